Background: an optimization exercise with open tools, aiming at small area, a short achievable clock period and few clock cycles. Do not read the settings as production practice. The RTL was checked by simulation tests, not by an equivalence proof against the original design. The runs stand in the order in which they began. Some may have run side by side, so a run need not build on the results above it, and the first need not be the original design. Some runs may be left out. An edit can pass the tests and still lose a function that they never use. No activity file was given, so power comes from the tool's default toggle rates.

File: flow/run.sh
#!/bin/bash
# synth_recipe.tcl (not shown) runs the flow's synth.tcl, then flattens the netlist and writes it again
# the make line also repeats each setting of config.mk as NAME=value (left out here)
make -C /OpenROAD-flow-scripts/flow DESIGN_CONFIG=/design/flow/config.mk WORK_HOME=/design/flow/orfs CLKGATE_MAP_FILE= SYNTH_SCRIPT=/design/flow/synth_recipe.tcl finish
File: flow/design.v
package rv_core_pkg;
  typedef logic [32-1:0]       word_t;
  typedef logic [5-1:0] reg_addr_t;
  typedef enum logic [6:0] {
    OPC_OP     = 7'b0110011,
    OPC_OP_IMM = 7'b0010011,
    OPC_LUI    = 7'b0110111,
    OPC_LOAD   = 7'b0000011,
    OPC_STORE  = 7'b0100011,
    OPC_BRANCH = 7'b1100011,
    OPC_JAL    = 7'b1101111,
    OPC_SYSTEM = 7'b1110011
  } opcode_e;
  typedef enum logic [2:0] {
    ALU_ADD,
    ALU_SUB,
    ALU_AND,
    ALU_OR,
    ALU_XOR,
    ALU_SLT,
    ALU_PASS_B
  } alu_op_e;
  typedef enum logic [2:0] {
    S_FETCH,
    S_DECODE,
    S_EXECUTE,
    S_MEM,
    S_WRITEBACK,
    S_HALT
  } seq_state_e;
  typedef enum logic [1:0] {
    B_IDLE,
    B_ADDR,
    B_DATA
  } ahb_state_e;
endpackage
`timescale 1ns/100ps
module rv_ahb_master (
  input  logic       HCLK,
  input  logic       reset_i,
  input  logic       start_i,
  input  rv_core_pkg::word_t      addr_i,
  input  logic       write_i,
  input  rv_core_pkg::word_t      wdata_i,
  output logic       done_o,
  output rv_core_pkg::word_t      rdata_o,
  output logic       err_o,
  output rv_core_pkg::word_t      haddr_o,
  output logic [1:0] htrans_o,
  output logic       hwrite_o,
  output rv_core_pkg::word_t      hwdata_o,
  input  rv_core_pkg::word_t      hrdata_i,
  input  logic       hready_i,
  input  logic       hresp_i
);
  rv_core_pkg::ahb_state_e state_q;
  rv_core_pkg::word_t      addr_q;
  rv_core_pkg::word_t      wdata_q;
  rv_core_pkg::word_t      rdata_q;
  logic       write_q;
  logic       launch;
  assign launch = (state_q == rv_core_pkg::B_IDLE) && start_i;
  always_ff @(posedge HCLK) begin
    if (reset_i) begin
      state_q <= rv_core_pkg::B_IDLE;
    end else begin
      case (state_q)
        rv_core_pkg::B_IDLE:  if (start_i) state_q <= hready_i ? rv_core_pkg::B_DATA : rv_core_pkg::B_ADDR;
        rv_core_pkg::B_ADDR:  if (hready_i) state_q <= rv_core_pkg::B_DATA;
        rv_core_pkg::B_DATA:  if (hready_i) state_q <= rv_core_pkg::B_IDLE;
        default: state_q <= rv_core_pkg::B_IDLE;
      endcase
    end
  end
  always_ff @(posedge HCLK) begin
    if (launch) begin
      addr_q  <= addr_i;
      write_q <= write_i;
      wdata_q <= wdata_i;
    end
    if (done_o) begin
      rdata_q <= hrdata_i;
    end
  end
  assign htrans_o = (launch || state_q == rv_core_pkg::B_ADDR) ? 2'b10 : 2'b00;
  assign haddr_o  = launch ? addr_i : addr_q;
  assign hwrite_o = launch ? write_i : write_q;
  assign hwdata_o = wdata_q;
  assign done_o  = (state_q == rv_core_pkg::B_DATA) && hready_i;
  assign err_o   = done_o && hresp_i;
  assign rdata_o = rdata_q;
endmodule
`timescale 1ns/100ps
module rv_sequencer (
  input  logic  HCLK,
  input  logic  reset_i,
  input  logic  ifetch_done_i,
  input  logic  ifetch_err_i,
  input  logic  mem_done_i,
  input  logic  mem_err_i,
  input  logic  is_mem_i,
  input  logic  is_illegal_i,
  input  logic  is_halt_i,
  input  rv_core_pkg::word_t next_pc_i,
  output logic  ifetch_start_o,
  output logic  mem_start_o,
  output rv_core_pkg::word_t pc_o,
  output logic  decode_en_o,
  output logic  exec_en_o,
  output logic  wb_en_o,
  output logic  halted_o
);
  rv_core_pkg::seq_state_e state_q;
  rv_core_pkg::seq_state_e state_d;
  rv_core_pkg::word_t      pc_q;
  logic       run_q;
  logic       busy_q;
  logic       bus_go;
  always_comb begin
    state_d = state_q;
    case (state_q)
      rv_core_pkg::S_FETCH: begin
        if (ifetch_done_i) begin
          state_d = ifetch_err_i ? rv_core_pkg::S_HALT : rv_core_pkg::S_DECODE;
        end
      end
      rv_core_pkg::S_DECODE: state_d = rv_core_pkg::S_EXECUTE;
      rv_core_pkg::S_EXECUTE: begin
        if (is_illegal_i || is_halt_i) begin
          state_d = rv_core_pkg::S_HALT;
        end else begin
          state_d = is_mem_i ? rv_core_pkg::S_MEM : rv_core_pkg::S_WRITEBACK;
        end
      end
      rv_core_pkg::S_MEM: begin
        if (mem_done_i) begin
          state_d = mem_err_i ? rv_core_pkg::S_HALT : rv_core_pkg::S_WRITEBACK;
        end
      end
      rv_core_pkg::S_WRITEBACK: state_d = rv_core_pkg::S_FETCH;
      default: state_d = rv_core_pkg::S_HALT;
    endcase
  end
  always_ff @(posedge HCLK) begin
    if (reset_i) begin
      state_q <= rv_core_pkg::S_FETCH;
      pc_q    <= 32'h0000_0200;
      run_q   <= 1'b0;
      busy_q  <= 1'b0;
    end else begin
      state_q <= state_d;
      run_q   <= 1'b1;
      if (wb_en_o) begin
        pc_q <= next_pc_i;
      end
      if (ifetch_start_o || mem_start_o) begin
        busy_q <= 1'b1;
      end else if (ifetch_done_i || mem_done_i) begin
        busy_q <= 1'b0;
      end
    end
  end
  assign bus_go         = run_q && !busy_q;
  assign ifetch_start_o = (state_q == rv_core_pkg::S_FETCH) && bus_go;
  assign mem_start_o    = (state_q == rv_core_pkg::S_MEM) && bus_go;
  assign decode_en_o = (state_q == rv_core_pkg::S_DECODE);
  assign exec_en_o   = (state_q == rv_core_pkg::S_EXECUTE);
  assign wb_en_o     = (state_q == rv_core_pkg::S_WRITEBACK);
  assign halted_o    = (state_q == rv_core_pkg::S_HALT);
  assign pc_o        = pc_q;
endmodule
`timescale 1ns/100ps
module rv_decode (
  input  logic      HCLK,
  input  logic      reset_i,
  input  logic      decode_en_i,
  input  rv_core_pkg::word_t     instr_i,
  input  rv_core_pkg::word_t     rs1_data_i,
  input  rv_core_pkg::word_t     rs2_data_i,
  output rv_core_pkg::reg_addr_t rs1_addr_o,
  output rv_core_pkg::reg_addr_t rs2_addr_o,
  output rv_core_pkg::reg_addr_t rd_addr_o,
  output rv_core_pkg::word_t     op_a_o,
  output rv_core_pkg::word_t     op_b_o,
  output rv_core_pkg::word_t     store_data_o,
  output rv_core_pkg::word_t     imm_o,
  output rv_core_pkg::alu_op_e   alu_op_o,
  output rv_core_pkg::opcode_e   opcode_o,
  output logic      branch_ne_o,
  output logic      reg_write_o,
  output logic      is_mem_o,
  output logic      is_illegal_o,
  output logic      is_halt_o
);
  rv_core_pkg::opcode_e    opcode;
  logic [2:0] funct3;
  rv_core_pkg::word_t      imm;
  rv_core_pkg::alu_op_e    alu_op;
  logic       use_imm;
  logic       reg_write;
  logic       illegal;
  assign opcode = rv_core_pkg::opcode_e'(instr_i[6:0]);
  assign funct3 = instr_i[14:12];
  assign rs1_addr_o = instr_i[19:15];
  assign rs2_addr_o = instr_i[24:20];
  always_comb begin
    imm       = {{20{instr_i[31]}}, instr_i[31:20]};
    alu_op    = rv_core_pkg::ALU_ADD;
    use_imm   = 1'b1;
    reg_write = 1'b1;
    illegal   = 1'b0;
    case (opcode)
      rv_core_pkg::OPC_OP, rv_core_pkg::OPC_OP_IMM: begin
        use_imm = (opcode == rv_core_pkg::OPC_OP_IMM);
        case (funct3)
          3'b000: alu_op = (!use_imm && instr_i[30]) ? rv_core_pkg::ALU_SUB : rv_core_pkg::ALU_ADD;
          3'b100: alu_op = rv_core_pkg::ALU_XOR;
          3'b110: alu_op = rv_core_pkg::ALU_OR;
          3'b111: alu_op = rv_core_pkg::ALU_AND;
          3'b010: begin
            alu_op  = rv_core_pkg::ALU_SLT;
            illegal = use_imm;
          end
          default: illegal = 1'b1;
        endcase
      end
      rv_core_pkg::OPC_LUI: begin
        imm    = {instr_i[31:12], 12'b0};
        alu_op = rv_core_pkg::ALU_PASS_B;
      end
      rv_core_pkg::OPC_LOAD: illegal = (funct3 != 3'b010);
      rv_core_pkg::OPC_STORE: begin
        imm       = {{20{instr_i[31]}}, instr_i[31:25], instr_i[11:7]};
        reg_write = 1'b0;
        illegal   = (funct3 != 3'b010);
      end
      rv_core_pkg::OPC_BRANCH: begin
        imm       = {{19{instr_i[31]}}, instr_i[31], instr_i[7],
                     instr_i[30:25], instr_i[11:8], 1'b0};
        use_imm   = 1'b0;
        reg_write = 1'b0;
        illegal   = (funct3[2:1] != 2'b00);
      end
      rv_core_pkg::OPC_JAL: begin
        imm = {{11{instr_i[31]}}, instr_i[31], instr_i[19:12],
               instr_i[20], instr_i[30:21], 1'b0};
      end
      rv_core_pkg::OPC_SYSTEM: begin
        reg_write = 1'b0;
        illegal   = (instr_i[31:7] != 25'h0002000);
      end
      default: begin
        reg_write = 1'b0;
        illegal   = 1'b1;
      end
    endcase
  end
  always_ff @(posedge HCLK) begin
    if (reset_i) begin
      reg_write_o  <= 1'b0;
      is_mem_o     <= 1'b0;
      is_illegal_o <= 1'b0;
      is_halt_o    <= 1'b0;
    end else if (decode_en_i) begin
      reg_write_o  <= reg_write;
      is_mem_o     <= (opcode == rv_core_pkg::OPC_LOAD) || (opcode == rv_core_pkg::OPC_STORE);
      is_illegal_o <= illegal;
      is_halt_o    <= (opcode == rv_core_pkg::OPC_SYSTEM) && !illegal;
    end
  end
  always_ff @(posedge HCLK) begin
    if (decode_en_i) begin
      rd_addr_o    <= instr_i[11:7];
      op_a_o       <= rs1_data_i;
      op_b_o       <= use_imm ? imm : rs2_data_i;
      store_data_o <= rs2_data_i;
      imm_o        <= imm;
      alu_op_o     <= alu_op;
      opcode_o     <= opcode;
      branch_ne_o  <= funct3[0];
    end
  end
endmodule
`timescale 1ns/100ps
module rv_execute (
  input  logic    HCLK,
  input  logic    reset_i,
  input  logic    exec_en_i,
  input  rv_core_pkg::word_t   pc_i,
  input  rv_core_pkg::word_t   op_a_i,
  input  rv_core_pkg::word_t   op_b_i,
  input  rv_core_pkg::word_t   imm_i,
  input  rv_core_pkg::alu_op_e alu_op_i,
  input  rv_core_pkg::opcode_e opcode_i,
  input  logic    branch_ne_i,
  output rv_core_pkg::word_t   alu_result_o,
  output rv_core_pkg::word_t   next_pc_o,
  output rv_core_pkg::word_t   link_o
);
  rv_core_pkg::word_t alu_out;
  logic  taken;
  always_comb begin
    case (alu_op_i)
      rv_core_pkg::ALU_ADD:    alu_out = op_a_i + op_b_i;
      rv_core_pkg::ALU_SUB:    alu_out = op_a_i - op_b_i;
      rv_core_pkg::ALU_AND:    alu_out = op_a_i & op_b_i;
      rv_core_pkg::ALU_OR:     alu_out = op_a_i | op_b_i;
      rv_core_pkg::ALU_XOR:    alu_out = op_a_i ^ op_b_i;
      rv_core_pkg::ALU_SLT:    alu_out = rv_core_pkg::word_t'($signed(op_a_i) < $signed(op_b_i));
      rv_core_pkg::ALU_PASS_B: alu_out = op_b_i;
      default:    alu_out = op_a_i + op_b_i;
    endcase
  end
  assign taken = (opcode_i == rv_core_pkg::OPC_JAL) ||
                 ((opcode_i == rv_core_pkg::OPC_BRANCH) && ((op_a_i == op_b_i) != branch_ne_i));
  always_ff @(posedge HCLK) begin
    if (reset_i) begin
      next_pc_o <= 32'h0000_0200;
    end else if (exec_en_i) begin
      next_pc_o <= taken ? pc_i + imm_i : pc_i + 32'd4;
    end
  end
  always_ff @(posedge HCLK) begin
    if (exec_en_i) begin
      alu_result_o <= alu_out;
      link_o       <= pc_i + 32'd4;
    end
  end
endmodule
`timescale 1ns/100ps
module rv_result (
  input  logic      HCLK,
  input  logic      reset_i,
  input  logic      wb_en_i,
  input  rv_core_pkg::reg_addr_t rs1_addr_i,
  input  rv_core_pkg::reg_addr_t rs2_addr_i,
  input  rv_core_pkg::reg_addr_t rd_addr_i,
  input  logic      reg_write_i,
  input  rv_core_pkg::opcode_e   opcode_i,
  input  rv_core_pkg::word_t     alu_result_i,
  input  rv_core_pkg::word_t     load_data_i,
  input  rv_core_pkg::word_t     link_i,
  output rv_core_pkg::word_t     rs1_data_o,
  output rv_core_pkg::word_t     rs2_data_o
);
  rv_core_pkg::word_t regs [1:32-1];
  rv_core_pkg::word_t wb_data;
  always_comb begin
    case (opcode_i)
      rv_core_pkg::OPC_LOAD: wb_data = load_data_i;
      rv_core_pkg::OPC_JAL:  wb_data = link_i;
      default:  wb_data = alu_result_i;
    endcase
  end
  always_ff @(posedge HCLK) begin
    if (reset_i) begin
      for (int i = 1; i < 32; i++) begin
        regs[i] <= '0;
      end
    end else if (wb_en_i && reg_write_i && (rd_addr_i != '0)) begin
      regs[rd_addr_i] <= wb_data;
    end
  end
  assign rs1_data_o = (rs1_addr_i == '0) ? '0 : regs[rs1_addr_i];
  assign rs2_data_o = (rs2_addr_i == '0) ? '0 : regs[rs2_addr_i];
endmodule
`timescale 1ns/100ps
module rv_core_ahb (
  input  logic       HCLK,
  input  logic       reset_i,
  output rv_core_pkg::word_t      ins_haddr_o,
  output logic [1:0] ins_htrans_o,
  input  rv_core_pkg::word_t      ins_hrdata_i,
  input  logic       ins_hready_i,
  input  logic       ins_hresp_i,
  output rv_core_pkg::word_t      dat_haddr_o,
  output logic [1:0] dat_htrans_o,
  output logic       dat_hwrite_o,
  output rv_core_pkg::word_t      dat_hwdata_o,
  input  rv_core_pkg::word_t      dat_hrdata_i,
  input  logic       dat_hready_i,
  input  logic       dat_hresp_i,
  output logic       halted_o
);
  logic      ifetch_start;
  logic      ifetch_done;
  logic      ifetch_err;
  logic      mem_start;
  logic      mem_done;
  logic      mem_err;
  logic      decode_en;
  logic      exec_en;
  logic      wb_en;
  rv_core_pkg::word_t     pc;
  rv_core_pkg::word_t     next_pc;
  rv_core_pkg::word_t     instr;
  rv_core_pkg::reg_addr_t rs1_addr;
  rv_core_pkg::reg_addr_t rs2_addr;
  rv_core_pkg::reg_addr_t rd_addr;
  rv_core_pkg::word_t     rs1_data;
  rv_core_pkg::word_t     rs2_data;
  rv_core_pkg::word_t     op_a;
  rv_core_pkg::word_t     op_b;
  rv_core_pkg::word_t     store_data;
  rv_core_pkg::word_t     imm;
  rv_core_pkg::alu_op_e   alu_op;
  rv_core_pkg::opcode_e   opcode;
  logic      branch_ne;
  logic      reg_write;
  logic      is_mem;
  logic      is_illegal;
  logic      is_halt;
  rv_core_pkg::word_t     alu_result;
  rv_core_pkg::word_t     link;
  rv_core_pkg::word_t     load_data;
  rv_sequencer sequencer (
    .HCLK (HCLK), .reset_i (reset_i),
    .ifetch_done_i (ifetch_done), .ifetch_err_i (ifetch_err),
    .mem_done_i (mem_done), .mem_err_i (mem_err),
    .is_mem_i (is_mem), .is_illegal_i (is_illegal), .is_halt_i (is_halt),
    .next_pc_i (next_pc), .ifetch_start_o (ifetch_start), .mem_start_o (mem_start),
    .pc_o (pc), .decode_en_o (decode_en), .exec_en_o (exec_en), .wb_en_o (wb_en),
    .halted_o (halted_o)
  );
  rv_decode decode (
    .HCLK (HCLK), .reset_i (reset_i), .decode_en_i (decode_en),
    .instr_i (instr), .rs1_data_i (rs1_data), .rs2_data_i (rs2_data),
    .rs1_addr_o (rs1_addr), .rs2_addr_o (rs2_addr), .rd_addr_o (rd_addr),
    .op_a_o (op_a), .op_b_o (op_b), .store_data_o (store_data), .imm_o (imm),
    .alu_op_o (alu_op), .opcode_o (opcode), .branch_ne_o (branch_ne),
    .reg_write_o (reg_write), .is_mem_o (is_mem),
    .is_illegal_o (is_illegal), .is_halt_o (is_halt)
  );
  rv_execute execute (
    .HCLK (HCLK), .reset_i (reset_i), .exec_en_i (exec_en), .pc_i (pc),
    .op_a_i (op_a), .op_b_i (op_b), .imm_i (imm), .alu_op_i (alu_op),
    .opcode_i (opcode), .branch_ne_i (branch_ne),
    .alu_result_o (alu_result), .next_pc_o (next_pc), .link_o (link)
  );
  rv_result result (
    .HCLK (HCLK), .reset_i (reset_i), .wb_en_i (wb_en),
    .rs1_addr_i (rs1_addr), .rs2_addr_i (rs2_addr), .rd_addr_i (rd_addr),
    .reg_write_i (reg_write), .opcode_i (opcode), .alu_result_i (alu_result),
    .load_data_i (load_data), .link_i (link),
    .rs1_data_o (rs1_data), .rs2_data_o (rs2_data)
  );
  rv_ahb_master ins_master (
    .HCLK (HCLK), .reset_i (reset_i),
    .start_i (ifetch_start), .addr_i (pc), .write_i (1'b0), .wdata_i ('0),
    .done_o (ifetch_done), .rdata_o (instr), .err_o (ifetch_err),
    .haddr_o (ins_haddr_o), .htrans_o (ins_htrans_o), .hwrite_o (), .hwdata_o (),
    .hrdata_i (ins_hrdata_i), .hready_i (ins_hready_i), .hresp_i (ins_hresp_i)
  );
  rv_ahb_master dat_master (
    .HCLK (HCLK), .reset_i (reset_i),
    .start_i (mem_start), .addr_i (alu_result), .write_i (opcode == rv_core_pkg::OPC_STORE),
    .wdata_i (store_data), .done_o (mem_done), .rdata_o (load_data), .err_o (mem_err),
    .haddr_o (dat_haddr_o), .htrans_o (dat_htrans_o),
    .hwrite_o (dat_hwrite_o), .hwdata_o (dat_hwdata_o),
    .hrdata_i (dat_hrdata_i), .hready_i (dat_hready_i), .hresp_i (dat_hresp_i)
  );
endmodule
File: flow/config.mk
export PLATFORM = sky130hd
export DESIGN_NAME = rv_core_ahb
export DESIGN_NICKNAME = rv_core_ahb
export VERILOG_FILES = /design/flow/design.v
export SDC_FILE = /design/flow/constraint.sdc
export NUM_CORES = 4
export LEC_CHECK = 0
export CAP_MARGIN = 20
export CORE_MARGIN = 2
export CORE_UTILIZATION = 40
export SLEW_MARGIN = 20
File: flow/constraint.sdc
create_clock -name core_clock -period 8.0 [get_ports {HCLK}]
set_input_delay 1.6000 -clock core_clock [delete_from_list [all_inputs] [get_ports {HCLK}]]
set_output_delay 1.6000 -clock core_clock [all_outputs]
set_load 0.01 [all_outputs]
==> results of run 1 <==
per-stage QoR:
stage	setup slack (ps)	power, mW	cells
after floorplan	387	11.0	5590
after global placement	2720	12.1	7886
after detailed placement	2680	12.2	7886
after CTS	2180	19.9	8182
after global routing	1960	20.5	8184
final	2250	19.9	8186
cell type report:
type                       instances  share of cell area (%)
timing repair buffer             278                    3.08
clock buffer                     188                    5.01
multi-input combinational       3481                    35.8
antenna                            3                 0.00882
clock inverter                   108                    1.42
sequential                      1475                    50.3
inverter                         158                   0.700
tap                             2495                    3.67
power breakdown:
| part | internal [mW] | total [mW] | switching, mW |
|---|---|---|---|
| registers | 8.83 | 9.09 | 0.260 |
| logic | 1.09 | 3.00 | 1.91 |
| clock network | 4.57 | 7.81 | 3.24 |
Yosys cell counts (all sizes together) (5+ instances only):
cell,number
nor3b,11
ha,128
nand2b,17
o31ai,12
buf,128
nor3,36
nor2,1196
clkbuf,348
a21oi,226
nor4,14
a21o,51
and3,13
a22o,32
o221ai,14
dfxtp,147
nor2b,17
mux2,69
a22oi,11
a221oi,6
a221o,6
nand2,374
edfxtp,1328
a31oi,20
o21ai,128
nand3,36
nand4,24
xor2,28
o21a,12
mux2i,71
a2111oi,5
or3,8
and2,12
a211oi,22
or4,10
a211o,7
xnor2,56
inv,154
o211ai,17
o22ai,14
a311oi,13
o21bai,21
mux4,642
final timing paths:
| path | to | slack [ps] | cells past startpoint |
|---|---|---|---|
| max reg2reg | result.regs[28][19] | 3160 | 6 |
| min reg2reg | dat_master.wdata_q[23] | 410 | 0 |
| min | dat_master.wdata_q[23] | 410 | 0 |
| max | dat_haddr_o[18] | 2250 | 8 |
per-layer routing:
layer	global-route usage [%]	vias up
li1	-	20900
met1	34.8	25900
met2	40.1	2749
met3	5.76	382
met4	7.54	6
met5	0	-
layout by cell type (no fill, tap or decap), drive strengths merged, types with 20 or more instances in the layout:
cell           count
buf              110
clkbuf           188
nand2            374
mux2              69
xnor2             56
a211oi            22
mux4             642
clkinv            70
ha               128
o21bai            21
a21o              51
nand4             24
edfxtp          1328
a22o              32
o21ai            128
bufinv            23
xor2              28
nand3             36
dfxtp            147
a31oi             20
inv              165
nor2            1196
clkdlybuf4s50    168
nor3              36
a21oi            226
conb              34
mux2i             71
cell families (layout without fill, tap and decap cells):
kind of cell | Yosys count | in the layout | synth area share (%)
and+or+nand+nor | 1792 | 1792 | 9.71
DFF | 1475 | 1475 | 56.9
muxes | 782 | 782 | 21.2
AOI/OAI and AO/OA | 658 | 658 | 5.63
buffers and inverters | 634 | 732 | 3.33
adders and majority gates | 131 | 131 | 2.21
xor gates and xnor gates | 84 | 84 | 0.978
other | 1 | 37 | 0.00499
state kept, by name (all words and copies together) (netlist names), 7 cells and up, named ones only:
name and count:
sequencer.pc_q 32, decode.store_data_o 32, dat_master.addr_q 32, decode.imm_o 32, dat_master.rdata_q 32, decode.op_a_o 32
dat_master.wdata_q 32, decode.opcode_o 7, decode.op_b_o 32, result.regs 1024, execute.next_pc_o 32, ins_master.addr_q 32
ins_master.rdata_q 32, execute.link_o 32, execute.alu_result_o 32
worst max-delay path, stage by stage, from the launching register on:
cell	delay [ps]
dfxtp_1	590
nand4_1	210
or3_1	350
buf_4	250
inv_2	510
buf_4	560
nand2_1	140
nand2_1	110
clkdlybuf4s50_1	540
==> results.toml, run 1 <==
[layout]
multiInputGateArea_um2 = 30500
drive_gt1_share_pct = 21.6
area_growth_pct = 13.2
design_area_um2 = 85100
n_fill_cell = 16600
seq_area_um2 = 42800
fin_nets = 5755
final_util_pct = 45.5

[cts]
cts_buffer_depth = 3
post_cts_resized = 0
cts_sinks = 1475
cts-root-buf = "clkbuf_16"
ctsHtreeMaxLevel = 4
hold_buffers = 0
postCtsSetupBuffers = 0
cts_made_buffers = 160
clk-insertion-delay-late_ps = 820
path_clk_slew_ps = 60
cts_tree = "built"

[worst_setup_path]
startpoint = "sequencer.state_q[1]"
endpoint_kind = "output pin"
cp-start-kind = "register"
critPathKind = "register to output pin"
cp_max_fo = 43
reg2reg_from = "sequencer.state_q[2]"
cp.required_ps = 6400
critPathArrivalTime_ps = 4150

[power_and_ir_drop]
p_per_area_nw_per_um2 = 234
irDropWorstVdd_uv = 188
p_leak_nw = 30.8

[synth]
synth.area.top_cells = "edfxtp_1 53%, mux4_2 19%, nor2_1 6.0%"
synth_cells = 5557
synth_edf_count = 1328
async_reset_ff_share_pct = 0
ys.flop_type = "edfxtp_1"
yosysTopAreaCellShare_pct = 53.0
yosysTopAreaCell = "edfxtp_1"
ys_seq_area_share_pct = 56.9
synth_cell_types = 92
ys.warnings.count = 5
netlist_area_um2 = 75200
avgSynthCellArea_um2 = 13.5
ys_seq_elements = 1475

[placement]
place_area_um2 = 79600
io_buffers = 169
place.detailed.hpwl_um = 166000
place.gp.congestion = 0.934

[timing]
setup_tns_ps = 0
rsz0062_at_grt = "false"
min_period_ps = 5750
post-route-period-util_pct = 71.8
hold_viol_final = 0
max_slew_margin_pct = 22.9
finalSetupViolCount = 0
clock_skew_ps = 54.3
slew_viol_final = 0
whs_ps = 406
worst_pin_slew_ps = 1160
clock.fmax_mhz = 174

[status]
run_status = "complete, no violations"

[grt]
grt_max_degree = 130
overflow = 0
antenna_found_initial = 9
grt_pass1_vias = 48500
grt_pass1_wl_um = 351000
track_usage_pct = 25.3

[flow_run]
drv_cap = 0

[min_path]
hp-class = "register to register"
hold_start = "decode.store_data_o[23]"

[detailed_routing]
wl_met3_um = 25800
drt-pass1-iter-count = 6
drc = 0
top_layer = "met5"
wl_per_cell_um = 29.8
drt_iter0_drc = 7714
viasPerCell = 6.10
finalWirelength_um = 244000
wl_met2_um = 115000
drt-met1-wl_um = 95800
dr_total_vias = 50000
ant_nets = 0

[floorplan]
die_h_um = 438
dieArea_um2 = 191000
initial_core_util_pct = 40.2
coreArea_um2 = 187000
rows = 159
boundaryPins = 172
die_x_um = 438
Testbench counts, summed over its fixed seeds: cycles 100,471.
==> inputs of run 2 (changes only) <==
==> flow/design.v (replaced) <==
package rv_core_pkg;
  typedef logic [32-1:0]       word_t;
  typedef logic [5-1:0] reg_addr_t;
  typedef enum logic [6:0] {
    OPC_OP     = 7'b0110011,
    OPC_OP_IMM = 7'b0010011,
    OPC_LUI    = 7'b0110111,
    OPC_LOAD   = 7'b0000011,
    OPC_STORE  = 7'b0100011,
    OPC_BRANCH = 7'b1100011,
    OPC_JAL    = 7'b1101111,
    OPC_SYSTEM = 7'b1110011
  } opcode_e;
  typedef enum logic [2:0] {
    ALU_ADD,
    ALU_SUB,
    ALU_AND,
    ALU_OR,
    ALU_XOR,
    ALU_SLT,
    ALU_PASS_B
  } alu_op_e;
  typedef enum logic [2:0] {
    S_FETCH,
    S_DECODE,
    S_EXECUTE,
    S_MEM,
    S_WRITEBACK,
    S_HALT
  } seq_state_e;
  typedef enum logic [1:0] {
    B_IDLE,
    B_ADDR,
    B_DATA
  } ahb_state_e;
endpackage
`timescale 1ns/100ps
module rv_core_ahb (
  input  logic       HCLK,
  input  logic       reset_i,
  output rv_core_pkg::word_t      ins_haddr_o,
  output logic [1:0] ins_htrans_o,
  input  rv_core_pkg::word_t      ins_hrdata_i,
  input  logic       ins_hready_i,
  input  logic       ins_hresp_i,
  output rv_core_pkg::word_t      dat_haddr_o,
  output logic [1:0] dat_htrans_o,
  output logic       dat_hwrite_o,
  output rv_core_pkg::word_t      dat_hwdata_o,
  input  rv_core_pkg::word_t      dat_hrdata_i,
  input  logic       dat_hready_i,
  input  logic       dat_hresp_i,
  output logic       halted_o
);
  logic        halt_q;
  logic [31:0] f_pc;
  logic        i_pend;
  logic        i_drop;
  logic        buf_v;
  logic        buf_ferr;
  logic [31:0] buf_ins;
  logic [31:0] d_pc;
  logic        x_v, x_we, x_load, x_store, x_mem, x_take, x_halt;
  logic        x_sadd, x_sslt, x_sxor, x_sor, x_sand, x_cin;
  logic [4:0]  x_rd;
  logic [31:0] x_a, x_b, x_tgt;
  logic        w_we, w_load, w_mem;
  logic [4:0]  w_rd;
  logic [31:0] w_res;
  logic [31:0] rf [1:31];
  logic [31:1] rf_v;
  logic [31:0] sum, addr, res;
  logic        slt, taken;
  rv_add32 alu_add (.a_i (x_a), .b_i (x_b), .c_i (x_cin), .s_o (sum));
  rv_add32 addr_add (.a_i (x_a), .b_i (x_tgt), .c_i (1'b0), .s_o (addr));
  assign slt = (x_a[31] == x_b[31]) ? x_a[31] : sum[31];
  assign res = ({32{x_sadd}}  & sum) |
               ({32{x_sxor}}  & (x_a ^ x_b)) |
               ({32{x_sor}}   & (x_a | x_b)) |
               ({32{x_sand}}  & (x_a & x_b)) |
               ({32{x_store}} & x_b) |
               {31'b0, x_sslt & slt};
  assign taken = x_v && x_take;
  logic w_done, mem_ok, x_adv, halt_now, redirect;
  assign w_done   = !w_mem || dat_hready_i;
  assign mem_ok   = !w_mem || (dat_hready_i && !dat_hresp_i);
  assign x_adv    = x_v && !halt_q && !x_halt && (x_mem ? mem_ok : w_done);
  assign halt_now = x_v && x_halt && !halt_q && w_done;
  assign redirect = taken && x_adv;
  assign dat_htrans_o = (x_v && x_mem && !halt_q && mem_ok) ? 2'b10 : 2'b00;
  assign dat_haddr_o  = addr;
  assign dat_hwrite_o = x_store;
  assign dat_hwdata_o = w_res;
  assign halted_o     = halt_q || halt_now;
  logic i_req, acc, arr, d_v, d_adv, overflow;
  logic [31:0] d_ins;
  logic        d_ferr;
  assign i_req = !reset_i && !halt_q && !halt_now && (!i_pend || ins_hready_i) &&
                 !(taken && !x_adv);
  assign acc   = i_req && ins_hready_i;
  assign ins_htrans_o = i_req ? 2'b10 : 2'b00;
  assign ins_haddr_o  = taken ? x_tgt : f_pc;
  assign arr    = i_pend && ins_hready_i && !i_drop;
  assign d_v    = buf_v || arr;
  assign d_ins  = buf_v ? buf_ins : ins_hrdata_i;
  assign d_ferr = buf_v ? buf_ferr : ins_hresp_i;
  assign overflow = arr && buf_v && !d_adv && !redirect;
  always_ff @(posedge HCLK) begin
    if (reset_i) begin
      f_pc   <= 32'h0000_0200;
      d_pc   <= 32'h0000_0200;
      i_pend <= 1'b0;
      i_drop <= 1'b0;
      buf_v  <= 1'b0;
    end else begin
      i_pend <= acc || (i_pend && !ins_hready_i);
      i_drop <= (i_pend && !ins_hready_i) ? (i_drop || redirect) : (acc && overflow);
      if (redirect) begin
        f_pc <= acc ? x_tgt + 32'd4 : x_tgt;
      end else if (overflow) begin
        f_pc <= d_pc + 32'd4;
      end else if (acc) begin
        f_pc <= f_pc + 32'd4;
      end
      if (redirect) begin
        d_pc <= x_tgt;
      end else if (d_adv) begin
        d_pc <= d_pc + 32'd4;
      end
      if (redirect) begin
        buf_v <= 1'b0;
      end else if (!(buf_v && !d_adv)) begin
        buf_v <= arr && (buf_v || !d_adv);
      end
    end
  end
  always_ff @(posedge HCLK) begin
    if (!(buf_v && !d_adv)) begin
      buf_ins  <= ins_hrdata_i;
      buf_ferr <= ins_hresp_i;
    end
  end
  logic [6:0] opc;
  logic [2:0] f3;
  logic [4:0] rs1, rs2, rd;
  logic o_op, o_opi, o_lui, o_ld, o_st, o_br, o_jal;
  logic f_add, f_xor, f_or, f_and, f_slt;
  logic v_op, v_opi, v_ld, v_st, v_br, legal, d_halt, d_we, d_sub, alu;
  logic use1, use2, lu;
  logic [31:0] imm_i, imm_s, imm_u, imm_b, imm_j;
  assign opc = d_ins[6:0];
  assign f3  = d_ins[14:12];
  assign rd  = d_ins[11:7];
  assign rs1 = d_ins[19:15];
  assign rs2 = d_ins[24:20];
  assign o_op  = (opc == 7'b0110011);
  assign o_opi = (opc == 7'b0010011);
  assign o_lui = (opc == 7'b0110111);
  assign o_ld  = (opc == 7'b0000011);
  assign o_st  = (opc == 7'b0100011);
  assign o_br  = (opc == 7'b1100011);
  assign o_jal = (opc == 7'b1101111);
  assign f_add = (f3 == 3'b000);
  assign f_xor = (f3 == 3'b100);
  assign f_or  = (f3 == 3'b110);
  assign f_and = (f3 == 3'b111);
  assign f_slt = (f3 == 3'b010);
  assign v_op  = o_op && (f_add || f_xor || f_or || f_and || f_slt);
  assign v_opi = o_opi && (f_add || f_xor || f_or || f_and);
  assign v_ld  = o_ld && f_slt;
  assign v_st  = o_st && f_slt;
  assign v_br  = o_br && (f3[2:1] == 2'b00);
  assign legal  = v_op || v_opi || o_lui || v_ld || v_st || v_br || o_jal;
  assign d_halt = d_ferr || !legal;
  assign d_we   = !d_halt && (o_op || o_opi || o_lui || o_ld || o_jal) && (rd != 5'd0);
  assign d_sub  = o_op && ((f_add && d_ins[30]) || f_slt);
  assign alu    = o_op || o_opi;
  assign use1 = o_op || o_opi || o_ld || o_st || o_br;
  assign use2 = o_op || o_st || o_br;
  assign lu = x_v && x_load && x_we &&
              ((use1 && (x_rd == rs1)) || (use2 && (x_rd == rs2)));
  assign imm_i = {{20{d_ins[31]}}, d_ins[31:20]};
  assign imm_s = {{20{d_ins[31]}}, d_ins[31:25], d_ins[11:7]};
  assign imm_u = {d_ins[31:12], 12'b0};
  assign imm_b = {{19{d_ins[31]}}, d_ins[31], d_ins[7], d_ins[30:25], d_ins[11:8], 1'b0};
  assign imm_j = {{11{d_ins[31]}}, d_ins[31], d_ins[19:12], d_ins[20], d_ins[30:21], 1'b0};
  logic        rf_wen;
  logic [31:0] w_data, rd1, rd2, v1, v2, op_a, op_b, d_tgt, d_btgt;
  logic        d_take, d_eq;
  assign rf_wen = w_we && (!w_load || (dat_hready_i && !dat_hresp_i));
  assign w_data = w_load ? dat_hrdata_i : w_res;
  always_comb begin
    rd1 = '0;
    rd2 = '0;
    for (int i = 1; i < 32; i++) begin
      rd1 = rd1 | ({32{rf_v[i] && (rs1 == 5'(i))}} & rf[i]);
      rd2 = rd2 | ({32{rf_v[i] && (rs2 == 5'(i))}} & rf[i]);
    end
  end
  assign v1 = (x_v && x_we && !x_load && (x_rd == rs1)) ? res :
              (w_we && (w_rd == rs1)) ? w_data : rd1;
  assign v2 = (x_v && x_we && !x_load && (x_rd == rs2)) ? res :
              (w_we && (w_rd == rs2)) ? w_data : rd2;
  assign op_a = o_lui ? 32'd0 : (o_jal ? d_pc : v1);
  assign op_b = (o_op || o_st) ? (d_sub ? ~v2 : v2) :
                o_jal ? 32'd4 :
                o_lui ? imm_u : imm_i;
  rv_eq32 br_eq (.a_i (v1), .b_i (v2), .eq_o (d_eq));
  assign d_take = !d_ferr && (o_jal || (v_br && (d_eq != f3[0])));
  assign d_btgt = d_pc + (o_jal ? imm_j : imm_b);
  assign d_tgt  = o_ld ? imm_i : o_st ? imm_s : d_btgt;
  assign d_adv = d_v && !redirect && !halt_q && !lu && w_done && (x_adv || !x_v);
  always_ff @(posedge HCLK) begin
    if (reset_i) begin
      x_v <= 1'b0;
    end else if (d_adv) begin
      x_v <= 1'b1;
    end else if (x_adv) begin
      x_v <= 1'b0;
    end
  end
  always_ff @(posedge HCLK) begin
    if (d_adv) begin
      x_halt  <= d_halt;
      x_we    <= d_we;
      x_load  <= !d_ferr && v_ld;
      x_store <= !d_ferr && v_st;
      x_mem   <= !d_ferr && (v_ld || v_st);
      x_take  <= d_take;
      x_sadd  <= alu ? f_add : (o_lui || o_jal);
      x_sxor  <= alu && f_xor;
      x_sor   <= alu && f_or;
      x_sand  <= alu && f_and;
      x_sslt  <= o_op && f_slt;
      x_cin   <= d_sub;
      x_rd    <= rd;
      x_a     <= op_a;
      x_b     <= op_b;
      x_tgt   <= d_tgt;
    end
  end
  always_ff @(posedge HCLK) begin
    if (reset_i) begin
      w_we   <= 1'b0;
      w_load <= 1'b0;
      w_mem  <= 1'b0;
      halt_q <= 1'b0;
    end else begin
      if (x_adv) begin
        w_we   <= x_we;
        w_load <= x_load;
        w_mem  <= x_mem;
      end else if (w_done) begin
        w_we   <= 1'b0;
        w_load <= 1'b0;
        w_mem  <= 1'b0;
      end
      if (halt_now || (w_mem && dat_hready_i && dat_hresp_i)) begin
        halt_q <= 1'b1;
      end
    end
  end
  always_ff @(posedge HCLK) begin
    if (x_adv) begin
      w_rd  <= x_rd;
      w_res <= res;
    end
  end
  always_ff @(posedge HCLK) begin
    if (reset_i) begin
      rf_v <= '0;
    end else if (rf_wen) begin
      for (int i = 1; i < 32; i++) begin
        if (w_rd == 5'(i)) rf_v[i] <= 1'b1;
      end
    end
  end
  always_ff @(posedge HCLK) begin
    if (rf_wen) begin
      for (int i = 1; i < 32; i++) begin
        if (w_rd == 5'(i)) rf[i] <= w_data;
      end
    end
  end
endmodule
module rv_add32 (
  input  logic [31:0] a_i,
  input  logic [31:0] b_i,
  input  logic        c_i,
  output logic [31:0] s_o
);
  logic [31:0] p, g, pp, gg, pn, gn;
  always_comb begin
    p  = a_i ^ b_i;
    g  = a_i & b_i;
    pp = p;
    gg = g;
    gg[0] = g[0] | (p[0] & c_i);
    for (int l = 0; l < 5; l++) begin
      pn = pp;
      gn = gg;
      for (int i = 0; i < 32; i++) begin
        if (i[l]) begin
          gn[i] = gg[i] | (pp[i] & gg[((i >> l) << l) - 1]);
          pn[i] = pp[i] & pp[((i >> l) << l) - 1];
        end
      end
      pp = pn;
      gg = gn;
    end
    s_o = p ^ {gg[30:0], c_i};
  end
endmodule
module rv_eq32 (
  input  logic [31:0] a_i,
  input  logic [31:0] b_i,
  output logic        eq_o
);
  assign eq_o = (a_i == b_i);
endmodule
--- a/flow/config.mk
+++ b/flow/config.mk
@@ -8,4 +8,9 @@
 export CAP_MARGIN = 20
+export CELL_PAD_IN_SITES_DETAIL_PLACEMENT = 1
+export CELL_PAD_IN_SITES_GLOBAL_PLACEMENT = 1
 export CORE_MARGIN = 2
 export CORE_UTILIZATION = 40
+export PLACE_DENSITY = 0.45
+export SETUP_SLACK_MARGIN = 4.0
 export SLEW_MARGIN = 20
+export SYNTH_HIERARCHICAL = 1
==> run 2 against run 1 <==
Net effect:
- still clean on timing, DRC and antenna
- register-to-register slack got worse by 660 ps
- synthesized cell count is 0.76% lower
- clock power down 8.7%
- sequential cell count decreased by 197
- first-iteration DRC count increased by 60%
- via count up 27%
- combinational power fell by 52%
- clock skew is 2.8 ps higher
- power fell by 20%
- global-route usage rose by 22 points
==> results.toml, run 2 <==
[timing]
setup_tns_ps = 0
finalSetupViolCount = 0
clock_skew_ps = 57.1
worst_pin_slew_ps = 1260
rsz0062_at_grt = "true"
post-route-period-util_pct = 68.7
hold_viol_final = 0
slew_viol_final = 0
whs_ps = 464
min_period_ps = 5500
clock.fmax_mhz = 182
max_slew_margin_pct = 13.7
final.setup.worst_slack_ps = 2500

[power_and_ir_drop]
pwr-share-comb_pct = 9.0
p_leak_nw = 29.8
p_int_mw = 11.9
switching_share_pct = 25.8
p_seq_share_pct = 46.4
irDropWorstVdd_uv = 250
p_per_area_nw_per_um2 = 188
p_clk_share_pct = 44.6
switchingPower_mw = 4.12

[flow_run]
drv_cap = 0

[worst_setup_path]
critPathArrivalTime_ps = 6070
critPathKind = "register to register"
cp_max_fo = 3
critical-path-top-delay-family = "compound AO/OA/AOI/OAI gates"
reg2reg_from = "x_a[0]"
critPathBufInv = 7
cp-start-kind = "register"
endpoint_kind = "register"
slowest_stage = "edfxtp_1"
max_stage_delay_ps = 420
cpMostUsedCell = "buf_6"
cp.required_ps = 8580
startpoint = "x_a[0]"

[floorplan]
dieArea_um2 = 169000
initial_core_util_pct = 40.3
boundaryPins = 172
die_x_um = 411
die_h_um = 411
rows = 149
coreArea_um2 = 165000

[detailed_routing]
dr_total_vias = 63400
ant_nets = 0
drt-pass1-iter-count = 9
wl_per_cell_um = 48.4
drt_iter0_drc = 12300
drc = 0
viasPerCell = 7.44
finalWirelength_um = 413000

[synth]
ys_seq_elements = 1278
ys.flop_type = "edfxtp_1"
yosysTopAreaCellShare_pct = 53.2
netlist_area_um2 = 66300
synth-compound-area-share_pct = 19.1
yosys.area_share.simple_pct = 12.6
synthXorXnorAreaFrac_pct = 2.72
synthTopCellsByCount = "1,175 x edfxtp_1, 416 x nand3_1, 283 x nor2_1"
yosysTopAreaCell = "edfxtp_1"
async_reset_ff_share_pct = 0
synth_cells = 5515
ys.warnings.count = 9
avgSynthCellArea_um2 = 12.0
synth.area.top_cells = "edfxtp_1 53%, a22o_1 3.5%, nand3_1 3.1%"
synth_edf_count = 1175
synth.most_common_cell = "edfxtp_1"
synthAdderAreaFrac_pct = 3.33
synth_cell_types = 106
ys_seq_area_share_pct = 56.3
synthMuxAreaShare_pct = 2.18
synth_comb_area_leader = "compound AO/OA/AOI/OAI gates"

[layout]
n_fill_cell = 16500
seq_area_um2 = 37400
largest_reg_flops = 992
top_register = "rf"
final_common_cell = "edfxtp_1"
drive_gt1_share_pct = 25.8
area_growth_pct = 28.0
multiInputGateArea_um2 = 30000
fin_nets = 6423
final_cell_mix = "1,175 x edfxtp_1, 495 x buf_4, 402 x nand3_1"

[cts]
clk-insertion-delay-late_ps = 860
path_clk_slew_ps = 60
cts-root-buf = "clkbuf_16"
cts_buffer_depth = 3
cts_tree = "built"
ctsHtreeMaxLevel = 4
cts_made_buffers = 151
cts_sinks = 1278

[status]
run_status = "complete, no violations"

[placement]
io_buffers = 169
place.gp.congestion = 0.986
place.detailed.hpwl_um = 255000
pre_cts_slack_ps = 778

[grt]
overflow = 0
grt_max_degree = 60
antenna_found_initial = 26
grt_pass1_vias = 59800
grt_pass1_wl_um = 538000
track_usage_pct = 47.1

[min_path]
hp-class = "register to register"
hold_start = "w_load"
-- run 2: worst reg2reg max path, cell delays in order, from the launching register on --
cell,delay [ps]
edfxtp_1,420
buf_6,160
inv_4,50
fa_2,200
inv_2,40
fa_2,380
a211oi_4,260
o211ai_1,220
a32oi_1,290
o21ai_2,140
a21boi_4,190
buf_6,120
buf_6,100
xnor2_1,110
a222oi_1,110
o211ai_1,140
buf_4,250
nor2_4,70
a31oi_4,390
o31a_4,330
xor2_1,110
nor4_2,310
buf_4,190
nand4_1,150
nor2_2,150
xnor2_1,130
nor2_1,60
o21a_1,170
-- run 2: repair_timing --
action / 4_1_cts / 5_1_grt
setup buffers: 277 / 121
resized for setup: 721 / 240
hold buffers: 0 / 0
gates cloned: 15 / 4
setup endpoints to repair: 648 / 260
pin swaps: 222 / 166
-- run 2: logic make-up (layout without fill, tap and decap cells) --
logic type      after synthesis  count (layout)
flops                      1278            1278
compound gates             1574            1574
xor+xnor                    206             206
simple gates               1600            1601
other cells                   1              26
mux                         135             135
buf+inv                     552            1342
fa+ha+maj                   169             169
-- run 2: path summary, 6_finish.rpt --
check                end  slack, ps  cells past startpoint
setup / recovery  x_take       2500                     27
hold / removal    w_load        460                      2
setup reg to reg  x_take       2500                     27
hold reg to reg   w_load        460                      2
-- run 2: final cells by class --
type,instances,share of cell area [%]
well taps,2189,3.22
clock inverters,91,1.15
clock buffers,185,4.73
inverters,166,0.769
diodes,23,0.0678
multi-input cells,3688,35.3
repair buffers,900,10.8
flip-flops and latches,1278,44.0
-- run 2: power groups by stage --
stage	clock network [mW]	logic, mW	registers [mW]
2_1_floorplan	0	0.596	7.50
3_3_place_gp	0	1.07	7.57
3_5_place_dp	0	1.08	7.57
4_1_cts	7.13	1.29	7.42
5_1_grt	7.35	1.49	7.42
6_report	7.13	1.44	7.42
-- run 2: Yosys stat by module, one instance, submodules excluded --
| module | times used | flops+latches |
|---|---|---|
| rv_add32 | 2 | 0 |
| rv_core_ahb | 1 | 1278 |
| rv_eq32 | 1 | 0 |
-- run 2: routing by layer --
layer / vias to the layer above / wire [µm] / track usage (%)
li1: 23700 / - / -
met5: - / 284 / 0
met3: 1940 / 58700 / 19.1
met2: 5844 / 173000 / 69.0
met1: 31900 / 142000 / 55.8
met4: 30 / 39500 / 34.4
-- run 2: through the flow --
| stage | utilization (%) | instances | total power, mW | area [µm²] |
|---|---|---|---|---|
| detailed placement | 44.2 | 7802 | 8.66 | 72800 |
| floorplan | - | 5517 | 8.10 | 66700 |
| finish | 51.5 | 8520 | 16.0 | 84900 |
| global placement | 44.1 | 7797 | 8.64 | 72600 |
| global route | 51.5 | 8498 | 16.3 | 84900 |
| CTS | 50.2 | 8370 | 15.8 | 82800 |
Testbench counts for the RTL of run 2, summed over its fixed seeds: cycles 20,284.
==> inputs of run 3 (changes only) <==
--- a/flow/design.v
+++ b/flow/design.v
@@ -62,6 +62,11 @@
   logic [31:0] d_pc;
-  logic        x_v, x_we, x_load, x_store, x_mem, x_take, x_halt;
+  logic        x_v, x_we, x_load, x_store, x_mem, x_br, x_ne, x_jal, x_halt;
   logic        x_sadd, x_sslt, x_sxor, x_sor, x_sand, x_cin;
+  logic        x_la, x_lb, x_fa, x_fb;
   logic [4:0]  x_rd;
   logic [31:0] x_a, x_b, x_tgt;
+  logic        m_v, m_we, m_load, m_store, m_mem, m_ls;
+  logic [4:0]  m_rd;
+  logic [31:0] m_addr, m_res;
+  logic        x_lsm;
   logic        w_we, w_load, w_mem;
@@ -71,23 +76,32 @@
   logic [31:1] rf_v;
-  logic [31:0] sum, addr, res;
-  logic        slt, taken;
-  rv_add32 alu_add (.a_i (x_a), .b_i (x_b), .c_i (x_cin), .s_o (sum));
-  rv_add32 addr_add (.a_i (x_a), .b_i (x_tgt), .c_i (1'b0), .s_o (addr));
-  assign slt = (x_a[31] == x_b[31]) ? x_a[31] : sum[31];
+  logic [31:0] sum, addr, res, ea, eb;
+  logic        slt, eq, taken;
+  logic [31:0] fb;
+  assign fb = x_fb ? m_res : dat_hrdata_i;
+  assign ea = x_fa ? m_res : x_la ? dat_hrdata_i : x_a;
+  assign eb = (x_fb || x_lb) ? (x_cin ? ~fb : fb) : x_b;
+  rv_add32 alu_add (.a_i (ea), .b_i (eb), .c_i (x_cin), .s_o (sum));
+  assign addr = ea + x_tgt;
+  assign slt = (ea[31] == eb[31]) ? ea[31] : sum[31];
   assign res = ({32{x_sadd}}  & sum) |
-               ({32{x_sxor}}  & (x_a ^ x_b)) |
-               ({32{x_sor}}   & (x_a | x_b)) |
-               ({32{x_sand}}  & (x_a & x_b)) |
-               ({32{x_store}} & x_b) |
+               ({32{x_sxor}}  & (ea ^ eb)) |
+               ({32{x_sor}}   & (ea | eb)) |
+               ({32{x_sand}}  & (ea & eb)) |
+               ({32{x_store}} & eb) |
                {31'b0, x_sslt & slt};
-  assign taken = x_v && x_take;
-  logic w_done, mem_ok, x_adv, halt_now, redirect;
+  rv_eq32 br_eq (.a_i (ea), .b_i (eb), .eq_o (eq));
+  assign taken = x_v && (x_jal || (x_br && (eq != x_ne)));
+  logic x_bj, nt_spec;
+  assign x_bj = x_v && (x_jal || x_br);
+  logic w_done, mem_ok, m_adv, x_adv, halt_now, redirect;
   assign w_done   = !w_mem || dat_hready_i;
   assign mem_ok   = !w_mem || (dat_hready_i && !dat_hresp_i);
-  assign x_adv    = x_v && !halt_q && !x_halt && (x_mem ? mem_ok : w_done);
-  assign halt_now = x_v && x_halt && !halt_q && w_done;
+  assign m_adv    = m_v && !halt_q && (m_mem ? mem_ok : w_done);
+  assign x_adv    = x_v && !halt_q && !x_halt && w_done && (!m_v || m_adv);
+  assign halt_now = x_v && x_halt && !halt_q && w_done && !(m_v && m_mem);
   assign redirect = taken && x_adv;
-  assign dat_htrans_o = (x_v && x_mem && !halt_q && mem_ok) ? 2'b10 : 2'b00;
-  assign dat_haddr_o  = addr;
-  assign dat_hwrite_o = x_store;
+  assign nt_spec  = x_bj && x_adv && !taken;
+  assign dat_htrans_o = (m_v && m_mem && !halt_q && mem_ok) ? 2'b10 : 2'b00;
+  assign dat_haddr_o  = m_addr;
+  assign dat_hwrite_o = m_store;
   assign dat_hwdata_o = w_res;
@@ -98,6 +112,6 @@
   assign i_req = !reset_i && !halt_q && !halt_now && (!i_pend || ins_hready_i) &&
-                 !(taken && !x_adv);
+                 !(x_bj && !x_adv);
   assign acc   = i_req && ins_hready_i;
   assign ins_htrans_o = i_req ? 2'b10 : 2'b00;
-  assign ins_haddr_o  = taken ? x_tgt : f_pc;
+  assign ins_haddr_o  = x_bj ? x_tgt : f_pc;
   assign arr    = i_pend && ins_hready_i && !i_drop;
@@ -116,3 +130,3 @@
       i_pend <= acc || (i_pend && !ins_hready_i);
-      i_drop <= (i_pend && !ins_hready_i) ? (i_drop || redirect) : (acc && overflow);
+      i_drop <= (i_pend && !ins_hready_i) ? (i_drop || redirect) : (acc && (overflow || nt_spec));
       if (redirect) begin
@@ -121,3 +135,3 @@
         f_pc <= d_pc + 32'd4;
-      end else if (acc) begin
+      end else if (acc && !nt_spec) begin
         f_pc <= f_pc + 32'd4;
@@ -148,3 +162,3 @@
   logic v_op, v_opi, v_ld, v_st, v_br, legal, d_halt, d_we, d_sub, alu;
-  logic use1, use2, lu;
+  logic lu, lx1, lx2, lm1, lm2, fx1, fx2, fm1, fm2, fw1, fw2;
   logic [31:0] imm_i, imm_s, imm_u, imm_b, imm_j;
@@ -177,6 +191,14 @@
   assign alu    = o_op || o_opi;
-  assign use1 = o_op || o_opi || o_ld || o_st || o_br;
-  assign use2 = o_op || o_st || o_br;
-  assign lu = x_v && x_load && x_we &&
-              ((use1 && (x_rd == rs1)) || (use2 && (x_rd == rs2)));
+  assign fx1 = x_v && x_we && !x_load && (x_rd == rs1);
+  assign fx2 = x_v && x_we && !x_load && (x_rd == rs2);
+  assign fm1 = m_v && m_we && !m_load && (m_rd == rs1);
+  assign fm2 = m_v && m_we && !m_load && (m_rd == rs2);
+  assign fw1 = w_we && (w_rd == rs1);
+  assign fw2 = w_we && (w_rd == rs2);
+  assign lx1 = x_v && x_load && x_we && (x_rd == rs1);
+  assign lx2 = x_v && x_load && x_we && (x_rd == rs2);
+  assign lm1 = m_v && m_load && m_we && (m_rd == rs1) && !(x_v && x_we && (x_rd == rs1));
+  assign lm2 = m_v && m_load && m_we && (m_rd == rs2) && !(x_v && x_we && (x_rd == rs2));
+  assign lu  = (lx1 && (o_op || o_opi || o_ld || o_st || o_br)) || (lx2 && (o_op || o_br)) ||
+               (lm1 && (o_ld || o_st || o_br)) || (lm2 && o_br);
   assign imm_i = {{20{d_ins[31]}}, d_ins[31:20]};
@@ -188,3 +210,2 @@
   logic [31:0] w_data, rd1, rd2, v1, v2, op_a, op_b, d_tgt, d_btgt;
-  logic        d_take, d_eq;
   assign rf_wen = w_we && (!w_load || (dat_hready_i && !dat_hresp_i));
@@ -199,15 +220,14 @@
   end
-  assign v1 = (x_v && x_we && !x_load && (x_rd == rs1)) ? res :
-              (w_we && (w_rd == rs1)) ? w_data : rd1;
-  assign v2 = (x_v && x_we && !x_load && (x_rd == rs2)) ? res :
-              (w_we && (w_rd == rs2)) ? w_data : rd2;
+  logic [31:0] fv1, fv2;
+  assign fv1 = fm1 ? m_res : w_data;
+  assign fv2 = fm2 ? m_res : w_data;
+  assign v1  = (fm1 || fw1) ? fv1 : rd1;
+  assign v2  = (fm2 || fw2) ? fv2 : rd2;
   assign op_a = o_lui ? 32'd0 : (o_jal ? d_pc : v1);
-  assign op_b = (o_op || o_st) ? (d_sub ? ~v2 : v2) :
+  assign op_b = (o_op || o_st || o_br) ? (d_sub ? ~v2 : v2) :
                 o_jal ? 32'd4 :
                 o_lui ? imm_u : imm_i;
-  rv_eq32 br_eq (.a_i (v1), .b_i (v2), .eq_o (d_eq));
-  assign d_take = !d_ferr && (o_jal || (v_br && (d_eq != f3[0])));
   assign d_btgt = d_pc + (o_jal ? imm_j : imm_b);
   assign d_tgt  = o_ld ? imm_i : o_st ? imm_s : d_btgt;
-  assign d_adv = d_v && !redirect && !halt_q && !lu && w_done && (x_adv || !x_v);
+  assign d_adv = d_v && !redirect && !halt_q && !lu && w_done && (x_v ? x_adv : (!m_v || m_adv));
   always_ff @(posedge HCLK) begin
@@ -228,3 +248,5 @@
       x_mem   <= !d_ferr && (v_ld || v_st);
-      x_take  <= d_take;
+      x_br    <= !d_ferr && v_br;
+      x_jal   <= !d_ferr && o_jal;
+      x_ne    <= f3[0];
       x_sadd  <= alu ? f_add : (o_lui || o_jal);
@@ -235,2 +257,7 @@
       x_cin   <= d_sub;
+      x_la    <= lm1 && alu;
+      x_lb    <= lm2 && (o_op || o_st);
+      x_fa    <= fx1 && !o_lui && !o_jal;
+      x_fb    <= fx2 && (o_op || o_st || o_br);
+      x_lsm   <= lx2 && o_st;
       x_rd    <= rd;
@@ -243,2 +270,3 @@
     if (reset_i) begin
+      m_v    <= 1'b0;
       w_we   <= 1'b0;
@@ -249,5 +277,10 @@
       if (x_adv) begin
-        w_we   <= x_we;
-        w_load <= x_load;
-        w_mem  <= x_mem;
+        m_v <= 1'b1;
+      end else if (m_adv) begin
+        m_v <= 1'b0;
+      end
+      if (m_adv) begin
+        w_we   <= m_we;
+        w_load <= m_load;
+        w_mem  <= m_mem;
       end else if (w_done) begin
@@ -264,4 +297,16 @@
     if (x_adv) begin
-      w_rd  <= x_rd;
-      w_res <= res;
+      m_we    <= x_we;
+      m_load  <= x_load;
+      m_store <= x_store;
+      m_mem   <= x_mem;
+      m_ls    <= x_lsm;
+      m_rd    <= x_rd;
+      m_addr  <= addr;
+      m_res   <= res;
+    end
+  end
+  always_ff @(posedge HCLK) begin
+    if (m_adv) begin
+      w_rd  <= m_rd;
+      w_res <= m_ls ? dat_hrdata_i : m_res;
     end
--- a/flow/config.mk
+++ b/flow/config.mk
@@ -11,3 +11,4 @@
 export CORE_MARGIN = 2
-export CORE_UTILIZATION = 40
+export CORE_UTILIZATION = 35
+export CTS_BUF_LIST = sky130_fd_sc_hd__clkbuf_8
 export PLACE_DENSITY = 0.45
==> run 3 against run 2 <==
Net effect:
- worst setup slack improved by 1100 ps
- largest power group unchanged
- wire length up 1.4%
- final cell count grew 7.7%
- sequential share of layout area is 0.89 points higher
- largest cell class unchanged
- still clean on timing, DRC and antenna
- critical path type unchanged
==> results.toml, run 3 <==
[status]
run_status = "complete, no violations"

[layout]
drive_gt1_share_pct = 27.8
final_cell_mix = "1,256 x edfxtp_1, 459 x buf_4, 326 x a22o_1"
design_area_um2 = 88700
top_register = "rf"
final_util_pct = 45.4
fin_nets = 6570
largest_reg_flops = 992
final_common_cell = "edfxtp_1"
area_growth_pct = 28.7

[worst_setup_path]
path_cells = "buf_4 -> buf_4 -> buf_16 -> mux2i_1 -> o21a_1 -> inv_1 -> xor2_1 -> nor4_1 -> nand4_1 -> nor2_4 -> xor2_2 -> a21oi_2 -> inv_2 -> o21ai_2 -> o2111ai_2 -> a211oi_4 -> buf_6 -> a21o_4 -> buf_6 -> mux2_4 -> o211ai_1 -> a21oi_1"
critPathArrivalTime_ps = 5250
cp.required_ps = 8870
startpoint = "x_la"
cp_max_fo = 16
critical_path_depth = 22
critical-path-top-delay-family = "compound AO/OA/AOI/OAI gates"
slowest_stage = "edfxtp_1"
max_stage_delay_ps = 400
critPathBufInv = 7
endpoint_kind = "register"
critPathKind = "register to register"
reg2reg_depth = 22
cp-start-kind = "register"
reg2reg_from = "x_la"

[timing]
clock.fmax_mhz = 228
hold_viol_final = 0
max_slew_margin_pct = 18.2
setup_tns_ps = 0
final.setup.worst_slack_ps = 3620
slew_viol_final = 0
clock_skew_ps = 110
finalSetupViolCount = 0
worst_pin_slew_ps = 1230
whs_ps = 422
min_period_ps = 4380
post-route-period-util_pct = 54.7
rsz0062_at_grt = "true"

[min_path]
hold_start = "x_lsm"
hp-class = "register to register"
hold_depth = 0

[power_and_ir_drop]
switchingPower_mw = 4.47
p_int_mw = 12.2
p_seq_share_pct = 47.4
p_leak_nw = 31.1
p_per_area_nw_per_um2 = 188
irDropWorstVdd_uv = 164
p_clk_share_pct = 42.2
switching_share_pct = 26.8
pwr-share-comb_pct = 10.3

[floorplan]
dieArea_um2 = 201000
boundaryPins = 172
coreArea_um2 = 195000
rows = 162
die_h_um = 448
die_x_um = 448
initial_core_util_pct = 35.3

[cts]
cts_sinks = 1360
cts-root-buf = "clkbuf_8"
ctsHtreeMaxLevel = 5
hold_buffers = 0
cts_buffer_depth = 4
cts_tree = "built"
path_clk_slew_ps = 60
cts_made_buffers = 275
clk-insertion-delay-late_ps = 1100

[synth]
synth_cells = 5602
synth_edf_count = 1256
yosys.area_share.simple_pct = 8.74
netlist_area_um2 = 69000
synthTopCellsByCount = "1,256 x edfxtp_1, 337 x nor2_1, 327 x a221oi_1"
synth_comb_area_leader = "compound AO/OA/AOI/OAI gates"
avgSynthCellArea_um2 = 12.3
synthXorXnorAreaFrac_pct = 4.13
synthMuxAreaShare_pct = 2.79
async_reset_ff_share_pct = 0
yosysTopAreaCellShare_pct = 54.7
synth_cell_types = 98
synth-compound-area-share_pct = 20.0
ys_seq_area_share_pct = 57.7
synthAdderAreaFrac_pct = 3.08
ys.flop_type = "edfxtp_1"
synth.area.top_cells = "edfxtp_1 55%, a221oi_1 4.2%, a22o_1 4.1%"
ys_seq_elements = 1360
yosysTopAreaCell = "edfxtp_1"
ys.warnings.count = 9
synth.most_common_cell = "edfxtp_1"

[grt]
grt_pass1_wl_um = 546000
track_usage_pct = 40.3
grt_max_degree = 65
overflow = 0
antenna_found_initial = 33
grt_pass1_vias = 60200

[detailed_routing]
ant_nets = 0
drt-pass1-iter-count = 9
wl_per_cell_um = 45.6
finalWirelength_um = 419000
drc = 0
drt_iter0_drc = 9382
dr_total_vias = 61700
viasPerCell = 6.73

[placement]
place_area_um2 = 75400
pre_cts_slack_ps = 464
place.detailed.hpwl_um = 248000
io_buffers = 169
place.gp.congestion = 0.898

[flow_run]
drv_cap = 0
run 3: logic make-up after synthesis:
logic type | Yosys count
buf+inv | 585
other cells | 1
xor+xnor | 325
compound gates | 1771
flops | 1360
fa+ha+maj | 165
mux | 171
simple gates | 1224
run 3: area by class of cell:
cell class / count / area (µm²)
Antenna cell: 20 / 50.0
Timing Repair Buffer: 848 / 9250
Multi-Input combinational cell: 3671 / 30500
Timing Repair inverter: 6 / 131
Clock buffer: 293 / 4030
Clock inverter: 178 / 1010
Sequential cell: 1360 / 39800
Inverter: 173 / 679
Fill cell: 20000 / 107000
Tap cell: 2624 / 3280
run 3: final timing paths:
kind                            slack, ps       to
worst max register to register       3620  f_pc[3]
worst min-delay path                  420     m_ls
worst max-delay path                 3620  f_pc[3]
worst min register to register        420     m_ls
run 3: what timing repair did:
| item | CTS | global route |
|---|---|---|
| gates resized for setup | 756 | 295 |
| setup endpoints to repair | 675 | 350 |
| cloned | 50 | 13 |
| hold endpoints to repair | 0 | 0 |
| pin swaps | 170 | 173 |
| setup buffers | 300 | 99 |
run 3: routing by layer:
metal	share of wire [%]	wire (µm)	GRT usage (%)	up-vias
li1	-	-	-	24000
met5	0.072	303	0.659	-
met1	37	154000	48.9	31900
met4	8.7	36600	27.5	22
met2	45	187000	63.2	4405
met3	9.9	41300	9.92	1413
run 3: per-stage QoR:
step / cells / power, mW
2_1_floorplan: 5603 / 8.80
3_3_place_gp: 8210 / 9.31
6_report: 9173 / 16.7
5_1_grt: 9162 / 17.1
3_5_place_dp: 8219 / 9.32
4_1_cts: 9040 / 16.6
run 3: power groups by stage:
| stage | clock (mW) | combinational (mW) | sequential [mW] |
|---|---|---|---|
| floorplan | 0 | 0.819 | 7.98 |
| global placement | 0 | 1.25 | 8.06 |
| detailed placement | 0 | 1.26 | 8.06 |
| CTS | 7.10 | 1.58 | 7.92 |
| global route | 7.37 | 1.83 | 7.92 |
| finish | 7.05 | 1.73 | 7.92 |
run 3: worst reg2reg max path: cells and delay by family, from the launching register on:
kind / cells / cell delay (ps)
buffers and inverters: 7 / 960
flip-flops: 1 / 400
multiplexers: 2 / 460
XOR/XNOR: 2 / 320
AO/OA/AOI/OAI: 8 / 1370
AND/OR/NAND/NOR: 3 / 760
run 3: modules after synthesis (local to each module, per instance):
| module | area, µm² | copies in the design | flip-flops and latches |
|---|---|---|---|
| rv_add32 | 1280 | 1 | 0 |
| rv_core_ahb | 67300 | 1 | 1360 |
| rv_eq32 | 347 | 1 | 0 |
Testbench counts for the RTL of run 3, summed over its fixed seeds: cycles 21,009.
==> inputs of run 4 (changes only) <==
--- a/flow/design.v
+++ b/flow/design.v
@@ -58,5 +58,2 @@
   logic        i_drop;
-  logic        buf_v;
-  logic        buf_ferr;
-  logic [31:0] buf_ins;
   logic [31:0] d_pc;
@@ -93,4 +90,3 @@
   assign taken = x_v && (x_jal || (x_br && (eq != x_ne)));
-  logic x_bj, nt_spec;
-  assign x_bj = x_v && (x_jal || x_br);
+  logic x_bj, nt_spec, bj_wait;
   logic w_done, mem_ok, m_adv, x_adv, halt_now, redirect;
@@ -100,5 +96,6 @@
   assign x_adv    = x_v && !halt_q && !x_halt && w_done && (!m_v || m_adv);
-  assign halt_now = x_v && x_halt && !halt_q && w_done && !(m_v && m_mem);
+  assign halt_now = x_v && x_halt && !halt_q && !(m_v && m_mem) && !w_mem;
   assign redirect = taken && x_adv;
   assign nt_spec  = x_bj && x_adv && !taken;
+  assign bj_wait  = x_bj && !x_adv;
   assign dat_htrans_o = (m_v && m_mem && !halt_q && mem_ok) ? 2'b10 : 2'b00;
@@ -108,7 +105,6 @@
   assign halted_o     = halt_q || halt_now;
-  logic i_req, acc, arr, d_v, d_adv, overflow;
+  logic i_req, acc, arr, d_v, d_adv, drop_d;
   logic [31:0] d_ins;
   logic        d_ferr;
-  assign i_req = !reset_i && !halt_q && !halt_now && (!i_pend || ins_hready_i) &&
-                 !(x_bj && !x_adv);
+  assign i_req = !reset_i && !halt_q && !halt_now && (!i_pend || ins_hready_i);
   assign acc   = i_req && ins_hready_i;
@@ -117,6 +113,6 @@
   assign arr    = i_pend && ins_hready_i && !i_drop;
-  assign d_v    = buf_v || arr;
-  assign d_ins  = buf_v ? buf_ins : ins_hrdata_i;
-  assign d_ferr = buf_v ? buf_ferr : ins_hresp_i;
-  assign overflow = arr && buf_v && !d_adv && !redirect;
+  assign d_v    = arr;
+  assign d_ins  = ins_hrdata_i;
+  assign d_ferr = ins_hresp_i;
+  assign drop_d = arr && !d_adv && !redirect;
   always_ff @(posedge HCLK) begin
@@ -127,11 +123,11 @@
       i_drop <= 1'b0;
-      buf_v  <= 1'b0;
     end else begin
       i_pend <= acc || (i_pend && !ins_hready_i);
-      i_drop <= (i_pend && !ins_hready_i) ? (i_drop || redirect) : (acc && (overflow || nt_spec));
+      i_drop <= (i_pend && !ins_hready_i) ? (i_drop || redirect) :
+                (acc && (drop_d || nt_spec || bj_wait));
       if (redirect) begin
         f_pc <= acc ? x_tgt + 32'd4 : x_tgt;
-      end else if (overflow) begin
-        f_pc <= d_pc + 32'd4;
-      end else if (acc && !nt_spec) begin
+      end else if (drop_d) begin
+        f_pc <= d_pc;
+      end else if (acc && !x_bj) begin
         f_pc <= f_pc + 32'd4;
@@ -143,13 +139,2 @@
       end
-      if (redirect) begin
-        buf_v <= 1'b0;
-      end else if (!(buf_v && !d_adv)) begin
-        buf_v <= arr && (buf_v || !d_adv);
-      end
-    end
-  end
-  always_ff @(posedge HCLK) begin
-    if (!(buf_v && !d_adv)) begin
-      buf_ins  <= ins_hrdata_i;
-      buf_ferr <= ins_hresp_i;
     end
@@ -234,7 +219,10 @@
     if (reset_i) begin
-      x_v <= 1'b0;
+      x_v  <= 1'b0;
+      x_bj <= 1'b0;
     end else if (d_adv) begin
-      x_v <= 1'b1;
+      x_v  <= 1'b1;
+      x_bj <= !d_ferr && (o_jal || v_br);
     end else if (x_adv) begin
-      x_v <= 1'b0;
+      x_v  <= 1'b0;
+      x_bj <= 1'b0;
     end
==> run 4 against run 3 <==
Net effect:
- still clean on timing, DRC and antenna
- die area down 3.1%
- clock-buffer cell count fell by 41
- sequential cell count decreased by 33
- final area decreased by 4.4%
- register-to-register slack improved by 220 ps
- sequential share of layout area is 0.89 points higher
- clock skew fell by 55 ps
- first-iteration DRC count grew 4.2%
- worst hold slack about the same
- largest power group unchanged
==> results.toml, run 4 <==
[status]
run_status = "complete, no violations"

[power_and_ir_drop]
switching_share_pct = 26.3
p_leak_nw = 29.5
p_per_area_nw_per_um2 = 181
pwr-share-comb_pct = 8.6
p_int_mw = 11.3
irDropWorstVdd_uv = 139
p_clk_share_pct = 41.8
p_seq_share_pct = 49.6
switchingPower_mw = 4.04

[layout]
largest_reg_flops = 992
top_register = "rf"
fin_nets = 6304
final_common_cell = "edfxtp_1"
drive_gt1_share_pct = 26.4
final_util_pct = 44.7
n_fill_cell = 19500
area_growth_pct = 27.0
final_cell_mix = "1,223 x edfxtp_1, 475 x buf_4, 448 x a22o_1"

[grt]
grt_max_degree = 66
use_met2_pct = 62.9
track_usage_pct = 40.5
grt_pass1_vias = 58000
busiest_layer = "met2"
antenna_found_initial = 41
met3_usage_pct = 10.8
overflow = 0
grtUsageMet1_pct = 49.8
grt_pass1_wl_um = 532000

[floorplan]
boundaryPins = 172
dieArea_um2 = 194000
rows = 160
coreArea_um2 = 190000
die_x_um = 441
die_h_um = 441
initial_core_util_pct = 35.2

[worst_setup_path]
critical-path-top-delay-family = "compound AO/OA/AOI/OAI gates"
cp_max_fo = 7
critPathBufInv = 4
rr_endpoint = "f_pc[26]"
reg2reg_depth = 21
cp.required_ps = 8950
critPathKind = "input port to register"
slowest_stage = "dlygate4sd2_1"
endpoint_kind = "register"
reg2reg_from = "x_cin"
path_cells = "dlygate4sd2_1 -> xnor2_1 -> a21oi_1 -> nor2_1 -> a21oi_2 -> xor2_2 -> nor4_2 -> nand4_1 -> nor2_4 -> xor2_2 -> a21oi_4 -> buf_12 -> or2_4 -> buf_12 -> buf_4 -> nand3_2 -> o22ai_4 -> o21ai_1 -> a211oi_1"
max_stage_delay_ps = 310
r2r_setup_slack_ps = 3840
critPathArrivalTime_ps = 5140
cp-start-kind = "input port"

[synth]
yosysTopAreaCellShare_pct = 55.0
avgSynthCellArea_um2 = 12.4
synth.area.top_cells = "edfxtp_1 55%, a22o_1 5.9%, a221oi_1 5.8%"
async_reset_ff_share_pct = 0
synth_cell_types = 92
ys.warnings.count = 9
yosysTopAreaCell = "edfxtp_1"
synth_edf_count = 1223
ys_seq_elements = 1327
ys_seq_area_share_pct = 58.1
synthTopCellsByCount = "1,223 x edfxtp_1, 448 x a22o_1, 441 x a221oi_1"
ys.flop_type = "edfxtp_1"
netlist_area_um2 = 66800
synth.most_common_cell = "edfxtp_1"
synth_cells = 5407

[timing]
hold_viol_final = 0
finalSetupViolCount = 0
clock.fmax_mhz = 239
min_period_ps = 4190
setup_tns_ps = 0
max_slew_margin_pct = 19.5
final.setup.worst_slack_ps = 3810
clock_skew_ps = 55.0
rsz0062_at_grt = "true"
slew_viol_final = 0
post-route-period-util_pct = 52.3
worst_pin_slew_ps = 1210

[cts]
cts_sinks = 1327
cts_made_buffers = 235
cts_tree = "built"
clk-insertion-delay-late_ps = 1050
path_clk_slew_ps = 60
cts-root-buf = "clkbuf_8"
ctsHtreeMaxLevel = 4
hold_buffers = 0
cts_buffer_depth = 3

[detailed_routing]
ant_nets = 0
viasPerCell = 6.85
drt_iter0_drc = 9775
dr_total_vias = 60300
drc = 0
drt-pass1-iter-count = 9
wl_per_cell_um = 46.4
finalWirelength_um = 409000

[placement]
place.detailed.hpwl_um = 252000
pre_cts_slack_ps = 1340
io_buffers = 169
place.gp.congestion = 0.926

[flow_run]
drv_cap = 0

[min_path]
hp-class = "register to register"
min_to = "m_mem"
hold_start = "x_mem"
hold_depth = 0
## run 4: cell count changes after synthesis, sizes merged, moves of 23 or more
cell | previous run | this run
a22oi | 313 | 94
a22o | 326 | 448
a221oi | 344 | 443
clkbuf | 254 | 340
buf | 158 | 89
nand3 | 159 | 101
edfxtp | 1256 | 1223
a211oi | 119 | 87
xnor2 | 212 | 180
nor3 | 118 | 93
nand2 | 244 | 221
## run 4: layout make-up
type                       count  area (µm²)  area share [%]
sequential                  1327       38800            45.8
multi-input combinational   3516       29100            34.4
timing repair buffer         837        8550            10.1
clock buffer                 252        3470            4.09
tap                         2511        3140            3.70
clock inverter               184        1080            1.27
inverter                     152         577           0.680
antenna                       26        65.1          0.0767
## run 4: Yosys stat by module (local to each module, per instance)
module	times used	cells inside	flip-flops and latches
rv_core_ahb	1	5209	1327
rv_eq32	1	43	0
rv_add32	1	155	0
## run 4: how the worst max path moves through the flow
| stage | cells after the start | slack (ps) | to | from |
|---|---|---|---|---|
| 3_3_place_gp | 16 | 1440 | f_pc[3] | dat_hrdata_i[26] |
| 2_1_floorplan | 15 | 2470 | x_bj | dat_hrdata_i[7] |
| 6_report | 19 | 3810 | f_pc[26] | dat_hrdata_i[5] |
| 3_5_place_dp | 16 | 1340 | f_pc[3] | dat_hrdata_i[26] |
| 5_1_grt | 24 | 3640 | m_res[0] | x_cin |
| 4_1_cts | 21 | 3900 | f_pc[9] | x_cin |
## run 4: power by group through the flow
stage	Combinational (mW)	Sequential (mW)	Clock, mW
CTS	1.18	7.61	6.46
global route	1.41	7.61	6.75
finish	1.33	7.61	6.42
global placement	0.965	7.79	0
floorplan	0.625	7.73	0
detailed placement	0.975	7.79	0
## run 4: per-stage QoR
| stage | instance area [µm²] | total power, mW | cells | hold slack, ps |
|---|---|---|---|---|
| after CTS | 82000 | 15.3 | 8642 | 420 |
| final | 84800 | 15.4 | 8805 | 422 |
| after global placement | 73000 | 8.75 | 7914 | 405 |
| after detailed placement | 73100 | 8.76 | 7917 | 405 |
| after global routing | 84800 | 15.8 | 8793 | 438 |
| after floorplan | 67500 | 8.36 | 5408 | 400 |
## run 4: kinds of logic after synthesis
kind of cell | Yosys count | synth area share (%)
buf+inv | 581 | 3.37
mux | 163 | 2.61
other cells | 1 | 0.00561
flops | 1327 | 58.1
compound gates | 1730 | 20.5
fa+ha+maj | 165 | 3.18
simple gates | 1157 | 8.50
xor+xnor | 283 | 3.71
## run 4: per-layer routing
metal | wire length [µm] | up-vias | part of all wire [%]
li1 | - | 23300 | -
met1 | 152000 | 30900 | 37
met2 | 181000 | 4674 | 44
met3 | 42400 | 1378 | 10
met4 | 33700 | 14 | 8.2
met5 | 99 | - | 0.024
## run 4: repair_timing
action | in CTS | in global routing
setup buffers | 263 | 109
cloned | 26 | 28
setup endpoints to repair | 923 | 301
pin swaps | 143 | 160
resized for setup | 501 | 358
Testbench counts for the RTL of run 4, summed over its fixed seeds: cycles 21,622.
==> inputs of run 5 (changes only) <==
--- a/flow/config.mk
+++ b/flow/config.mk
@@ -14,3 +14,3 @@
 export PLACE_DENSITY = 0.45
-export SETUP_SLACK_MARGIN = 4.0
+export SETUP_SLACK_MARGIN = 4.3
 export SLEW_MARGIN = 20
==> run 5 against run 4 <==
Net effect:
- sequential share of layout area is 1.3 points lower
- clock-buffer cell count is 6 lower
- final cell count is 1.5% higher
- power is 0.77% lower
- global-route usage is 1.2 points higher
- wire length is 2.6% higher
- synthesized cell count stayed put
- final area is 3.0% higher
- combinational power is 6% higher
- critical path type unchanged
- critical endpoint is now x_tgt[23]
==> results.toml, run 5 <==
[layout]
final_common_cell = "edfxtp_1"
final_cell_mix = "1,223 x edfxtp_1, 524 x buf_4, 448 x a22o_1"
fin_nets = 6434
final_util_pct = 46.0
drive_gt1_share_pct = 29.8
largest_reg_flops = 992
top_register = "rf"
n_fill_cell = 19400
area_growth_pct = 30.8

[timing]
max_slew_margin_pct = 12.2
post-route-period-util_pct = 53.1
hold_viol_final = 0
final.setup.worst_slack_ps = 3750
rsz0062_at_grt = "true"
finalSetupViolCount = 0
slew_viol_final = 0
clock_skew_ps = 69.8
whs_ps = 405
min_period_ps = 4250
setup_tns_ps = 0
worst_pin_slew_ps = 1320
clock.fmax_mhz = 235

[grt]
track_usage_pct = 41.6
overflow = 0
antenna_found_initial = 34
grt_pass1_wl_um = 545000
grt_max_degree = 68
grt_pass1_vias = 59200

[detailed_routing]
finalWirelength_um = 420000
drt-pass1-iter-count = 13
wl_per_cell_um = 47.0
dr_total_vias = 61400
drt_iter0_drc = 10000
ant_nets = 0
viasPerCell = 6.87
drc = 0

[power_and_ir_drop]
p_seq_share_pct = 49.9
p_int_mw = 11.1
p_per_area_nw_per_um2 = 174
switching_share_pct = 27.1
pwr-share-comb_pct = 9.2
p_clk_share_pct = 40.8
finalPower_mw = 15.2
irDropWorstVdd_uv = 148
p_leak_nw = 30.6
switchingPower_mw = 4.14

[worst_setup_path]
cp.required_ps = 8850
endpoint_kind = "register"
reg2reg_depth = 20
cp_max_fo = 6
cpMostUsedCell = "o21a_1"
critPathArrivalTime_ps = 5100
path_cells = "buf_12 -> clkinvlp_4 -> nor3_4 -> nand3_4 -> nand2_2 -> nand2_4 -> buf_4 -> fa_2 -> a211oi_4 -> nor2_4 -> a31oi_4 -> a21boi_2 -> o41a_1 -> o21a_1 -> o31a_1 -> o21a_1 -> o31ai_2"
cp-start-kind = "input port"
critPathKind = "input port to register"
max_stage_delay_ps = 380
slowest_stage = "fa_2"

[synth]
netlist_area_um2 = 66800
avgSynthCellArea_um2 = 12.4
ys.warnings.count = 9
synth.area.top_cells = "edfxtp_1 55%, a22o_1 5.9%, a221oi_1 5.8%"
yosysTopAreaCell = "edfxtp_1"
ys.flop_type = "edfxtp_1"
yosysTopAreaCellShare_pct = 55.0
synth_edf_count = 1223
synthTopCellsByCount = "1,223 x edfxtp_1, 448 x a22o_1, 441 x a221oi_1"
synth_cell_types = 92
async_reset_ff_share_pct = 0
synth_cells = 5407
ys_seq_elements = 1327
synth.most_common_cell = "edfxtp_1"
ys_seq_area_share_pct = 58.1

[placement]
pre_cts_slack_ps = 1620
place.gp.congestion = 0.912
place.detailed.hpwl_um = 248000
io_buffers = 169

[min_path]
hold_depth = 0
hp-class = "register to register"

[cts]
cts_made_buffers = 240
cts-root-buf = "clkbuf_8"
ctsHtreeMaxLevel = 4
cts_tree = "built"
cts_buffer_depth = 3
cts_sinks = 1327
clk-insertion-delay-late_ps = 1080
path_clk_slew_ps = 60

[floorplan]
initial_core_util_pct = 35.2
coreArea_um2 = 190000
rows = 160
boundaryPins = 172
dieArea_um2 = 194000
die_h_um = 441
die_x_um = 441

[flow_run]
drv_cap = 0

[status]
run_status = "complete, no violations"
==> run 5: per-module statistics from Yosys, one instance, submodules excluded <==
| module | area (µm²) | flops+latches | cells | times used |
|---|---|---|---|---|
| rv_add32 | 1280 | 0 | 155 | 1 |
| rv_core_ahb | 65200 | 1327 | 5209 | 1 |
| rv_eq32 | 347 | 0 | 43 | 1 |
==> run 5: cell type report <==
cell class / instances / area (µm²) / share of cell area, %
sequential: 1327 / 38800 / 44.4
timing repair buffer: 964 / 10600 / 12.2
antenna: 21 / 52.6 / 0.0601
clock buffer: 246 / 3390 / 3.87
inverter: 152 / 618 / 0.707
tap: 2511 / 3140 / 3.60
multi-input combinational: 3514 / 29700 / 34.0
clock inverter: 202 / 1010 / 1.16
==> run 5: metrics by stage <==
step / std cells / area [µm²]
3_5_place_dp: 7916 / 73300
4_1_cts: 8748 / 84000
6_report: 8937 / 87400
2_1_floorplan: 5408 / 67500
3_3_place_gp: 7914 / 73200
5_1_grt: 8923 / 87300
==> run 5: power by group through the flow <==
stage	logic, mW	clock network, mW	registers (mW)
after CTS	1.26	6.26	7.60
final	1.41	6.23	7.61
after global placement	0.992	0	7.78
after floorplan	0.621	0	7.73
after global routing	1.48	6.54	7.61
after detailed placement	1.00	0	7.78
==> run 5: worst paths after layout <==
check	start	endpoint	slack, ps
setup / recovery	ins_hrdata_i[5]	x_tgt[23]	3750
hold / removal	x_mem	m_mem	410
setup reg to reg	x_cin	d_pc[9]	3900
hold reg to reg	x_mem	m_mem	410
==> run 5: layer usage <==
layer / GRT usage, % / vias up / part of all wire [%]
li1: - / 23500 / -
met1: 50.1 / 31600 / 36
met2: 64.2 / 4761 / 44
met3: 12.0 / 1468 / 11
met4: 29.1 / 24 / 8.7
met5: 0 / - / 0.050
==> run 5: cell families (layout without fill, tap and decap cells) <==
kind of cell | after synthesis | after routing | share of synthesized area (%)
compound gates | 1730 | 1733 | 20.5
flops | 1327 | 1327 | 58.1
simple gates | 1157 | 1168 | 8.50
buf+inv | 581 | 1564 | 3.37
xor+xnor | 283 | 283 | 3.71
fa+ha+maj | 165 | 165 | 3.18
mux | 163 | 163 | 2.61
other cells | 1 | 23 | 0.00561
==> run 5: repair_timing <==
| action | in CTS | in global routing |
|---|---|---|
| hold buffers | 0 | 0 |
| setup endpoints to repair | 1029 | 368 |
| setup buffers | 342 | 152 |
| gates resized for setup | 872 | 432 |
| cloned | 42 | 16 |
| pin swaps | 201 | 213 |
==> run 5: worst max-delay path: cells and delay by family <==
kind            cells  cell delay [ps]
compound gates      8             1980
buf+inv             3              320
fa+ha+maj           1              380
simple gates        5              770
==> inputs of run 6 (changes only) <==
--- a/flow/config.mk
+++ b/flow/config.mk
@@ -11,6 +11,6 @@
 export CORE_MARGIN = 2
-export CORE_UTILIZATION = 35
+export CORE_UTILIZATION = 45
 export CTS_BUF_LIST = sky130_fd_sc_hd__clkbuf_8
-export PLACE_DENSITY = 0.45
-export SETUP_SLACK_MARGIN = 4.3
+export PLACE_DENSITY = 0.55
+export SETUP_SLACK_MARGIN = 4.0
 export SLEW_MARGIN = 20
==> run 6 against run 5 <==
Net effect:
- highest routed layer unchanged
- sequential share of layout area increased by 2.6 points
- maximum frequency decreased by 3.0%
- non-clock buffer count decreased by 246
- via count increased by 2.1%
- critical endpoint is now x_a[1]
- synthesized cell count unchanged
- still clean
- power decreased by 1.8%
- critical path type unchanged
==> results.toml, run 6 <==
[timing]
worst_pin_slew_ps = 1200
slew_viol_final = 0
max_slew_margin_pct = 19.7
clock_skew_ps = 122
clock.fmax_mhz = 228
hold_viol_final = 0
rsz0062_at_grt = "true"
min_period_ps = 4380
post-route-period-util_pct = 54.8
setup_tns_ps = 0
finalSetupViolCount = 0

[placement]
place_area_um2 = 71800
place.gp.congestion = 0.957
place.detailed.hpwl_um = 216000
io_buffers = 169

[layout]
final_common_cell = "edfxtp_1"
n_fill_cell = 14600
fin_nets = 6195
final_cell_mix = "1,223 x edfxtp_1, 447 x a22o_1, 418 x buf_4"
largest_reg_flops = 992
design_area_um2 = 82500
drive_gt1_share_pct = 24.2
area_growth_pct = 23.4
top_register = "rf"

[floorplan]
boundaryPins = 172
die_h_um = 389
initial_core_util_pct = 45.3
die_x_um = 389
dieArea_um2 = 152000
coreArea_um2 = 147000
rows = 141

[cts]
ctsHtreeMaxLevel = 4
cts_sinks = 1327
cts_made_buffers = 227
path_clk_slew_ps = 60
cts_tree = "built"
clk-insertion-delay-late_ps = 1050
cts_buffer_depth = 3
cts-root-buf = "clkbuf_8"
hold_buffers = 0

[synth]
synthMuxAreaShare_pct = 2.61
synth-compound-area-share_pct = 20.5
synth.area.top_cells = "edfxtp_1 55%, a22o_1 5.9%, a221oi_1 5.8%"
ys.warnings.count = 9
synthXorXnorAreaFrac_pct = 3.71
synth_cell_types = 92
yosysTopAreaCellShare_pct = 55.0
ys.flop_type = "edfxtp_1"
ys_seq_elements = 1327
synth.most_common_cell = "edfxtp_1"
synthTopCellsByCount = "1,223 x edfxtp_1, 448 x a22o_1, 441 x a221oi_1"
synth_cells = 5407
async_reset_ff_share_pct = 0
avgSynthCellArea_um2 = 12.4
yosys.area_share.simple_pct = 8.50
yosysTopAreaCell = "edfxtp_1"
synth_comb_area_leader = "compound AO/OA/AOI/OAI gates"
synth_edf_count = 1223
ys_seq_area_share_pct = 58.1
netlist_area_um2 = 66800
synthAdderAreaFrac_pct = 3.18

[detailed_routing]
viasPerCell = 7.72
dr_total_vias = 62700
ant_nets = 0
wl_per_cell_um = 48.0
finalWirelength_um = 390000
drt-pass1-iter-count = 12
drc = 0
drt_iter0_drc = 11900

[grt]
use_met2_pct = 70.9
track_usage_pct = 49.4
met3_usage_pct = 20.9
grt_pass1_wl_um = 509000
overflow = 0
antenna_found_initial = 48
busiest_layer = "met2"
grtUsageMet1_pct = 57.4
grt_pass1_vias = 58300
grt_max_degree = 67

[power_and_ir_drop]
irDropWorstVdd_uv = 170
p_clk_share_pct = 40.7
switchingPower_mw = 4.03
pwr-share-comb_pct = 8.4
p_leak_nw = 28.9
p_int_mw = 10.9
switching_share_pct = 26.9
finalPower_mw = 15.0
p_per_area_nw_per_um2 = 182
p_seq_share_pct = 50.8

[worst_setup_path]
cp.required_ps = 8720
endpoint_kind = "register"
cp-start-kind = "input port"
critPathKind = "input port to register"
cp_max_fo = 20
critPathArrivalTime_ps = 5100

[flow_run]
drv_cap = 0

[min_path]
hp-class = "register to register"

[status]
run_status = "complete, no violations"
==> run 6: cell counts after synthesis <==
No cell type changed its count.
==> run 6: power groups by stage <==
stage | clock [mW] | combinational (mW) | sequential [mW]
5_1_grt | 6.33 | 1.33 | 7.61
6_report | 6.10 | 1.26 | 7.61
4_1_cts | 6.04 | 1.13 | 7.61
2_1_floorplan | 0 | 0.625 | 7.73
3_3_place_gp | 0 | 0.933 | 7.78
3_5_place_dp | 0 | 0.950 | 7.78
==> run 6: layout make-up <==
cell class	instances	area [µm²]	share of cell area [%]
flip-flops and latches	1327	38800	47.1
clock buffers	233	3210	3.89
diodes	46	115	0.140
inverters	152	602	0.730
repair buffers	718	7250	8.79
multi-input cells	3534	28900	35.1
well taps	1930	2410	2.93
clock inverters	181	1100	1.34
==> run 6: final timing paths <==
check / startpoint / to / slack, ps / cells past startpoint
max: ins_hrdata_i[19] / x_a[1] / 3620 / 10
min: x_mem / m_mem / 450 / 0
max reg2reg: x_la / f_pc[9] / 3860 / 19
min reg2reg: x_mem / m_mem / 450 / 0
==> run 6: timing repair <==
| item | in CTS | in global routing |
|---|---|---|
| resized for setup | 430 | 273 |
| pin swaps | 131 | 157 |
| setup buffers | 204 | 150 |
| setup endpoints to repair | 628 | 312 |
| gates cloned | 38 | 14 |
==> run 6: per-layer routing <==
layer	part of all wire, %	up-vias
li1	-	23100
met1	33	30900
met4	11	28
met3	15	2228
met5	0.13	-
met2	41	6415
==> run 6: worst max-delay path, stage by stage <==
cell and delay, ps:
clkdlybuf4s15_2 480, nor2b_4 600, and3_4 600, buf_6 430, a221oi_1 210, nand4_1 210
nor3_4 90, a211oi_1 250, a21oi_1 70, nor2_1 480
==> run 6: stage by stage <==
| stage | utilization (%) | hold slack, ps | instances | worst slack [ps] |
|---|---|---|---|---|
| final | 55.9 | 446 | 8121 | 3620 |
| after floorplan | - | 400 | 5408 | 2470 |
| after CTS | 54.2 | 445 | 7910 | 3810 |
| after detailed placement | 48.7 | 432 | 7254 | 1530 |
| after global placement | 48.7 | 419 | 7254 | 1560 |
| after global routing | 55.9 | 446 | 8092 | 3810 |
==> run 6: cells by family after synthesis <==
| family | Yosys count |
|---|---|
| flops | 1327 |
| other cells | 1 |
| xor+xnor | 283 |
| buf+inv | 581 |
| compound gates | 1730 |
| fa+ha+maj | 165 |
| simple gates | 1157 |
| mux | 163 |
==> run 6: per-module statistics from Yosys, one instance, submodules excluded <==
module	times used	flip-flops and latches	cells inside	cell area, µm²
rv_core_ahb	1	1327	5209	65200
rv_add32	1	0	155	1280
rv_eq32	1	0	43	347
==> inputs of run 7 (changes only) <==
--- a/flow/config.mk
+++ b/flow/config.mk
@@ -11,6 +11,6 @@
 export CORE_MARGIN = 2
-export CORE_UTILIZATION = 45
+export CORE_UTILIZATION = 35
 export CTS_BUF_LIST = sky130_fd_sc_hd__clkbuf_8
-export PLACE_DENSITY = 0.55
-export SETUP_SLACK_MARGIN = 4.0
+export PLACE_DENSITY = 0.45
+export SETUP_SLACK_MARGIN = 3.7
 export SLEW_MARGIN = 20
==> run 7 against run 6 <==
Net effect:
- still clean
- critical path depth grew 1
- die area grew 28%
- power grew 0.61%
- clock skew shrank 70 ps
- combinational power shrank 8%
- clock-buffer cell count grew 9
- final cell count grew 5.1%
- first-iteration DRC count shrank 21%
- synthesized cell count is the same
- largest cell class unchanged
- sequential cell count is the same
- critical path type unchanged
==> results.toml, run 7 <==
[cts]
path_clk_slew_ps = 60
clk-insertion-delay-late_ps = 1050
cts_sinks = 1327
cts_made_buffers = 237
ctsHtreeMaxLevel = 4
hold_buffers = 0
cts-root-buf = "clkbuf_8"
cts_tree = "built"
cts_buffer_depth = 3

[synth]
ys_seq_elements = 1327
async_reset_ff_share_pct = 0
yosysTopAreaCell = "edfxtp_1"
netlist_area_um2 = 66800
synth_cell_types = 92
ys.flop_type = "edfxtp_1"
synthTopCellsByCount = "1,223 x edfxtp_1, 448 x a22o_1, 441 x a221oi_1"
synth_edf_count = 1223
synth_cells = 5407
synth.area.top_cells = "edfxtp_1 55%, a22o_1 5.9%, a221oi_1 5.8%"
ys_seq_area_share_pct = 58.1
synth.most_common_cell = "edfxtp_1"
ys.warnings.count = 9
yosysTopAreaCellShare_pct = 55.0
avgSynthCellArea_um2 = 12.4

[timing]
rsz0062_at_grt = "true"
worst_pin_slew_ps = 1260
setup_tns_ps = 0
post-route-period-util_pct = 57.7
slew_viol_final = 0
finalSetupViolCount = 0
max_slew_margin_pct = 15.6
hold_viol_final = 0
min_period_ps = 4620
clock_skew_ps = 51.8
clock.fmax_mhz = 217
final.setup.worst_slack_ps = 3380
whs_ps = 426

[detailed_routing]
wl_per_cell_um = 46.4
drt_iter0_drc = 9451
dr_total_vias = 58600
finalWirelength_um = 396000
drc = 0
viasPerCell = 6.86
ant_nets = 0
drt-pass1-iter-count = 14

[layout]
multiInputGateArea_um2 = 27800
fin_nets = 6050
top_register = "rf"
final_common_cell = "edfxtp_1"
largest_reg_flops = 992
area_growth_pct = 20.6
n_fill_cell = 19700
drive_gt1_share_pct = 20.2
seq_area_um2 = 38800
final_cell_mix = "1,223 x edfxtp_1, 448 x a22o_1, 433 x a221oi_1"

[worst_setup_path]
cp_max_fo = 12
path_cells = "clkdlybuf4s50_1 -> buf_6 -> nor2b_2 -> and3_4 -> buf_6 -> a22o_1 -> a221oi_1 -> nand4_1 -> o31ai_4 -> xnor2_2 -> a221o_2"
critPathBufInv = 3
slowest_stage = "o31ai_4"
cp-start-kind = "input port"
cpMostUsedCell = "buf_6"
cp.required_ps = 8740
critPathKind = "input port to register"
critPathArrivalTime_ps = 5360
endpoint_kind = "register"
max_stage_delay_ps = 540
critical-path-top-delay-family = "compound AO/OA/AOI/OAI gates"

[power_and_ir_drop]
p_per_area_nw_per_um2 = 187
p_leak_nw = 27.6
irDropWorstVdd_uv = 144

[grt]
busiest_layer = "met2"
use_met2_pct = 61.5
grt_pass1_vias = 56400
overflow = 0
grt_pass1_wl_um = 519000
track_usage_pct = 39.4
grt_max_degree = 67
antenna_found_initial = 28
grtUsageMet1_pct = 49.3
met3_usage_pct = 10.1

[floorplan]
initial_core_util_pct = 35.2
dieArea_um2 = 194000
die_x_um = 441
rows = 160
coreArea_um2 = 190000
boundaryPins = 172
die_h_um = 441

[placement]
place.detailed.hpwl_um = 248000
place.gp.congestion = 0.919
io_buffers = 169
pre_cts_slack_ps = 1100

[status]
run_status = "complete, no violations"

[flow_run]
drv_cap = 0

[min_path]
hp-class = "register to register"
run 7: report_power, final:
part / internal (mW) / leakage [nW] / switching [mW]
logic: 0.448 / 13.2 / 0.716
clock network: 3.08 / 2.57 / 3.20
registers: 7.56 / 11.9 / 0.0561
run 7: final timing paths:
check / startpoint / to / slack (ps) / depth (start not counted)
setup / recovery: ins_hrdata_i[23] / x_b[16] / 3380 / 11
hold / removal: x_mem / m_mem / 430 / 0
setup reg to reg: x_la / m_res[0] / 3760 / 21
hold reg to reg: x_mem / m_mem / 430 / 0
run 7: cell families after synthesis:
logic type / after synthesis / synth area share, %
AOI/OAI and AO/OA: 1730 / 20.5
xor gates and xnor gates: 283 / 3.71
adders and majority gates: 165 / 3.18
buffers and inverters: 581 / 3.37
DFF: 1327 / 58.1
muxes: 163 / 2.61
other: 1 / 0.00561
and+or+nand+nor: 1157 / 8.50
run 7: metal layers:
metal	vias to the layer above	wire (µm)
met5	-	302
met4	22	29200
met3	1356	41100
met2	4377	176000
met1	30100	149000
li1	22700	-
run 7: stage by stage:
stage                     util, %  total power, mW  std cells  area [µm²]
after floorplan                 -             8.35       5408       67300
after global placement       38.3             8.74       7887       72700
after detailed placement     38.3             8.75       7892       72800
after CTS                    41.6             15.0       8427       78900
after global routing         42.4             15.5       8529       80500
final                        42.4             15.1       8535       80600
run 7: modules after synthesis (local to each module, per instance):
module	copies in the design	flip-flops and latches	cells	cell area, µm²
rv_core_ahb	1	1327	5209	65200
rv_eq32	1	0	43	347
rv_add32	1	0	155	1280
run 7: repair_timing:
item,CTS,global route
gates resized for setup,237,198
setup buffers,86,93
pin swaps,48,96
gates cloned,11,4
endpoints found under the setup margin,339,318
run 7: final cells by class:
cell class                 count  area share [%]
antenna                       10          0.0311
clock buffer                 242            4.13
clock inverter               196            1.41
inverter                     152           0.749
multi-input combinational   3505            34.5
sequential                  1327            48.2
tap                         2511            3.90
timing repair buffer         592            7.14

static timing again, ports no longer ideal:
Ports are ideal in the flow. The routed layouts listed here were re-timed in OpenROAD.
Step 1 assumes that a clkbuf_16 drives the clock port and a buf_2 every other input.
Step 2 times the ports against the registers' clock, not the clock port: input delays grow and output delays shrink by t, the midpoint of the rising clock arrivals with the driver on.
Slacks: ideal ports / drivers / drivers and shift; pairs: ideal ports / drivers.
| run | shift t [ns] | slack for setup (ns) | hold slack, ns | slew at the worst register clock pin (ns) |
|---|---|---|---|---|
| run 1 | 0.875 | 2.254 / 2.171 / 2.614 | 0.406 / 0.406 / 0.406 | 0.07 / 0.07 |
| run 2 | 0.919 | 2.503 / 2.428 / 1.895 | 0.464 / 0.464 / 0.464 | 0.07 / 0.07 |
| run 3 | 1.127 | 3.621 / 3.621 / 2.515 | 0.422 / 0.422 / 0.422 | 0.07 / 0.07 |
| run 4 | 1.128 | 3.813 / 3.842 / 2.731 | 0.422 / 0.422 / 0.422 | 0.08 / 0.08 |
| run 5 | 1.140 | 3.749 / 3.780 / 2.640 | 0.405 / 0.405 / 0.405 | 0.07 / 0.07 |
| run 6 | 1.082 | 3.619 / 3.687 / 2.605 | 0.446 / 0.446 / 0.446 | 0.07 / 0.07 |
| run 7 | 1.102 | 3.382 / 3.441 / 2.339 | 0.426 / 0.426 / 0.426 | 0.07 / 0.07 |
After both steps setup and hold are still met in every run listed. For run 5, which loses most, drivers alone change the setup slack by +0.031 ns; drivers and shift together by -1.109 ns.
